What follows belongs to an exercise in optimizing a design on an open flow for small area, a short achievable clock period and few clock cycles per item; a production flow would make more cautious choices.
The RTL was checked by simulation tests, not by an equivalence proof against the original design.
The runs stand in the order in which they began. Some may have run side by side, so a run need not build on the results above it, and the first need not be the original design.
The series may have gaps, and a smaller design here may also do less where the tests do not look.

`design/flow/design.v`:
```
`timescale 1ns/100ps
package rv_core_pkg;
    typedef logic [32-1:0] word_t;
    typedef logic [4:0]          reg_addr_t;
    typedef enum logic [6:0] {
        OPC_REG = 7'b0110011,
        OPC_IMM = 7'b0010011,
        OPC_LUI = 7'b0110111
    } opcode_e;
    typedef enum logic [3:0] {
        ALU_ADD  = 4'b0000,
        ALU_SUB  = 4'b0001,
        ALU_SLT  = 4'b0010,
        ALU_SLTU = 4'b0011,
        ALU_XOR  = 4'b0100,
        ALU_OR   = 4'b0101,
        ALU_AND  = 4'b0110,
        ALU_SLL  = 4'b0111,
        ALU_SRL  = 4'b1000,
        ALU_SRA  = 4'b1001
    } alu_op_e;
    typedef struct packed {
        alu_op_e   alu_op;
        word_t     op_a;
        word_t     op_b;
        reg_addr_t rd;
        logic      wr_en;    
        logic      illegal;
    } issue_t;
    typedef struct packed {
        reg_addr_t rd;
        word_t     result;
        logic      illegal;
    } retire_t;
    localparam int ISSUE_W  = 4 + 2 * 32 + 5 + 2;
    localparam int RETIRE_W = 5 + 32 + 1;
endpackage
`timescale 1ns/100ps
module reg_file (
    input  logic      clk,
    input  logic      rst_n,
    input  rv_core_pkg::reg_addr_t rs1_addr,
    input  rv_core_pkg::reg_addr_t rs2_addr,
    output rv_core_pkg::word_t     rs1_data,
    output rv_core_pkg::word_t     rs2_data,
    input  logic      wb_en,
    input  rv_core_pkg::reg_addr_t wb_rd,
    input  rv_core_pkg::word_t     wb_data
);
    rv_core_pkg::word_t regs [32];
    always_ff @(posedge clk or negedge rst_n) begin
        if (!rst_n) begin
            for (int i = 0; i < 32; i++) begin
                regs[i] <= '0;
            end
        end else if (wb_en && (wb_rd != '0)) begin   
            regs[wb_rd] <= wb_data;
        end
    end
    assign rs1_data = (rs1_addr == '0) ? '0 : regs[rs1_addr];
    assign rs2_data = (rs2_addr == '0) ? '0 : regs[rs2_addr];
endmodule
`timescale 1ns/100ps
module decode_issue (
    input  logic        clk,
    input  logic        rst_n,
    input  logic        instr_valid,
    input  logic [31:0] instr,
    output logic        instr_ready,
    output rv_core_pkg::reg_addr_t   rf_rs1_addr,
    output rv_core_pkg::reg_addr_t   rf_rs2_addr,
    input  rv_core_pkg::word_t       rf_rs1_data,
    input  rv_core_pkg::word_t       rf_rs2_data,
    input  logic        wb_en,
    input  rv_core_pkg::reg_addr_t   wb_rd,
    output logic        issue_valid,
    output rv_core_pkg::issue_t      issue_data,
    input  logic        issue_ready
);
    logic [32-1:0] pending;   
    rv_core_pkg::opcode_e    opcode;
    rv_core_pkg::reg_addr_t  rs1;
    rv_core_pkg::reg_addr_t  rs2;
    rv_core_pkg::reg_addr_t  rd;
    logic [2:0] funct3;
    logic       bit30;
    rv_core_pkg::word_t      imm_i;
    rv_core_pkg::word_t      imm_u;
    rv_core_pkg::alu_op_e    f3_op;
    logic       use_rs1;
    logic       use_rs2;
    logic       use_imm;
    logic       writes;
    logic       illegal;
    logic       hazard;
    logic       issue_fire;
    assign opcode = rv_core_pkg::opcode_e'(instr[6:0]);
    assign rd     = instr[11:7];
    assign funct3 = instr[14:12];
    assign rs1    = instr[19:15];
    assign rs2    = instr[24:20];
    assign bit30  = instr[30];
    assign imm_i = {{20{instr[31]}}, instr[31:20]};
    assign imm_u = {instr[31:12], 12'b0};
    assign rf_rs1_addr = rs1;
    assign rf_rs2_addr = rs2;
    always_comb begin
        case (funct3)
            3'b000:  f3_op = (bit30 && (opcode == rv_core_pkg::OPC_REG)) ? rv_core_pkg::ALU_SUB : rv_core_pkg::ALU_ADD;
            3'b001:  f3_op = rv_core_pkg::ALU_SLL;
            3'b010:  f3_op = rv_core_pkg::ALU_SLT;
            3'b011:  f3_op = rv_core_pkg::ALU_SLTU;
            3'b100:  f3_op = rv_core_pkg::ALU_XOR;
            3'b101:  f3_op = bit30 ? rv_core_pkg::ALU_SRA : rv_core_pkg::ALU_SRL;   
            3'b110:  f3_op = rv_core_pkg::ALU_OR;
            default: f3_op = rv_core_pkg::ALU_AND;
        endcase
    end
    always_comb begin
        use_rs1 = 1'b0;
        use_rs2 = 1'b0;
        use_imm = 1'b0;
        writes  = 1'b0;
        illegal = 1'b0;
        case (opcode)
            rv_core_pkg::OPC_REG: begin
                use_rs1 = 1'b1;
                use_rs2 = 1'b1;
                writes  = 1'b1;
            end
            rv_core_pkg::OPC_IMM: begin
                use_rs1 = 1'b1;
                use_imm = 1'b1;
                writes  = 1'b1;
            end
            rv_core_pkg::OPC_LUI: begin
                use_imm = 1'b1;    
                writes  = 1'b1;
            end
            default: illegal = 1'b1;
        endcase
    end
    assign hazard = (use_rs1 && pending[rs1]) ||
                    (use_rs2 && pending[rs2]) ||
                    (writes && pending[rd]);
    assign issue_valid = instr_valid && !hazard;
    assign instr_ready = issue_ready && !hazard;
    assign issue_fire  = issue_valid && issue_ready;
    assign issue_data.alu_op  = (opcode == rv_core_pkg::OPC_LUI) ? rv_core_pkg::ALU_ADD : f3_op;
    assign issue_data.op_a    = use_rs1 ? rf_rs1_data : '0;
    assign issue_data.op_b    = use_imm ? ((opcode == rv_core_pkg::OPC_LUI) ? imm_u : imm_i) : rf_rs2_data;
    assign issue_data.rd      = rd;
    assign issue_data.wr_en   = writes;
    assign issue_data.illegal = illegal;
    always_ff @(posedge clk or negedge rst_n) begin
        if (!rst_n) begin
            pending <= '0;
        end else begin
            if (wb_en)
                pending[wb_rd] <= 1'b0;
            if (issue_fire && writes && (rd != '0))
                pending[rd] <= 1'b1;
        end
    end
endmodule
`timescale 1ns/100ps
module op_fifo #(
    parameter int  WIDTH = 32,
    parameter int  DEPTH = 4
) (
    input  logic clk,
    input  logic rst_n,
    input  logic in_valid,
    output logic in_ready,
    input  logic [WIDTH-1:0] in_data,
    output logic out_valid,
    input  logic out_ready,
    output logic [WIDTH-1:0] out_data
);
    localparam int AW = (DEPTH > 1) ? $clog2(DEPTH) : 1;
    localparam int CW = $clog2(DEPTH + 1);
    logic [WIDTH-1:0] mem [DEPTH];
    logic [AW-1:0] wr_ptr;
    logic [AW-1:0] rd_ptr;
    logic [CW-1:0] count;
    logic          push;
    logic          pop;
    assign in_ready  = (count != CW'(DEPTH));
    assign out_valid = (count != '0);
    assign out_data  = mem[rd_ptr];
    assign push = in_valid && in_ready;
    assign pop  = out_valid && out_ready;
    always_ff @(posedge clk) begin
        if (push)
            mem[wr_ptr] <= in_data;
    end
    always_ff @(posedge clk or negedge rst_n) begin
        if (!rst_n) begin
            wr_ptr <= '0;
            rd_ptr <= '0;
            count  <= '0;
        end else begin
            if (push)
                wr_ptr <= (wr_ptr == AW'(DEPTH - 1)) ? '0 : wr_ptr + 1'b1;
            if (pop)
                rd_ptr <= (rd_ptr == AW'(DEPTH - 1)) ? '0 : rd_ptr + 1'b1;
            case ({push, pop})
                2'b10:   count <= count + 1'b1;
                2'b01:   count <= count - 1'b1;
                default: count <= count;   
            endcase
        end
    end
endmodule
`timescale 1ns/100ps
module alu (
    input  rv_core_pkg::word_t   operand_a,
    input  rv_core_pkg::word_t   operand_b,
    input  rv_core_pkg::alu_op_e alu_op,
    output rv_core_pkg::word_t   result
);
    logic [4:0] shamt;
    assign shamt = operand_b[4:0];   
    always_comb begin
        case (alu_op)
            rv_core_pkg::ALU_ADD:  result = operand_a + operand_b;
            rv_core_pkg::ALU_SUB:  result = operand_a - operand_b;
            rv_core_pkg::ALU_SLT:  result = rv_core_pkg::word_t'($signed(operand_a) < $signed(operand_b));
            rv_core_pkg::ALU_SLTU: result = rv_core_pkg::word_t'(operand_a < operand_b);
            rv_core_pkg::ALU_XOR:  result = operand_a ^ operand_b;
            rv_core_pkg::ALU_OR:   result = operand_a | operand_b;
            rv_core_pkg::ALU_AND:  result = operand_a & operand_b;
            rv_core_pkg::ALU_SLL:  result = operand_a << shamt;
            rv_core_pkg::ALU_SRL:  result = operand_a >> shamt;
            rv_core_pkg::ALU_SRA:  result = rv_core_pkg::word_t'($signed(operand_a) >>> shamt);
            default:  result = '0;
        endcase
    end
endmodule
`timescale 1ns/100ps
module execute_unit (
    input  logic      op_valid,
    output logic      op_ready,
    input  rv_core_pkg::issue_t    op_data,
    output logic      ret_valid,
    input  logic      ret_ready,
    output rv_core_pkg::retire_t   ret_data,
    output logic      wb_en,
    output rv_core_pkg::reg_addr_t wb_rd,
    output rv_core_pkg::word_t     wb_data
);
    rv_core_pkg::word_t alu_result;
    logic  fire;
    alu u_alu (
        .operand_a (op_data.op_a),
        .operand_b (op_data.op_b),
        .alu_op    (op_data.alu_op),
        .result    (alu_result)
    );
    assign op_ready  = ret_ready;
    assign ret_valid = op_valid;
    assign fire      = op_valid && ret_ready;
    assign wb_en   = fire && op_data.wr_en;
    assign wb_rd   = op_data.rd;
    assign wb_data = alu_result;
    assign ret_data.rd      = op_data.illegal ? '0 : op_data.rd;
    assign ret_data.result  = op_data.illegal ? '0 : alu_result;
    assign ret_data.illegal = op_data.illegal;
endmodule
`timescale 1ns/100ps
module rv_core (
    input  logic        clk,
    input  logic        rst_n,
    input  logic        instr_valid,
    input  logic [31:0] instr,
    output logic        instr_ready,
    output logic        ret_valid,
    output rv_core_pkg::reg_addr_t   ret_rd,
    output rv_core_pkg::word_t       ret_result,
    output logic        ret_illegal,
    input  logic        ret_ready
);
    logic      issue_valid;
    logic      issue_ready;
    rv_core_pkg::issue_t    issue_data;
    logic      op_valid;
    logic      op_ready;
    rv_core_pkg::issue_t    op_data;
    logic      exe_ret_valid;
    logic      exe_ret_ready;
    rv_core_pkg::retire_t   exe_ret_data;
    rv_core_pkg::retire_t   ret_data;    
    logic      wb_en;
    rv_core_pkg::reg_addr_t wb_rd;
    rv_core_pkg::word_t     wb_data;
    rv_core_pkg::reg_addr_t rf_rs1_addr;
    rv_core_pkg::reg_addr_t rf_rs2_addr;
    rv_core_pkg::word_t     rf_rs1_data;
    rv_core_pkg::word_t     rf_rs2_data;
    reg_file u_reg_file (
        .clk     (clk),
        .rst_n   (rst_n),
        .rs1_addr (rf_rs1_addr),
        .rs2_addr (rf_rs2_addr),
        .rs1_data (rf_rs1_data),
        .rs2_data (rf_rs2_data),
        .wb_en   (wb_en),
        .wb_rd   (wb_rd),
        .wb_data (wb_data)
    );
    decode_issue u_decode (
        .clk         (clk),
        .rst_n       (rst_n),
        .instr_valid (instr_valid),
        .instr       (instr),
        .instr_ready (instr_ready),
        .rf_rs1_addr (rf_rs1_addr),
        .rf_rs2_addr (rf_rs2_addr),
        .rf_rs1_data (rf_rs1_data),
        .rf_rs2_data (rf_rs2_data),
        .wb_en       (wb_en),
        .wb_rd       (wb_rd),
        .issue_valid (issue_valid),
        .issue_data  (issue_data),
        .issue_ready (issue_ready)
    );
    op_fifo #(.WIDTH(rv_core_pkg::ISSUE_W), .DEPTH(4)) u_op_fifo (
        .clk       (clk),
        .rst_n     (rst_n),
        .in_valid  (issue_valid),
        .in_ready  (issue_ready),
        .in_data   (issue_data),
        .out_valid (op_valid),
        .out_ready (op_ready),
        .out_data  (op_data)
    );
    execute_unit u_execute (
        .op_valid  (op_valid),
        .op_ready  (op_ready),
        .op_data   (op_data),
        .ret_valid (exe_ret_valid),
        .ret_ready (exe_ret_ready),
        .ret_data  (exe_ret_data),
        .wb_en     (wb_en),
        .wb_rd     (wb_rd),
        .wb_data   (wb_data)
    );
    op_fifo #(.WIDTH(rv_core_pkg::RETIRE_W), .DEPTH(4)) u_ret_fifo (
        .clk       (clk),
        .rst_n     (rst_n),
        .in_valid  (exe_ret_valid),
        .in_ready  (exe_ret_ready),
        .in_data   (exe_ret_data),
        .out_valid (ret_valid),
        .out_ready (ret_ready),
        .out_data  (ret_data)
    );
    assign ret_rd      = ret_data.rd;
    assign ret_result  = ret_data.result;
    assign ret_illegal = ret_data.illegal;
endmodule
```
`design/flow/run.sh`:
```
#!/bin/bash
# synth_recipe.tcl (not shown) runs the flow's synth.tcl, then flattens the netlist and writes it again
# the make line also repeats each setting of config.mk as NAME=value (left out here)
make -C /OpenROAD-flow-scripts/flow DESIGN_CONFIG=/design/flow/config.mk WORK_HOME=/design/flow/orfs CLKGATE_MAP_FILE= SYNTH_SCRIPT=/design/flow/synth_recipe.tcl finish
```
`design/flow/config.mk`:
```
export PLATFORM = sky130hd
export DESIGN_NAME = rv_core
export DESIGN_NICKNAME = rv_core
export VERILOG_FILES = /design/flow/design.v
export SDC_FILE = /design/flow/constraint.sdc
export NUM_CORES = 4
export LEC_CHECK = 0
export CAP_MARGIN = 20
export CORE_MARGIN = 2
export CORE_UTILIZATION = 40
export SLEW_MARGIN = 20
```
`design/flow/constraint.sdc`:
```
create_clock -name core_clock -period 6.0 [get_ports {clk}]
set_input_delay 1.2000 -clock core_clock [delete_from_list [all_inputs] [get_ports {clk}]]
set_output_delay 1.2000 -clock core_clock [all_outputs]
set_load 0.01 [all_outputs]
```
==> summary.md, run 1 <==
| Metric | Value |
|---|---|
| Outcome | `timing/DRC/antenna clean` |
| Post-CTS setup buffers | `0` |
| Global Route Usage Sum | `38.4%` |
| Crit-path leading delay family | `buffers and inverters` |
| Setup violations, final | `0` |
| Routed Antenna Nets | `0` |
| Worst flop-to-flop path startpoint | `u_op_fifo.rd_ptr[0]$_DFFE_PN0P_` |
| Worst EP required | `4.80 ns` |
| Max Fclk | `182 MHz` |
| Final worst path period share | `91.6%` |
| I/O Pins | `76` |
| First-pass GRT wire length | `518000 µm` |
| YS warnings | `6` |
| Cell Area, Synth | `75000 µm²` |
| Post-Place Worst Slack | `0.418 ns` |
| Via count | `69227` |
| Setup Skew | `0.0878 ns` |
| DRC violations left | `0` |
| Count of input and output buffers | `75` |
| GR Overflow Total | `0` |
| H-tree Lvls | `4` |
| Rel. slew slack | `12.6%` |
| Die X | `437 µm` |
| Syn Nets | `7534` |
| Antenna violations before repair | `24` |
| 1st-iter DRT viols | `12102` |
| Root Driver | `clkbuf_16` |
| Nets | `7669` |
| Row count | `158` |
| Clock-pin slew on the worst setup and hold paths | `0.06 ns` |
| Layout Area Growth over Synthesis | `17.2%` |
| Worst-Skew Late Latency | `0.86 ns` |
| Unique masters post-synth | `99` |
| Max cap viols | `0` |
| CTS Sinks | `1490` |
| CP arrival | `4.30 ns` |
| Crit path cell chain | `clkdlybuf4s50_1 > mux4_2 > mux4_2 > mux2i_1 > o32ai_1 > a311oi_2 > clkdlybuf4s50_1` |
| Met2 WL | `156000 µm` |
| Commonest non-fill, non-tap cells in the layout | `dfrtp_1 (1034), nand2_1 (976), o21ai_0 (970)` |
| TritonCTS clock tree | `done` |
| Critical path's slowest cell | `clkdlybuf4s50_1` |
| Crit. Startpoint | `instr[8]` |
| Post-CTS sizing | `0` |
| Setup WS post-layout | `0.504 ns` |
| Final GP Congestion | `1.00` |
| Top sig layer | `met5` |
| Num CTS Buffers | `164` |
| Setup TNS | `0 ns` |
| WS Path Type | `in -> out` |
| Pre-antenna DRT Iters | `12` |
| Vias in the first global route | `65338` |
| Most common cell after layout, fill and taps aside | `dfrtp_1` |
| Min Tclk post-route | `5.50 ns` |
| Synth Area per Inst | `10.2 µm²` |
| Post-synth EDFFs | `452` |
| Dpl hpwl | `250000 µm` |
| Largest net degree at the start of global routing | `150` |
| Hold Violations, Final | `0` |
| Avg WL per Cell | `36.9 µm` |
| Clock Path Buffers | `3` |
| Synthesized instance count | `7372` |
| Metal-1 WL | `139000 µm` |
| Ys async rst share | `69.7%` |
| RSZ-0062 raised after global routing | `no` |
| Share of cells above drive strength 1 | `15.1%` |
| Die Area | `191000 µm²` |
| Worst setup SP type | `input pin` |
| Slew @ Worst Pin | `1.31 ns` |
| Cts hold-fix bufs | `0` |
| Filler cell count | `17262` |
| Hold WC Path Type | `in -> async` |
| Buf+Inv Stages, Crit Path | `2` |
| Final WL | `374000 µm` |
| Core Area | `186000 µm²` |
| Worst Setup End Kind | `output pin` |
| DR vias/cell | `6.82` |
| Register area share after synthesis | `52.7%` |
| Worst stage delay on the critical path | `0.93 ns` |
| Max Slew Vio Count | `0` |
| Starting density of the core | `40.4%` |
| Top_reg_cell synth | `dfrtp_1` |
| Met3 routed WL | `49900 µm` |
| Seq cells post-synth | `1490` |
| Die Ht | `437 µm` |
| Crit-path max FO | `17` |
flip-flops by register name, indices dropped and copies added (netlist names):
signal             cells
u_reg_file.regs      992
u_op_fifo.mem        300
u_ret_fifo.mem       152
u_decode.pending      32
u_op_fifo.count        3
u_ret_fifo.count       3
u_op_fifo.rd_ptr       2
u_op_fifo.wr_ptr       2
u_ret_fifo.rd_ptr      2
u_ret_fifo.wr_ptr      2
through the flow:
stage,hold WS (ns),cell area (µm²),instances,util (%)
floorplan,0.455,75000,7372,-
global placement,0.475,82200,9817,44.2
detailed placement,0.480,82200,9818,44.2
CTS,0.391,87800,10120,47.2
global route,0.443,87900,10125,47.3
finish,0.382,87900,10147,47.3
routing by layer:
| layer | track usage [%] | up-vias |
|---|---|---|
| met5 | 0.126 | - |
| met4 | 23.5 | 34 |
| met3 | 14.9 | 1659 |
| met2 | 54.9 | 5511 |
| met1 | 48.7 | 34115 |
| li1 | - | 27908 |
cells by family (layout without fill, tap and decap cells):
kind of cell	after synthesis	after routing	synth area share [%]
adders and majority gates	126	126	2.14
AOI/OAI and AO/OA	2650	2650	22.9
xor gates and xnor gates	23	23	0.269
and+or+nand+nor	2042	2042	11.6
muxes	278	278	6.15
other	0	24	0
buffers and inverters	763	1034	4.21
DFF	1490	1490	52.7
worst paths after layout:
path / depth (start not counted) / endpoint / slack (ns)
max in group asynchronous: 2 / u_reg_file.regs[23][30]$_DFFE_PN0P_ / 4.15
setup reg to reg: 15 / u_ret_fifo.mem[1][31]$_DFFE_PP_ / 0.59
setup / recovery: 7 / instr_ready / 0.50
hold reg to reg: 1 / u_ret_fifo.count[0]$_DFFE_PN0P_ / 0.49
min in group core_clock: 1 / u_ret_fifo.count[0]$_DFFE_PN0P_ / 0.49
hold / removal: 1 / u_reg_file.regs[25][18]$_DFFE_PN0P_ / 0.38
synthesized netlist by cell type (all sizes together) (121+ instances only):
master | count | share of area (%)
inv | 121 | 0.61
dfrtp | 1038 | 35
a22o | 229 | 2.7
a221oi | 235 | 2.8
a22oi | 389 | 3.9
a21oi | 433 | 2.9
nor2 | 554 | 2.8
buf | 131 | 1.0
clkbuf | 511 | 2.6
mux4 | 142 | 4.3
edfxtp | 452 | 18
ha | 122 | 2.0
o21ai | 1056 | 7.1
nand4 | 137 | 1.1
nand2 | 1001 | 5.0
area by class of cell:
class	instances	area, µm²	share of cell area, %
multi-input cells	5119	33100	37.7
well taps	2480	3100	3.53
diodes	24	60.1	0.0683
clock buffers	228	4700	5.35
flip-flops and latches	1490	39600	45.0
repair buffers	611	6050	6.88
inverters	121	454	0.517
clock inverters	74	848	0.965
Testbench counts, summed over its fixed seeds: cycles 6,937, items 4,800.
Power of run 1 is not shown: the default activity estimate is doubtful for this run.
==> run 2: changes to the inputs <==
==> design/flow/design.v (replaced) <==
`timescale 1ns/100ps
package rv_core_pkg;
    typedef logic [32-1:0] word_t;
    typedef logic [4:0]          reg_addr_t;
    localparam logic [6:0] OPC_REG = 7'b0110011;
    localparam logic [6:0] OPC_IMM = 7'b0010011;
    localparam logic [6:0] OPC_LUI = 7'b0110111;
    localparam int C_ADD  = 0;    
    localparam int C_SLT  = 1;
    localparam int C_SLTU = 2;
    localparam int C_XOR  = 3;
    localparam int C_OR   = 4;
    localparam int C_AND  = 5;
    localparam int C_SHL  = 6;
    localparam int C_SHR  = 7;    
    localparam int C_PASS = 8;    
    localparam int C_W    = 9;
    localparam int RETIRE_W = 5 + 32 + 1;
endpackage
`timescale 1ns/100ps
module reg_file (
    input  logic                   clk,
    input  logic                   rst_n,
    input  rv_core_pkg::reg_addr_t rs1_addr,
    input  rv_core_pkg::reg_addr_t rs2_addr,
    output rv_core_pkg::word_t     rs1_data,
    output rv_core_pkg::word_t     rs2_data,
    input  logic                   wb_en,
    input  rv_core_pkg::reg_addr_t wb_rd,
    input  rv_core_pkg::word_t     wb_data
);
    rv_core_pkg::word_t regs [1:32-1];
    logic [32-1:1] vld;
    always_ff @(posedge clk or negedge rst_n) begin
        if (!rst_n) begin
            vld <= '0;
        end else begin
            for (int i = 1; i < 32; i++)
                if (wb_en && wb_rd == 5'(i)) vld[i] <= 1'b1;
        end
    end
    always_ff @(posedge clk) begin
        for (int i = 1; i < 32; i++)
            if (wb_en && wb_rd == 5'(i)) regs[i] <= wb_data;
    end
    always_comb begin
        rs1_data = '0;
        rs2_data = '0;
        for (int i = 1; i < 32; i++) begin
            rs1_data = rs1_data | ({32{vld[i] && rs1_addr == 5'(i)}} & regs[i]);
            rs2_data = rs2_data | ({32{vld[i] && rs2_addr == 5'(i)}} & regs[i]);
        end
    end
endmodule
`timescale 1ns/100ps
module decode_issue (
    input  logic [31:0]                 instr,
    output rv_core_pkg::reg_addr_t      rs1,
    output rv_core_pkg::reg_addr_t      rs2,
    output rv_core_pkg::reg_addr_t      rd,
    output logic                        use_rs2,     
    output rv_core_pkg::word_t          imm,         
    output logic                        writes,      
    output logic                        illegal,
    output logic                        sub,
    output logic                        sra,
    output logic [rv_core_pkg::C_W-1:0] ctl
);
    logic [6:0] opc;
    logic [2:0] f3;
    logic       is_reg, is_imm, is_lui, is_alu;
    assign opc    = instr[6:0];
    assign f3     = instr[14:12];
    assign rs1    = instr[19:15];
    assign rs2    = instr[24:20];
    assign is_reg = (opc == rv_core_pkg::OPC_REG);
    assign is_imm = (opc == rv_core_pkg::OPC_IMM);
    assign is_lui = (opc == rv_core_pkg::OPC_LUI);
    assign is_alu = is_reg | is_imm;
    assign illegal = !(is_alu | is_lui);
    assign rd     = illegal ? 5'd0 : instr[11:7];
    assign writes = !illegal && (instr[11:7] != 5'd0);
    assign use_rs2 = is_reg;
    assign imm    = is_lui ? {instr[31:12], 12'b0} : {{20{instr[31]}}, instr[31:20]};
    assign sub = is_reg && (f3 == 3'b000) && instr[30] || is_alu && (f3 == 3'b010 || f3 == 3'b011);
    assign sra = instr[30];
    always_comb begin
        ctl = '0;
        ctl[rv_core_pkg::C_ADD]  = is_alu && f3 == 3'b000;
        ctl[rv_core_pkg::C_SHL]  = is_alu && f3 == 3'b001;
        ctl[rv_core_pkg::C_SLT]  = is_alu && f3 == 3'b010;
        ctl[rv_core_pkg::C_SLTU] = is_alu && f3 == 3'b011;
        ctl[rv_core_pkg::C_XOR]  = is_alu && f3 == 3'b100;
        ctl[rv_core_pkg::C_SHR]  = is_alu && f3 == 3'b101;
        ctl[rv_core_pkg::C_OR]   = is_alu && f3 == 3'b110;
        ctl[rv_core_pkg::C_AND]  = is_alu && f3 == 3'b111;
        ctl[rv_core_pkg::C_PASS] = is_lui;
    end
endmodule
`timescale 1ns/100ps
module op_fifo #(
    parameter int WIDTH = rv_core_pkg::RETIRE_W
) (
    input  logic             clk,
    input  logic             rst_n,
    input  logic             in_valid,
    output logic             in_ready,
    input  logic [WIDTH-1:0] in_data,
    output logic             out_valid,
    input  logic             out_ready,
    output logic [WIDTH-1:0] out_data,
    output logic             skid_valid
);
    logic [WIDTH-1:0] skid;
    logic             pop, push;
    assign pop      = out_valid && out_ready;
    assign in_ready = !skid_valid || pop;
    assign push     = in_valid && in_ready;
    always_ff @(posedge clk or negedge rst_n) begin
        if (!rst_n) begin
            out_valid  <= 1'b0;
            skid_valid <= 1'b0;
        end else if (!out_valid) begin
            out_valid  <= push;
        end else if (pop) begin
            out_valid  <= skid_valid || push;
            skid_valid <= skid_valid && push;
        end else if (push) begin
            skid_valid <= 1'b1;
        end
    end
    always_ff @(posedge clk) begin
        if (!out_valid || pop)
            out_data <= skid_valid ? skid : in_data;
        if (in_ready)
            skid <= in_data;
    end
endmodule
`timescale 1ns/100ps
module alu (
    input  rv_core_pkg::word_t          a,
    input  rv_core_pkg::word_t          b,
    input  logic                        sub,
    input  logic                        sra,
    input  logic [rv_core_pkg::C_W-1:0] ctl,
    output rv_core_pkg::word_t          result
);
    rv_core_pkg::word_t sum;
    logic               cout;
    logic               lt_s, lt_u;
    rv_core_pkg::word_t sh_in, sh_out, sh_rev;
    logic [63:0]        sh_ext;
    assign {cout, sum} = {1'b0, a} + {1'b0, b ^ {32{sub}}} + {32'd0, sub};
    assign lt_u = !cout;
    assign lt_s = (a[31] ^ b[31]) ? a[31] : sum[31];
    always_comb begin
        for (int i = 0; i < 32; i++) sh_in[i] = ctl[rv_core_pkg::C_SHL] ? a[31-i] : a[i];
    end
    assign sh_ext = {{32{sra & a[31] & ctl[rv_core_pkg::C_SHR]}}, sh_in} >> b[4:0];
    assign sh_out = sh_ext[31:0];
    always_comb begin
        for (int i = 0; i < 32; i++) sh_rev[i] = sh_out[31-i];
    end
    assign result = ({32{ctl[rv_core_pkg::C_ADD]}}  & sum)
                  | ({32{ctl[rv_core_pkg::C_SLT]}}  & {31'd0, lt_s})
                  | ({32{ctl[rv_core_pkg::C_SLTU]}} & {31'd0, lt_u})
                  | ({32{ctl[rv_core_pkg::C_XOR]}}  & (a ^ b))
                  | ({32{ctl[rv_core_pkg::C_OR]}}   & (a | b))
                  | ({32{ctl[rv_core_pkg::C_AND]}}  & (a & b))
                  | ({32{ctl[rv_core_pkg::C_SHL]}}  & sh_rev)
                  | ({32{ctl[rv_core_pkg::C_SHR]}}  & sh_out)
                  | ({32{ctl[rv_core_pkg::C_PASS]}} & b);
endmodule
`timescale 1ns/100ps
module execute_unit (
    input  logic                        clk,
    input  logic                        rst_n,
    input  logic                        load,        
    input  logic                        issue,       
    input  rv_core_pkg::word_t          a_in,
    input  rv_core_pkg::word_t          b_in,
    input  logic                        sub_in,
    input  logic                        sra_in,
    input  logic [rv_core_pkg::C_W-1:0] ctl_in,
    input  rv_core_pkg::reg_addr_t      rd_in,
    input  logic                        wr_in,
    input  logic                        ill_in,
    output logic                        valid,
    output logic                        wr,          
    output rv_core_pkg::reg_addr_t      rd,
    output logic                        illegal,
    output rv_core_pkg::word_t          result
);
    rv_core_pkg::word_t          a, b;
    logic                        sub, sra;
    logic [rv_core_pkg::C_W-1:0] ctl;
    always_ff @(posedge clk or negedge rst_n) begin
        if (!rst_n) begin
            valid <= 1'b0;
            wr    <= 1'b0;
        end else if (load) begin
            valid <= issue;
            wr    <= issue && wr_in;
        end
    end
    always_ff @(posedge clk) begin
        if (load) begin
            a       <= a_in;
            b       <= b_in;
            sub     <= sub_in;
            sra     <= sra_in;
            ctl     <= ctl_in;
            rd      <= rd_in;
            illegal <= ill_in;
        end
    end
    alu u_alu (
        .a      (a),
        .b      (b),
        .sub    (sub),
        .sra    (sra),
        .ctl    (ctl),
        .result (result)
    );
endmodule
`timescale 1ns/100ps
module rv_core (
    input  logic        clk,
    input  logic        rst_n,
    input  logic        instr_valid,
    input  logic [31:0] instr,
    output logic        instr_ready,
    output logic        ret_valid,
    output rv_core_pkg::reg_addr_t   ret_rd,
    output rv_core_pkg::word_t       ret_result,
    output logic        ret_illegal,
    input  logic        ret_ready
);
    rv_core_pkg::reg_addr_t      rs1, rs2, rd;
    logic                        use_rs2, writes, illegal, sub, sra;
    rv_core_pkg::word_t          imm;
    logic [rv_core_pkg::C_W-1:0] ctl;
    rv_core_pkg::word_t          rf_rs1_data, rf_rs2_data;
    rv_core_pkg::word_t          a_in, b_in;
    logic                        x_valid, x_wr, x_ill, x_load, x_push, x_ready;
    rv_core_pkg::reg_addr_t      x_rd;
    rv_core_pkg::word_t          x_result;
    logic                        skid_valid;
    logic                        full_q;
    logic                        accept;
    decode_issue u_decode (
        .instr   (instr),
        .rs1     (rs1),
        .rs2     (rs2),
        .rd      (rd),
        .use_rs2 (use_rs2),
        .imm     (imm),
        .writes  (writes),
        .illegal (illegal),
        .sub     (sub),
        .sra     (sra),
        .ctl     (ctl)
    );
    reg_file u_reg_file (
        .clk      (clk),
        .rst_n    (rst_n),
        .rs1_addr (rs1),
        .rs2_addr (rs2),
        .rs1_data (rf_rs1_data),
        .rs2_data (rf_rs2_data),
        .wb_en    (x_wr),
        .wb_rd    (x_rd),
        .wb_data  (x_result)
    );
    assign a_in = (x_wr && x_rd == rs1) ? x_result : rf_rs1_data;
    assign b_in = (use_rs2 && x_wr && x_rd == rs2) ? x_result :
                  (use_rs2 ? rf_rs2_data : imm);
    assign instr_ready = !full_q;
    assign accept      = instr_valid && !full_q;
    assign x_push      = x_valid;
    assign x_load      = !x_valid || x_ready;
    execute_unit u_execute (
        .clk     (clk),
        .rst_n   (rst_n),
        .load    (x_load),
        .issue   (accept),
        .a_in    (a_in),
        .b_in    (b_in),
        .sub_in  (sub),
        .sra_in  (sra),
        .ctl_in  (ctl),
        .rd_in   (rd),
        .wr_in   (writes),
        .ill_in  (illegal),
        .valid   (x_valid),
        .wr      (x_wr),
        .rd      (x_rd),
        .illegal (x_ill),
        .result  (x_result)
    );
    op_fifo #(.WIDTH(rv_core_pkg::RETIRE_W)) u_ret_fifo (
        .clk        (clk),
        .rst_n      (rst_n),
        .in_valid   (x_push),
        .in_ready   (x_ready),
        .in_data    ({x_rd, x_result, x_ill}),
        .out_valid  (ret_valid),
        .out_ready  (ret_ready),
        .out_data   ({ret_rd, ret_result, ret_illegal}),
        .skid_valid (skid_valid)
    );
    logic x_valid_d, head_d, skid_d, pop;
    assign pop       = ret_valid && ret_ready;
    assign x_valid_d = x_load ? accept : 1'b1;
    assign head_d    = ret_valid ? (!pop || skid_valid || x_push) : x_push;
    assign skid_d    = ret_valid && (pop ? (skid_valid && x_push) : (skid_valid || x_push));
    always_ff @(posedge clk or negedge rst_n) begin
        if (!rst_n) full_q <= 1'b0;
        else        full_q <= x_valid_d && head_d && skid_d;
    end
endmodule
==> run 2 against run 1 <==
Compared with the run above: still clean on timing, DRC and antenna; register-to-register slack got worse by 0.06 ns; maximum frequency rose by 0.52%; final area fell by 28%; final cell count fell by 40%; non-clock buffer count fell by 297.
==> summary.md, run 2 <==
| Metric | Value |
|---|---|
| Setup Skew | `0.0515 ns (-0.0363 ns)` |
| Row count | `136 (-14%)` |
| Post-CTS setup buffers | `0 (unchanged)` |
| Routed Antenna Nets | `0 (unchanged)` |
| Critical path's slowest cell | `a2111oi_2` |
| First-pass GRT wire length | `374000 µm (-28%)` |
| Setup TNS | `0 ns (unchanged)` |
| Crit path cell chain | `buf_4 > xor2_1 > ha_1 > and4_1 > o21ai_0 > a2111oi_2 > o21ai_0 > a21oi_1 > a41oi_1 > mux2i_1 > a221oi_1 > buf_4 > inv_1 > buf_4` |
| Pre-antenna DRT Iters | `13 (+1)` |
| Most frequent cells after synthesis | `edfxtp_1 (1149), a22oi_1 (406), clkbuf_1 (291)` |
| Register area share after synthesis | `63.8% (+11 points)` |
| Crit. Startpoint | `u_execute.sub$_DFFE_PN_` |
| Setup violations, final | `0 (unchanged)` |
| Ys async rst share | `3.04% (-67 points)` |
| Fin util | `46.1% (-1.2 points)` |
| Die X | `376 µm (-14%)` |
| Worst-Skew Late Latency | `0.76 ns (-0.10 ns)` |
| Cell Area, Synth | `55500 µm² (-26%)` |
| GR Overflow Total | `0 (unchanged)` |
| Area contributors post-synth | `edfxtp_1 (62%), a22oi_1 (5.5%), a221oi_1 (4.3%), a22o_1 (4.1%), ha_1 (2.1%)` |
| Core Area | `137000 µm² (-26%)` |
| Worst EP required | `6.52 ns (+1.72 ns)` |
| Root Driver | `clkbuf_16` |
| Top-count cell post-synth | `edfxtp_1` |
| CP arrival | `5.98 ns (+1.68 ns)` |
| Vias in the first global route | `43929 (-33%)` |
| Yosys top cell by area | `edfxtp_1` |
| Max cap viols | `0 (unchanged)` |
| Nets | `4276 (-44%)` |
| Hold Worst Slack | `0.454 ns (+0.0716 ns)` |
| Min Tclk post-route | `5.47 ns (-0.0283 ns)` |
| Post-CTS sizing | `0 (unchanged)` |
| Top Registers | `u_reg_file.regs x992, u_ret_fifo.out_data x38, u_ret_fifo.skid x38` |
| Final worst path period share | `91.1% (-0.47 points)` |
| Final WL | `283000 µm (-24%)` |
| Layout Area Growth over Synthesis | `14.3%` |
| Count of input and output buffers | `75 (unchanged)` |
| Max Fclk | `183 MHz (+0.52%)` |
| Starting density of the core | `40.3% (about the same)` |
| Clock-pin slew on the worst setup and hold paths | `0.07 ns (about the same)` |
| Unique masters post-synth | `75 (-24%)` |
| Synthesized instance count | `4060 (-45%)` |
| Flop2flop setup slack | `0.53 ns (-0.06 ns)` |
| Crit-path leading delay family | `compound AO/OA/AOI/OAI gates` |
| Num CTS Buffers | `120 (-27%)` |
| Cts hold-fix bufs | `0 (unchanged)` |
| WS Path Type | `reg -> reg` |
| Via count | `47704 (-31%)` |
| Dpl hpwl | `175000 µm (-30%)` |
| Share of cells above drive strength 1 | `15.7% (+0.60 points)` |
| Worst setup SP type | `flip-flop` |
| Die Area | `142000 µm² (-26%)` |
| Outcome | `timing/DRC/antenna clean` |
| Hold WC Path Type | `reg -> reg` |
| Commonest non-fill, non-tap cells in the layout | `edfxtp_1 (1149), a22oi_1 (406), a221oi_1 (272)` |
| 1st-iter DRT viols | `12032 (-0.58%)` |
| Worst stage delay on the critical path | `0.59 ns (-0.34 ns)` |
| Worst reg2reg path depth | `14 (-1)` |
| CP endpoint | `u_reg_file.regs[1][28]$_DFFE_PP_` |
| Crit-path max FO | `32 (+15)` |
| Final GP Congestion | `1.03 (+2.9%)` |
| Share of the synthesized area in the top cell type | `62.2% (+28 points)` |
| DR vias/cell | `7.89 (+16%)` |
| Largest net degree at the start of global routing | `66 (-56%)` |
| Post-synth EDFFs | `1149 (+150%)` |
| R2r endpoint | `u_reg_file.regs[1][28]$_DFFE_PP_` |
| Seq cells post-synth | `1185 (-20%)` |
| Avg WL per Cell | `46.8 µm (+27%)` |
| Finished Cell Area | `63400 µm² (-28%)` |
| Syn Nets | `4192 (-44%)` |
| Worst Setup End Kind | `flip-flop` |
| Placed cell areas | `59500 µm² (-28%)` |
| Slew @ Worst Pin | `1.34 ns (+0.0320 ns)` |
| Hold Violations, Final | `0 (unchanged)` |
| I/O Pins | `76 (unchanged)` |
| TritonCTS clock tree | `done` |
| Global Route Usage Sum | `38.8% (+0.43 points)` |
| Top_reg_cell synth | `edfxtp_1` |
| Die Ht | `376 µm (-14%)` |
| Stages on the worst setup path | `14 (+7)` |
| YS warnings | `7 (+1)` |
| Filler cell count | `12112 (-30%)` |
| Largest Register | `u_reg_file.regs` |
| Buf+Inv Stages, Crit Path | `4 (+2)` |
| H-tree Lvls | `3 (-1)` |
| Max reg flops | `992 (unchanged)` |
| Rel. slew slack | `10.7% (-1.9 points)` |
| Synth Area per Inst | `13.7 µm² (+34%)` |
| Clock Path Buffers | `3 (unchanged)` |
| CP most frequent cell | `buf_4` |
| DRC violations left | `0 (unchanged)` |
| Max Slew Vio Count | `0 (unchanged)` |
| RSZ-0062 raised after global routing | `no` |
| Antenna violations before repair | `25 (+4.2%)` |
| Most common cell after layout, fill and taps aside | `edfxtp_1` |
| CTS Sinks | `1185 (-20%)` |
| Worst flop-to-flop path startpoint | `u_execute.sub$_DFFE_PN_` |
run 2: changes by cell type in the layout (fill, tap and decap cells not counted), moves of 40 or more:
cell       before   now
a21oi_1       429   100
and3_2          0    55
buf_12         98    11
buf_4         435   225
clkbuf_16     168   123
dfrtp_1      1034    35
edfxtp_1      452  1149
mux2i_1       102    31
mux4_2        141    48
nand2_1       976   181
nor2_1        478    80
o21ai_0       970    87
o21ai_1        85     1
xor2_1          9    49
run 2: cell type report:
class | instances | area (µm²) | area share [%]
Tap cell | 1794 | 2240 | 3.54
Antenna cell | 15 | 37.5 | 0.0592
Inverter | 100 | 375 | 0.592
Clock inverter | 70 | 658 | 1.04
Sequential cell | 1185 | 35400 | 55.9
Clock buffer | 147 | 3170 | 5.00
Timing Repair Buffer | 314 | 2720 | 4.28
Multi-Input combinational cell | 2423 | 18800 | 29.6
run 2: per-stage QoR:
stage / setup WS (ns) / cells
5_1_grt: 0.326 / 6036
6_report: 0.532 / 6048
2_1_floorplan: 0.996 / 4060
4_1_cts: 0.697 / 6030
3_5_place_dp: 0.510 / 5813
3_3_place_gp: 0.512 / 5805
run 2: cells by family (layout without fill, tap and decap cells):
family	Yosys count	count (layout)	share of synthesized area (%)
AND/OR/NAND/NOR	773	773	7.06
other	0	15	0
buffers and inverters	452	631	3.11
XOR/XNOR	61	61	0.963
AO/OA/AOI/OAI	1360	1360	19.3
flip-flops	1185	1185	63.8
multiplexers	133	133	3.60
adder cells (fa/ha/maj)	96	96	2.18
run 2: worst reg2reg max path, cell delays in order (launching register included):
cell       delay (ns)
edfxtp_1         0.50
buf_4            0.48
xor2_1           0.19
ha_1             0.42
and4_1           0.27
o21ai_0          0.13
a2111oi_2        0.59
o21ai_0          0.20
a21oi_1          0.49
a41oi_1          0.43
mux2i_1          0.34
a221oi_1         0.13
buf_4            0.20
inv_1            0.45
buf_4            0.41
run 2: worst min path at each step:
stage	startpoint	to	slack, ns	depth (start not counted)
6_report	u_execute.illegal$_DFFE_PN_	u_ret_fifo.skid[0]$_DFFE_PP_	0.45	0
5_1_grt	u_execute.illegal$_DFFE_PN_	u_ret_fifo.skid[0]$_DFFE_PP_	0.47	0
4_1_cts	u_execute.illegal$_DFFE_PN_	u_ret_fifo.skid[0]$_DFFE_PP_	0.46	0
3_5_place_dp	u_execute.illegal$_DFFE_PN_	u_ret_fifo.skid[0]$_DFFE_PP_	0.44	0
3_3_place_gp	u_execute.illegal$_DFFE_PN_	u_ret_fifo.skid[0]$_DFFE_PP_	0.43	0
2_1_floorplan	u_execute.illegal$_DFFE_PN_	u_ret_fifo.skid[0]$_DFFE_PP_	0.42	0
run 2: routing by layer:
metal / part of all wire (%) / vias up / global-route usage (%)
li1: - / 17061 / -
met1: 33 / 23164 / 46.7
met2: 40 / 5626 / 54.2
met3: 17 / 1825 / 18.4
met4: 9.7 / 28 / 27.8
met5: 0.081 / - / 0.412
Testbench counts for the RTL of run 2, summed over its fixed seeds: cycles 4,816, items 4,800.
Power of run 2 is not shown: the default activity estimate is doubtful for this run.
==> run 3: changes to the inputs <==
--- a/design/flow/design.v
+++ b/design/flow/design.v
@@ -33,2 +33,22 @@
     logic [32-1:1] vld;
+    logic [32-1:1] w_hit;     
+    logic [32-1:1] rd_ok;     
+    logic                     w_en;
+    rv_core_pkg::reg_addr_t   w_rd;
+    rv_core_pkg::word_t       w_data;
+    logic                     w1, w2;
+    always_ff @(posedge clk or negedge rst_n) begin
+        if (!rst_n) w_en <= 1'b0;
+        else        w_en <= wb_en;
+    end
+    always_ff @(posedge clk) begin
+        w_rd   <= wb_rd;
+        w_data <= wb_data;
+    end
+    always_comb begin
+        for (int i = 1; i < 32; i++) begin
+            w_hit[i] = w_en && w_rd == 5'(i);
+            rd_ok[i] = vld[i] && !w_hit[i];
+        end
+    end
     always_ff @(posedge clk or negedge rst_n) begin
@@ -38,3 +58,3 @@
             for (int i = 1; i < 32; i++)
-                if (wb_en && wb_rd == 5'(i)) vld[i] <= 1'b1;
+                if (w_hit[i]) vld[i] <= 1'b1;
         end
@@ -43,10 +63,12 @@
         for (int i = 1; i < 32; i++)
-            if (wb_en && wb_rd == 5'(i)) regs[i] <= wb_data;
+            if (w_hit[i]) regs[i] <= w_data;
     end
+    assign w1 = w_en && w_rd == rs1_addr;
+    assign w2 = w_en && w_rd == rs2_addr;
     always_comb begin
-        rs1_data = '0;
-        rs2_data = '0;
+        rs1_data = {32{w1}} & w_data;
+        rs2_data = {32{w2}} & w_data;
         for (int i = 1; i < 32; i++) begin
-            rs1_data = rs1_data | ({32{vld[i] && rs1_addr == 5'(i)}} & regs[i]);
-            rs2_data = rs2_data | ({32{vld[i] && rs2_addr == 5'(i)}} & regs[i]);
+            rs1_data = rs1_data | ({32{rd_ok[i] && rs1_addr == 5'(i)}} & regs[i]);
+            rs2_data = rs2_data | ({32{rd_ok[i] && rs2_addr == 5'(i)}} & regs[i]);
         end
@@ -142,2 +164,3 @@
     input  rv_core_pkg::word_t          b,
+    input  logic [4:0]                  shamt,
     input  logic                        sub,
@@ -158,3 +181,3 @@
     end
-    assign sh_ext = {{32{sra & a[31] & ctl[rv_core_pkg::C_SHR]}}, sh_in} >> b[4:0];
+    assign sh_ext = {{32{sra & a[31] & ctl[rv_core_pkg::C_SHR]}}, sh_in} >> shamt;
     assign sh_out = sh_ext[31:0];
@@ -181,2 +204,3 @@
     input  rv_core_pkg::word_t          b_in,
+    input  logic                        shift_in,    
     input  logic                        sub_in,
@@ -195,2 +219,3 @@
     logic                        sub, sra;
+    logic [4:0]                  shamt;              
     logic [rv_core_pkg::C_W-1:0] ctl;
@@ -209,2 +234,3 @@
             b       <= b_in;
+            shamt   <= shift_in ? b_in[4:0] : 5'd0;
             sub     <= sub_in;
@@ -219,2 +245,3 @@
         .b      (b),
+        .shamt  (shamt),
         .sub    (sub),
@@ -288,2 +315,3 @@
         .b_in    (b_in),
+        .shift_in (ctl[rv_core_pkg::C_SHL] | ctl[rv_core_pkg::C_SHR]),
         .sub_in  (sub),
--- a/design/flow/config.mk
+++ b/design/flow/config.mk
@@ -10,2 +10,3 @@
 export CORE_UTILIZATION = 40
+export SETUP_SLACK_MARGIN = 3.0
 export SLEW_MARGIN = 20
==> run 3 against run 2 <==
Compared with the run above: still clean; clock skew is 0.0034 ns lower; via count grew 7.6%; die area grew 4.3%; register-to-register slack better by 1.5 ns; core utilization increased by 4.5 points; setup slack improved by 1.5 ns; non-clock buffer count rose by 284; synthesized area is 4.4% higher.
==> summary.md, run 3 <==
| Metric | Value |
|---|---|
| Outcome | `timing/DRC/antenna clean` |
| Filler cell count | `11989 (-1.0%)` |
| Most common cell after layout, fill and taps aside | `edfxtp_1` |
| M3 GR Usage | `20.2% (+1.9 points)` |
| Antenna violations before repair | `22 (-12%)` |
| Pre-antenna DRT Iters | `31 (+18)` |
| Largest net degree at the start of global routing | `50 (-24%)` |
| Share of cells above drive strength 1 | `27.5% (+12 points)` |
| Die Area | `148000 µm² (+4.3%)` |
| YS warnings | `7 (unchanged)` |
| I/O Pins | `76 (unchanged)` |
| Setup TNS | `0 ns (unchanged)` |
| Top-count cell post-synth | `edfxtp_1` |
| Max cap viols | `0 (unchanged)` |
| Layout Area Growth over Synthesis | `25.7%` |
| Hold Path Stages | `0 (unchanged)` |
| H-tree Lvls | `3 (unchanged)` |
| Setup violations, final | `0 (unchanged)` |
| Nets | `4722 (+10%)` |
| Die X | `384 µm (+2.1%)` |
| CP arrival | `4.57 ns (-1.41 ns)` |
| Worst Setup End Kind | `flip-flop` |
| Worst EP required | `6.65 ns (+0.13 ns)` |
| Simple-gate share of the synthesized area | `6.63% (-0.43 points)` |
| Commonest non-fill, non-tap cells in the layout | `edfxtp_1 (1154), buf_4 (345), a22oi_1 (320)` |
| Clock Path Buffers | `3 (unchanged)` |
| TritonCTS clock tree | `done` |
| Register area share after synthesis | `62.7% (-1.1 points)` |
| Final WL | `300000 µm (+6.0%)` |
| Global routing usage on met1 | `46.0% (-0.66 points)` |
| 1st-iter DRT viols | `12664 (+5.3%)` |
| Slew @ Worst Pin | `1.25 ns (-0.0884 ns)` |
| Num CTS Buffers | `121 (+0.83%)` |
| Routed Antenna Nets | `0 (unchanged)` |
| Worst hold endpoint | `u_ret_fifo.skid[0]$_DFFE_PP_` |
| Top_reg_cell synth | `edfxtp_1` |
| Vias in the first global route | `47287 (+7.6%)` |
| Unique masters post-synth | `91 (+21%)` |
| R2r endpoint | `u_execute.a[30]$_DFFE_PN_` |
| Yosys top cell by area | `edfxtp_1` |
| Setup Skew | `0.0480 ns (-0.00343 ns)` |
| Row count | `139 (+2.2%)` |
| Hold WC Path Type | `reg -> reg` |
| Max reg flops | `992 (unchanged)` |
| DR vias/cell | `7.76 (-1.6%)` |
| GR Overflow Total | `0 (unchanged)` |
| Via count | `51343 (+7.6%)` |
| Worst-Skew Late Latency | `0.81 ns (+0.05 ns)` |
| Dpl hpwl | `160000 µm (-8.7%)` |
| RSZ-0062 raised after global routing | `yes` |
| Fraction of synthesized cell area in xor and xnor cells | `1.07% (+0.11 points)` |
| Multiplexer share of the synthesized area | `4.35% (+0.74 points)` |
| Hold_sp | `u_execute.illegal$_DFFE_PN_` |
| Final worst path period share | `65.3% (-26 points)` |
| Die Ht | `384 µm (+2.1%)` |
| Top Registers | `u_reg_file.regs x992, u_ret_fifo.out_data x38, u_ret_fifo.skid x38` |
| Root Driver | `clkbuf_16` |
| Crit-path max FO | `11 (-66%)` |
| WS Path Type | `reg -> reg` |
| CTS Sinks | `1228 (+3.6%)` |
| Max Fclk | `255 MHz (+40%)` |
| Min Tclk post-route | `3.92 ns (-1.55 ns)` |
| Final GP Congestion | `0.974 (-5.6%)` |
| Max Slew Vio Count | `0 (unchanged)` |
| Top Usage Layer GRT | `met2` |
| Largest Register | `u_reg_file.regs` |
| Met2 Usage GRT | `53.6% (-0.63 points)` |
| Starting density of the core | `40.3% (-0.047 points)` |
| Flop2flop setup slack | `2.08 ns (+1.55 ns)` |
| Global Route Usage Sum | `39.3% (+0.48 points)` |
| Synthesized instance count | `4177 (+2.9%)` |
| Count of input and output buffers | `75 (unchanged)` |
| First-pass GRT wire length | `397000 µm (+6.1%)` |
| Seq cells post-synth | `1228 (+3.6%)` |
| DRC violations left | `0 (unchanged)` |
| Share of the synthesized area in the top cell type | `59.9% (-2.3 points)` |
| Area contributors post-synth | `edfxtp_1 (60%), a221oi_1 (4.7%), a22o_1 (4.5%), a22oi_1 (4.3%), mux4_2 (2.6%)` |
| Rel. slew slack | `16.6% (+5.9 points)` |
| Worst setup SP type | `flip-flop` |
| Worst flop-to-flop path startpoint | `u_execute.sub$_DFFE_PN_` |
| Syn Nets | `4309 (+2.8%)` |
| Post-synth EDFFs | `1154 (+0.44%)` |
| Core Area | `144000 µm² (+4.5%)` |
| Ys async rst share | `3.01% (-0.025 points)` |
| Largest family of logic cells by synthesized area | `compound AO/OA/AOI/OAI gates` |
| Hold Violations, Final | `0 (unchanged)` |
| Most frequent cells after synthesis | `edfxtp_1 (1154), a22oi_1 (330), a221oi_1 (310)` |
| Worst reg2reg path depth | `14 (unchanged)` |
| Clock-pin slew on the worst setup and hold paths | `0.07 ns (about the same)` |
| Post-synthesis adder-cell area fraction | `2.09% (-0.091 points)` |
| Cell Area, Synth | `57900 µm² (+4.4%)` |
| Compound-Gate Fraction of Synth Area | `20.0% (+0.71 points)` |
| Synth Area per Inst | `13.9 µm² (+1.4%)` |
| Avg WL per Cell | `45.4 µm (-3.1%)` |
-- run 3: routing by layer --
metal / up-vias / wire, µm
li1: 18447 / -
met1: 24801 / 95800
met2: 6082 / 118000
met3: 1989 / 53500
met4: 24 / 32100
met5: - / 535
-- run 3: how the worst max path moves through the flow --
| stage | from | to | slack (ns) | cells after the start |
|---|---|---|---|---|
| after global placement | instr[24] | u_execute.b[28]$_DFFE_PN_ | 0.93 | 11 |
| final | u_execute.sub$_DFFE_PN_ | u_execute.a[30]$_DFFE_PN_ | 2.08 | 14 |
| after global routing | u_execute.sub$_DFFE_PN_ | u_ret_fifo.out_data[29]$_DFFE_PP_ | 2.03 | 15 |
| after detailed placement | instr[24] | u_execute.b[28]$_DFFE_PN_ | 0.90 | 11 |
| after floorplan | u_execute.sub$_DFFE_PN_ | u_ret_fifo.out_data[29]$_DFFE_PP_ | 2.75 | 13 |
| after CTS | u_execute.sub$_DFFE_PN_ | u_ret_fifo.out_data[29]$_DFFE_PP_ | 2.13 | 15 |
-- run 3: stage by stage --
step / worst slack (ns) / hold slack, ns / std cells / cell area, µm² / utilization, %
floorplan: 2.75 / 0.418 / 4177 / 60000 / -
global placement: 0.928 / 0.436 / 6062 / 63400 / 44.2
detailed placement: 0.904 / 0.450 / 6062 / 63400 / 44.2
CTS: 2.13 / 0.453 / 6535 / 71600 / 49.9
global route: 2.03 / 0.473 / 6600 / 72700 / 50.6
finish: 2.08 / 0.458 / 6616 / 72700 / 50.6
-- run 3: cell families (layout without fill, tap and decap cells) --
group | Yosys count | after routing
compound gates | 1452 | 1452
flops | 1228 | 1228
simple gates | 724 | 726
buf+inv | 445 | 958
mux | 161 | 161
fa+ha+maj | 96 | 96
xor+xnor | 71 | 71
other cells | 0 | 21
-- run 3: final cells by class --
| class | count | area, µm² | share of cell area, % |
|---|---|---|---|
| multi-input cells | 2506 | 23000 | 31.7 |
| clock buffers | 145 | 3190 | 4.38 |
| flip-flops and latches | 1228 | 36300 | 50.0 |
| well taps | 1903 | 2380 | 3.27 |
| clock inverters | 80 | 901 | 1.24 |
| diodes | 21 | 52.6 | 0.0722 |
| repair buffers | 598 | 6300 | 8.66 |
| inverters | 135 | 553 | 0.760 |
-- run 3: repair_timing --
action | CTS | global route
cloned | 11 | 2
setup endpoints to repair | 167 | 163
setup buffers | 237 | 58
pin swaps | 124 | 58
resized for setup | 412 | 114
hold buffers | 0 | 0
-- run 3: worst max-delay path: stages (launching register included) --
cell and delay, ns:
edfxtp_1 0.38, buf_6 0.15, buf_12 0.15, xor2_1 0.17, ha_1 0.41, and3_4 0.25, nand4_1 0.16, a211o_4 0.35
a2111o_1 0.48, a311oi_2 0.34, buf_4 0.17, o211ai_1 0.09, o211ai_1 0.15, buf_6 0.25, a2bb2oi_4 0.22
Testbench counts for the RTL of run 3, summed over its fixed seeds: cycles 4,816, items 4,800.
Power of run 3 is not shown: the default activity estimate is doubtful for this run.
==> run 4: changes to the inputs <==
--- a/design/flow/design.v
+++ b/design/flow/design.v
@@ -163,3 +163,3 @@
     input  rv_core_pkg::word_t          a,
-    input  rv_core_pkg::word_t          b,
+    input  rv_core_pkg::word_t          bx,
     input  logic [4:0]                  shamt,
@@ -168,12 +168,32 @@
     input  logic [rv_core_pkg::C_W-1:0] ctl,
-    output rv_core_pkg::word_t          result
+    output rv_core_pkg::word_t          r0,
+    output rv_core_pkg::word_t          r1,
+    output rv_core_pkg::word_t          csel
 );
-    rv_core_pkg::word_t sum;
-    logic               cout;
-    logic               lt_s, lt_u;
-    rv_core_pkg::word_t sh_in, sh_out, sh_rev;
+    rv_core_pkg::word_t p, g;
+    logic [31:0]        gp [0:5];
+    logic [31:0]        pp [0:5];
+    logic [32:0]        c;
+    logic               diff, e0;
+    rv_core_pkg::word_t sh_in, sh_out, sh_rev, other;
     logic [63:0]        sh_ext;
-    assign {cout, sum} = {1'b0, a} + {1'b0, b ^ {32{sub}}} + {32'd0, sub};
-    assign lt_u = !cout;
-    assign lt_s = (a[31] ^ b[31]) ? a[31] : sum[31];
+    assign p = a ^ bx;
+    assign g = a & bx;
+    always_comb begin
+        gp[0] = g;
+        pp[0] = p;
+        gp[0][0] = g[0] | (p[0] & sub);    
+        for (int l = 0; l < 5; l++) begin
+            for (int i = 0; i < 32; i++) begin
+                if (i >= (1 << l)) begin
+                    gp[l+1][i] = gp[l][i] | (pp[l][i] & gp[l][i - (1 << l)]);
+                    pp[l+1][i] = pp[l][i] & pp[l][i - (1 << l)];
+                end else begin
+                    gp[l+1][i] = gp[l][i];
+                    pp[l+1][i] = pp[l][i];
+                end
+            end
+        end
+        c = {gp[5], sub};
+    end
     always_comb begin
@@ -186,11 +206,19 @@
     end
-    assign result = ({32{ctl[rv_core_pkg::C_ADD]}}  & sum)
-                  | ({32{ctl[rv_core_pkg::C_SLT]}}  & {31'd0, lt_s})
-                  | ({32{ctl[rv_core_pkg::C_SLTU]}} & {31'd0, lt_u})
-                  | ({32{ctl[rv_core_pkg::C_XOR]}}  & (a ^ b))
-                  | ({32{ctl[rv_core_pkg::C_OR]}}   & (a | b))
-                  | ({32{ctl[rv_core_pkg::C_AND]}}  & (a & b))
-                  | ({32{ctl[rv_core_pkg::C_SHL]}}  & sh_rev)
-                  | ({32{ctl[rv_core_pkg::C_SHR]}}  & sh_out)
-                  | ({32{ctl[rv_core_pkg::C_PASS]}} & b);
+    assign other = ({32{ctl[rv_core_pkg::C_XOR]}}  & p)
+                 | ({32{ctl[rv_core_pkg::C_OR]}}   & (p | g))
+                 | ({32{ctl[rv_core_pkg::C_AND]}}  & g)
+                 | ({32{ctl[rv_core_pkg::C_SHL]}}  & sh_rev)
+                 | ({32{ctl[rv_core_pkg::C_SHR]}}  & sh_out)
+                 | ({32{ctl[rv_core_pkg::C_PASS]}} & bx);
+    assign diff = !p[31];                                
+    assign e0   = (ctl[rv_core_pkg::C_ADD] & (p[0] ^ sub)) | other[0];
+    always_comb begin
+        r0 = ({32{ctl[rv_core_pkg::C_ADD]}} &  p) | other;
+        r1 = ({32{ctl[rv_core_pkg::C_ADD]}} & ~p) | other;
+        r0[0] = e0 | (ctl[rv_core_pkg::C_SLT]  & (diff ? a[31] : 1'b1))
+                   | (ctl[rv_core_pkg::C_SLTU] & !g[31]);
+        r1[0] = e0 | (ctl[rv_core_pkg::C_SLT]  & diff & a[31])
+                   | (ctl[rv_core_pkg::C_SLTU] & !(g[31] | p[31]));
+        csel  = {c[31:1], c[31]};
+    end
 endmodule
@@ -203,3 +231,3 @@
     input  rv_core_pkg::word_t          a_in,
-    input  rv_core_pkg::word_t          b_in,
+    input  rv_core_pkg::word_t          b_in,        
     input  logic                        shift_in,    
@@ -215,3 +243,5 @@
     output logic                        illegal,
-    output rv_core_pkg::word_t          result
+    output rv_core_pkg::word_t          r0,
+    output rv_core_pkg::word_t          r1,
+    output rv_core_pkg::word_t          csel
 );
@@ -244,3 +274,3 @@
         .a      (a),
-        .b      (b),
+        .bx     (b),
         .shamt  (shamt),
@@ -249,3 +279,5 @@
         .ctl    (ctl),
-        .result (result)
+        .r0     (r0),
+        .r1     (r1),
+        .csel   (csel)
     );
@@ -301,5 +333,16 @@
     );
-    assign a_in = (x_wr && x_rd == rs1) ? x_result : rf_rs1_data;
-    assign b_in = (use_rs2 && x_wr && x_rd == rs2) ? x_result :
-                  (use_rs2 ? rf_rs2_data : imm);
+    rv_core_pkg::word_t x_r0, x_r1, x_csel, b_src;
+    logic               hit1, hit2;
+    assign hit1  = x_wr && x_rd == rs1;
+    assign hit2  = use_rs2 && x_wr && x_rd == rs2;
+    assign b_src = (use_rs2 ? rf_rs2_data : imm) ^ {32{sub}};
+    always_comb begin
+        for (int i = 0; i < 32; i++) begin
+            a_in[i] = x_csel[i] ? (hit1 ? x_r1[i] : rf_rs1_data[i])
+                                : (hit1 ? x_r0[i] : rf_rs1_data[i]);
+            b_in[i] = x_csel[i] ? (hit2 ? x_r1[i] ^ sub : b_src[i])
+                                : (hit2 ? x_r0[i] ^ sub : b_src[i]);
+            x_result[i] = x_csel[i] ? x_r1[i] : x_r0[i];
+        end
+    end
     assign instr_ready = !full_q;
@@ -326,3 +369,5 @@
         .illegal (x_ill),
-        .result  (x_result)
+        .r0      (x_r0),
+        .r1      (x_r1),
+        .csel    (x_csel)
     );
--- a/design/flow/config.mk
+++ b/design/flow/config.mk
@@ -10,3 +10,3 @@
 export CORE_UTILIZATION = 40
-export SETUP_SLACK_MARGIN = 3.0
+export SETUP_SLACK_MARGIN = 3.2
 export SLEW_MARGIN = 20
==> run 4 against run 3 <==
Compared with the run above: die area up 0.21%; clock-buffer cell count up 25; synthesized cell count up 2.4%; maximum frequency up 10%; setup slack better by 0.37 ns; critical path type unchanged.
==> summary.md, run 4 <==
| Metric | Value |
|---|---|
| Root Driver | `clkbuf_16` |
| Setup WS post-layout | `2.45 ns (+0.368 ns)` |
| Top_reg_cell synth | `edfxtp_1` |
| Cell Area, Synth | `58000 µm² (+0.21%)` |
| Synthesized instance count | `4277 (+2.4%)` |
| Share of cells above drive strength 1 | `30.9% (+3.5 points)` |
| Die Ht | `385 µm (+0.10%)` |
| DR vias/cell | `7.74 (-0.25%)` |
| Hold Violations, Final | `0 (unchanged)` |
| Largest Register | `u_reg_file.regs` |
| Most frequent cells after synthesis | `edfxtp_1 (1154), a221oi_1 (321), a22oi_1 (310)` |
| R2r endpoint | `u_execute.a[14]$_DFFE_PN_` |
| Ys async rst share | `3.01% (unchanged)` |
| Pre-antenna DRT Iters | `12 (-61%)` |
| Final worst path period share | `59.2% (-6.1 points)` |
| Max reg flops | `992 (unchanged)` |
| Antenna violations before repair | `19 (-14%)` |
| Clock Path Buffers | `3 (unchanged)` |
| Num CTS Buffers | `133 (+9.9%)` |
| Unique masters post-synth | `93 (+2.2%)` |
| CTS Sinks | `1228 (unchanged)` |
| YS warnings | `9 (+2)` |
| Post-Place Worst Slack | `0.742 ns (-0.162 ns)` |
| Yosys top cell by area | `edfxtp_1` |
| WS Path Type | `reg -> reg` |
| Area contributors post-synth | `edfxtp_1 (60%), a221oi_1 (4.8%), a22o_1 (4.7%), a22oi_1 (4.0%), mux4_2 (2.6%)` |
| CP arrival | `4.10 ns (-0.47 ns)` |
| Via count | `52710 (+2.7%)` |
| Max Fclk | `282 MHz (+10%)` |
| Register area share after synthesis | `62.6% (-0.13 points)` |
| H-tree Lvls | `4 (+1)` |
| Final WL | `309000 µm (+3.1%)` |
| Syn Nets | `4378 (+1.6%)` |
| RSZ-0062 raised after global routing | `yes` |
| DRC violations left | `0 (unchanged)` |
| GR Overflow Total | `0 (unchanged)` |
| Avg WL per Cell | `45.4 µm (+0.13%)` |
| Clock-pin slew on the worst setup and hold paths | `0.06 ns (about the same)` |
| Slew @ Worst Pin | `1.21 ns (-0.0381 ns)` |
| Setup violations, final | `0 (unchanged)` |
| Core Area | `144000 µm² (+0.12%)` |
| Max cap viols | `0 (unchanged)` |
| Die Area | `148000 µm² (+0.21%)` |
| Routed Antenna Nets | `0 (unchanged)` |
| Top-count cell post-synth | `edfxtp_1` |
| Crit. Startpoint | `u_execute.a[5]$_DFFE_PN_` |
| Vias in the first global route | `48316 (+2.2%)` |
| 1st-iter DRT viols | `12971 (+2.4%)` |
| Most common cell after layout, fill and taps aside | `edfxtp_1` |
| First-pass GRT wire length | `410000 µm (+3.2%)` |
| CP endpoint | `u_execute.a[14]$_DFFE_PN_` |
| Worst EP required | `6.55 ns (-0.10 ns)` |
| Top Registers | `u_reg_file.regs x992, u_ret_fifo.out_data x38, u_ret_fifo.skid x38` |
| Fin util | `52.2% (+1.6 points)` |
| Worst Setup End Kind | `flip-flop` |
| TritonCTS clock tree | `done` |
| Rel. slew slack | `19.1% (+2.5 points)` |
| Crit-path max FO | `5 (-6)` |
| Synth Area per Inst | `13.6 µm² (-2.1%)` |
| Global Route Usage Sum | `40.5% (+1.3 points)` |
| Setup TNS | `0 ns (unchanged)` |
| Count of input and output buffers | `75 (unchanged)` |
| Flop2flop setup slack | `2.45 ns (+0.37 ns)` |
| Min Tclk post-route | `3.55 ns (-0.368 ns)` |
| Seq cells post-synth | `1228 (unchanged)` |
| Die X | `385 µm (+0.10%)` |
| Max Slew Vio Count | `0 (unchanged)` |
| Dpl hpwl | `169000 µm (+5.5%)` |
| Layout Area Growth over Synthesis | `29.4%` |
| Largest net degree at the start of global routing | `89 (+78%)` |
| Worst setup SP type | `flip-flop` |
| Final GP Congestion | `1.02 (+4.5%)` |
| Worst reg2reg path depth | `12 (-2)` |
| Hold WC Path Type | `reg -> reg` |
| Filler cell count | `11759 (-1.9%)` |
| Row count | `139 (unchanged)` |
| Share of the synthesized area in the top cell type | `59.7% (-0.13 points)` |
| Area taken by multi-input logic gates | `24000 µm² (+4.3%)` |
| Post-synth EDFFs | `1154 (unchanged)` |
| Commonest non-fill, non-tap cells in the layout | `edfxtp_1 (1154), buf_4 (385), a22o_1 (308)` |
| Nets | `4888 (+3.5%)` |
| Worst flop-to-flop path startpoint | `u_execute.a[5]$_DFFE_PN_` |
| Setup Skew | `0.0451 ns (-0.00298 ns)` |
| Outcome | `timing/DRC/antenna clean` |
| Starting density of the core | `40.3% (about the same)` |
| I/O Pins | `76 (unchanged)` |
| Worst-Skew Late Latency | `0.83 ns (+0.02 ns)` |
| Register Area | `36300 µm² (about the same)` |
[run 4: area by class of cell]
class,count,area share (%)
diodes,11,0.0367
multi-input cells,2589,32.0
inverters,132,0.721
clock buffers,170,4.92
flip-flops and latches,1228,48.4
repair buffers,703,9.75
clock inverters,73,1.04
well taps,1903,3.17
[run 4: metrics by stage]
| stage | instances | area [µm²] | hold WS (ns) |
|---|---|---|---|
| CTS | 6703 | 73300 | 0.459 |
| floorplan | 4277 | 60800 | 0.405 |
| global placement | 6183 | 64300 | 0.439 |
| global route | 6800 | 75100 | 0.465 |
| finish | 6809 | 75100 | 0.451 |
| detailed placement | 6184 | 64300 | 0.446 |
[run 4: metal layers]
layer	vias to the layer above	track usage (%)	routed length [µm]
met2	6239	55.9	122000
met4	32	29.4	30900
met5	-	1.04	453
li1	18978	-	-
met3	1937	21.2	56600
met1	25524	47.9	99100
[run 4: timing repair]
action,4_1_cts,5_1_grt
setup endpoints to repair,715,188
gates cloned,9,2
resized for setup,571,219
hold buffers,0,0
setup buffers,267,93
pin swaps,153,129
[run 4: worst max-delay path, cell delays in order (launching register included)]
cell and delay (ns):
edfxtp_1 0.41, buf_12 0.17, buf_8 0.12, mux4_2 0.48, mux2_4 0.30, mux2_4 0.32
and2_4 0.16, o31a_1 0.32, a221oi_4 0.34, o21ai_4 0.22, nor2_1 0.15, a21oi_1 0.07
buf_4 0.19
[run 4: worst min path at each step]
stage	depth (start not counted)	slack (ns)	startpoint	end
floorplan	0	0.41	u_execute.wr$_DFFE_PN0N_	u_reg_file.w_en$_DFF_PN0_
global placement	0	0.44	u_execute.illegal$_DFFE_PN_	u_ret_fifo.skid[0]$_DFFE_PP_
detailed placement	0	0.45	u_execute.illegal$_DFFE_PN_	u_ret_fifo.skid[0]$_DFFE_PP_
CTS	0	0.46	u_execute.illegal$_DFFE_PN_	u_ret_fifo.skid[0]$_DFFE_PP_
global route	0	0.46	u_execute.illegal$_DFFE_PN_	u_ret_fifo.skid[0]$_DFFE_PP_
finish	0	0.45	u_execute.illegal$_DFFE_PN_	u_ret_fifo.skid[0]$_DFFE_PP_
[run 4: cell families after synthesis]
kind of cell | synth area share (%)
AOI/OAI and AO/OA | 20.3
xor gates and xnor gates | 0.936
adders and majority gates | 1.41
buffers and inverters | 3.22
DFF | 62.6
muxes | 4.55
and+or+nand+nor | 6.93
Testbench counts for the RTL of run 4, summed over its fixed seeds: cycles 4,816, items 4,800.
Power of run 4 is not shown: the default activity estimate is doubtful for this run.
==> run 5: changes to the inputs <==
--- a/design/flow/design.v
+++ b/design/flow/design.v
@@ -32,3 +32,2 @@
     rv_core_pkg::word_t regs [1:32-1];
-    logic [32-1:1] vld;
     logic [32-1:1] w_hit;     
@@ -48,6 +47,4 @@
     always_comb begin
-        for (int i = 1; i < 32; i++) begin
+        for (int i = 1; i < 32; i++)
             w_hit[i] = w_en && w_rd == 5'(i);
-            rd_ok[i] = vld[i] && !w_hit[i];
-        end
     end
@@ -55,6 +52,6 @@
         if (!rst_n) begin
-            vld <= '0;
+            rd_ok <= '0;
         end else begin
             for (int i = 1; i < 32; i++)
-                if (w_hit[i]) vld[i] <= 1'b1;
+                rd_ok[i] <= (rd_ok[i] || w_hit[i]) && !(wb_en && wb_rd == 5'(i));
         end
@@ -132,28 +129,11 @@
     input  logic             out_ready,
-    output logic [WIDTH-1:0] out_data,
-    output logic             skid_valid
+    output logic [WIDTH-1:0] out_data
 );
-    logic [WIDTH-1:0] skid;
-    logic             pop, push;
-    assign pop      = out_valid && out_ready;
-    assign in_ready = !skid_valid || pop;
-    assign push     = in_valid && in_ready;
+    assign in_ready = !out_valid || out_ready;
     always_ff @(posedge clk or negedge rst_n) begin
-        if (!rst_n) begin
-            out_valid  <= 1'b0;
-            skid_valid <= 1'b0;
-        end else if (!out_valid) begin
-            out_valid  <= push;
-        end else if (pop) begin
-            out_valid  <= skid_valid || push;
-            skid_valid <= skid_valid && push;
-        end else if (push) begin
-            skid_valid <= 1'b1;
-        end
+        if (!rst_n)        out_valid <= 1'b0;
+        else if (in_ready) out_valid <= in_valid;
     end
     always_ff @(posedge clk) begin
-        if (!out_valid || pop)
-            out_data <= skid_valid ? skid : in_data;
-        if (in_ready)
-            skid <= in_data;
+        if (in_ready) out_data <= in_data;
     end
@@ -164,3 +144,4 @@
     input  rv_core_pkg::word_t          bx,
-    input  logic [4:0]                  shamt,
+    input  logic [4:0]                  shamt_l,     
+    input  logic [4:0]                  shamt_r,     
     input  logic                        sub,
@@ -177,3 +158,3 @@
     logic               diff, e0;
-    rv_core_pkg::word_t sh_in, sh_out, sh_rev, other;
+    rv_core_pkg::word_t sh_l, sh_out, other;
     logic [63:0]        sh_ext;
@@ -198,10 +179,5 @@
     end
-    always_comb begin
-        for (int i = 0; i < 32; i++) sh_in[i] = ctl[rv_core_pkg::C_SHL] ? a[31-i] : a[i];
-    end
-    assign sh_ext = {{32{sra & a[31] & ctl[rv_core_pkg::C_SHR]}}, sh_in} >> shamt;
+    assign sh_l   = a << shamt_l;
+    assign sh_ext = {{32{sra & a[31]}}, a} >> shamt_r;
     assign sh_out = sh_ext[31:0];
-    always_comb begin
-        for (int i = 0; i < 32; i++) sh_rev[i] = sh_out[31-i];
-    end
     assign other = ({32{ctl[rv_core_pkg::C_XOR]}}  & p)
@@ -209,3 +185,3 @@
                  | ({32{ctl[rv_core_pkg::C_AND]}}  & g)
-                 | ({32{ctl[rv_core_pkg::C_SHL]}}  & sh_rev)
+                 | ({32{ctl[rv_core_pkg::C_SHL]}}  & sh_l)
                  | ({32{ctl[rv_core_pkg::C_SHR]}}  & sh_out)
@@ -232,3 +208,4 @@
     input  rv_core_pkg::word_t          b_in,        
-    input  logic                        shift_in,    
+    input  logic                        shl_in,      
+    input  logic                        shr_in,      
     input  logic                        sub_in,
@@ -249,3 +226,3 @@
     logic                        sub, sra;
-    logic [4:0]                  shamt;              
+    logic [4:0]                  shamt_l, shamt_r;   
     logic [rv_core_pkg::C_W-1:0] ctl;
@@ -264,3 +241,4 @@
             b       <= b_in;
-            shamt   <= shift_in ? b_in[4:0] : 5'd0;
+            shamt_l <= shl_in ? b_in[4:0] : 5'd0;
+            shamt_r <= shr_in ? b_in[4:0] : 5'd0;
             sub     <= sub_in;
@@ -275,3 +253,4 @@
         .bx     (b),
-        .shamt  (shamt),
+        .shamt_l (shamt_l),
+        .shamt_r (shamt_r),
         .sub    (sub),
@@ -306,4 +285,2 @@
     rv_core_pkg::word_t          x_result;
-    logic                        skid_valid;
-    logic                        full_q;
     logic                        accept;
@@ -347,6 +324,6 @@
     end
-    assign instr_ready = !full_q;
-    assign accept      = instr_valid && !full_q;
-    assign x_push      = x_valid;
     assign x_load      = !x_valid || x_ready;
+    assign instr_ready = x_load;
+    assign accept      = instr_valid && x_load;
+    assign x_push      = x_valid;
     execute_unit u_execute (
@@ -358,3 +335,4 @@
         .b_in    (b_in),
-        .shift_in (ctl[rv_core_pkg::C_SHL] | ctl[rv_core_pkg::C_SHR]),
+        .shl_in  (ctl[rv_core_pkg::C_SHL]),
+        .shr_in  (ctl[rv_core_pkg::C_SHR]),
         .sub_in  (sub),
@@ -381,14 +359,4 @@
         .out_ready  (ret_ready),
-        .out_data   ({ret_rd, ret_result, ret_illegal}),
-        .skid_valid (skid_valid)
+        .out_data   ({ret_rd, ret_result, ret_illegal})
     );
-    logic x_valid_d, head_d, skid_d, pop;
-    assign pop       = ret_valid && ret_ready;
-    assign x_valid_d = x_load ? accept : 1'b1;
-    assign head_d    = ret_valid ? (!pop || skid_valid || x_push) : x_push;
-    assign skid_d    = ret_valid && (pop ? (skid_valid && x_push) : (skid_valid || x_push));
-    always_ff @(posedge clk or negedge rst_n) begin
-        if (!rst_n) full_q <= 1'b0;
-        else        full_q <= x_valid_d && head_d && skid_d;
-    end
 endmodule
==> design/flow/flow/run.sh (new file) <==
#!/bin/bash
# The standard layout (standard.sh: standard synthesis, ORFS flow)
# with one change: the port buffers are buf_4 instead of the slow delay
# buffer buffer_ports picks by default. Every input and output still gets
# its own buffer. make's full output goes to flow_make.log here; ORFS keeps
# each tool's log under orfs/logs.
set -euo pipefail
bash standard.sh "BUFFER_PORTS_ARGS=-buffer_cell sky130_fd_sc_hd__buf_4" finish > flow_make.log 2>&1
==> design/flow/standard.sh (new file) <==
#!/bin/bash
# synth_recipe.tcl (not shown) runs the flow's synth.tcl, then flattens the netlist and writes it again
# the make line also repeats each setting of config.mk as NAME=value (left out here)
make -C /OpenROAD-flow-scripts/flow DESIGN_CONFIG=/design/flow/config.mk WORK_HOME=/design/flow/orfs CLKGATE_MAP_FILE= SYNTH_SCRIPT=/design/flow/synth_recipe.tcl "${@:-finish}"
--- a/design/flow/config.mk
+++ b/design/flow/config.mk
@@ -10,3 +10,3 @@
 export CORE_UTILIZATION = 40
-export SETUP_SLACK_MARGIN = 3.2
+export SETUP_SLACK_MARGIN = 2.8
 export SLEW_MARGIN = 20
removed: design/flow/run.sh
==> run 5 against run 4 <==
Compared with the run above: non-clock buffer count fell by 164; core utilization shrank 3.2 points; register-to-register slack better by 0.02 ns; critical path type unchanged; critical endpoint is now u_execute.b[25]$_DFFE_PN_; sequential share of layout area up 3.2 points; routed wire length down 1.9%; largest cell class unchanged; still clean on timing, DRC and antenna; first-iteration DRC count decreased by 0.79%; synthesized cell count decreased by 0.94%; die area fell by 3.0%.
==> summary.md, run 5 <==
| Metric | Value |
|---|---|
| Outcome | `timing/DRC/antenna clean` |
| Area taken by multi-input logic gates | `21300 µm² (-11%)` |
| Seq cells post-synth | `1193 (-2.9%)` |
| Core Area | `140000 µm² (-3.0%)` |
| Layout Area Growth over Synthesis | `21.5%` |
| Hold WC Path Type | `in -> async` |
| Final worst path period share | `58.9% (-0.27 points)` |
| WS Path Type | `reg -> reg` |
| Area contributors post-synth | `edfxtp_1 (60%), a22oi_1 (6.5%), a221oi_1 (3.7%), a22o_1 (3.3%), nand4_1 (2.0%)` |
| Max Slew Vio Count | `0 (unchanged)` |
| Share of the synthesized area in the top cell type | `59.8% (+0.11 points)` |
| Synthesized instance count | `4237 (-0.94%)` |
| Global Route Usage Sum | `40.9% (+0.33 points)` |
| CP arrival | `4.02 ns (-0.08 ns)` |
| Die Area | `144000 µm² (-3.0%)` |
| Max cap viols | `0 (unchanged)` |
| Via count | `50892 (-3.4%)` |
| DR vias/cell | `7.80 (+0.82%)` |
| Yosys top cell by area | `edfxtp_1` |
| Rel. slew slack | `15.5% (-3.6 points)` |
| TritonCTS clock tree | `done` |
| Antenna violations before repair | `28 (+9)` |
| Num CTS Buffers | `121 (-9.0%)` |
| Final WL | `304000 µm (-1.9%)` |
| Count of input and output buffers | `75 (unchanged)` |
| Routed Antenna Nets | `0 (unchanged)` |
| First-pass GRT wire length | `398000 µm (-2.9%)` |
| RSZ-0062 raised after global routing | `yes` |
| Clock-pin slew on the worst setup and hold paths | `0.06 ns (about the same)` |
| DRC violations left | `0 (unchanged)` |
| Starting density of the core | `40.3% (about the same)` |
| Setup TNS | `0 ns (unchanged)` |
| Commonest non-fill, non-tap cells in the layout | `edfxtp_1 (1121), a22oi_1 (477), buf_4 (428)` |
| Setup violations, final | `0 (unchanged)` |
| Cell Area, Synth | `56300 µm² (-3.0%)` |
| YS warnings | `9 (unchanged)` |
| Dpl hpwl | `178000 µm (+5.6%)` |
| H-tree Lvls | `3 (-1)` |
| GR Overflow Total | `0 (unchanged)` |
| Most frequent cells after synthesis | `edfxtp_1 (1121), a22oi_1 (487), clkbuf_1 (270)` |
| Hold Violations, Final | `0 (unchanged)` |
| Top_reg_cell synth | `edfxtp_1` |
| CTS Sinks | `1193 (-2.9%)` |
| Vias in the first global route | `46169 (-4.4%)` |
| Root Driver | `clkbuf_16` |
| Setup Skew | `0.0481 ns (+0.00302 ns)` |
| Die X | `379 µm (-1.5%)` |
| Register area share after synthesis | `62.7% (+0.12 points)` |
| 1st-iter DRT viols | `12869 (-0.79%)` |
| Register Area | `35300 µm² (-2.9%)` |
| Clock Path Buffers | `3 (unchanged)` |
| Share of cells above drive strength 1 | `25.1% (-5.8 points)` |
| I/O Pins | `76 (unchanged)` |
| Placed cell areas | `60200 µm² (-6.5%)` |
| Largest Register | `u_reg_file.regs` |
| Worst setup SP type | `flip-flop` |
| Crit-path max FO | `5 (unchanged)` |
| Slew @ Worst Pin | `1.27 ns (+0.0517 ns)` |
| Most common cell after layout, fill and taps aside | `edfxtp_1` |
| Die Ht | `379 µm (-1.5%)` |
| Max reg flops | `992 (unchanged)` |
| Ys async rst share | `2.93% (-0.079 points)` |
| Min Tclk post-route | `3.53 ns (-0.0160 ns)` |
| Final GP Congestion | `1.01 (-0.29%)` |
| Worst-Skew Late Latency | `0.79 ns (-0.04 ns)` |
| Synth Area per Inst | `13.3 µm² (-2.1%)` |
| Top Registers | `u_reg_file.regs x992, u_ret_fifo.out_data x38` |
| Post-synth EDFFs | `1121 (-2.9%)` |
| Syn Nets | `4338 (-0.91%)` |
| Avg WL per Cell | `46.5 µm (+2.5%)` |
| Nets | `4613 (-5.6%)` |
| Row count | `137 (-1.4%)` |
| Worst EP required | `6.49 ns (-0.06 ns)` |
| Max Fclk | `283 MHz (+0.45%)` |
| Top-count cell post-synth | `edfxtp_1` |
| Pre-antenna DRT Iters | `15 (+3)` |
| Unique masters post-synth | `83 (-11%)` |
| Cts hold-fix bufs | `0 (unchanged)` |
| Largest net degree at the start of global routing | `65 (-27%)` |
| Finished Cell Area | `68300 µm² (-9.0%)` |
| Worst Setup End Kind | `flip-flop` |
| Filler cell count | `12064 (+2.6%)` |
-- run 5: cell count changes after synthesis, moves of 45 or more --
cell,delta
a22oi_1,+177
o21ai_0,-45
a22o_1,-95
a221oi_1,-85
clkbuf_1,+45
mux2i_1,+54
and3_1,+64
nor3_1,-50
-- run 5: kinds of logic after synthesis --
family | after synthesis | share of synthesized area [%]
AO/OA/AOI/OAI | 1466 | 20.2
multiplexers | 164 | 3.88
adder cells (fa/ha/maj) | 65 | 1.46
XOR/XNOR | 66 | 1.03
flip-flops | 1193 | 62.7
AND/OR/NAND/NOR | 784 | 7.19
buffers and inverters | 499 | 3.53
-- run 5: metrics by stage --
stage	hold WS, ns	instances	utilization (%)	worst slack [ns]
finish	0.366	6521	49.0	2.47
global route	0.396	6504	49.0	2.46
CTS	0.377	6382	47.6	2.58
detailed placement	0.413	6017	43.1	0.817
global placement	0.402	6012	43.0	0.970
floorplan	0.352	4237	-	1.38
-- run 5: worst paths after layout --
path	start	end	slack, ns	depth (start not counted)
max in group asynchronous	rst_n	u_ret_fifo.out_valid$_DFFE_PN0P_	5.28	1
setup reg to reg	u_execute.a[6]$_DFFE_PN_	u_execute.b[25]$_DFFE_PN_	2.47	13
setup / recovery	u_execute.a[6]$_DFFE_PN_	u_execute.b[25]$_DFFE_PN_	2.47	13
hold / removal	rst_n	u_reg_file.rd_ok[17]$_DFF_PN0_	0.37	1
hold reg to reg	u_execute.illegal$_DFFE_PN_	u_ret_fifo.out_data[0]$_DFFE_PP_	0.43	0
min in group core_clock	u_execute.illegal$_DFFE_PN_	u_ret_fifo.out_data[0]$_DFFE_PP_	0.43	0
-- run 5: timing repair --
item / 4_1_cts / 5_1_grt
pin swaps: 64 / 78
gates resized for setup: 225 / 177
setup buffers: 134 / 106
cloned: 1 / 4
setup endpoints to repair: 137 / 102
-- run 5: per-layer routing --
metal	vias up	share of wire [%]	track usage, %
li1	18190	-	-
met1	24369	32	47.8
met2	6279	39	56.1
met3	2038	18	20.6
met4	16	11	32.1
met5	-	0.14	2.16
-- run 5: layout make-up --
type	instances	area share [%]
sequential	1193	51.6
clock buffer	145	4.62
clock inverter	85	1.17
inverter	107	0.621
timing repair buffer	539	7.31
antenna	26	0.0952
tap	1876	3.43
multi-input combinational	2550	31.1
-- run 5: critical path: stages (launching register included) --
cell and delay (ns):
edfxtp_1 0.49, inv_1 0.13, ha_1 0.35, o21a_1 0.14
o211ai_1 0.18, buf_4 0.17, nor2_4 0.05, buf_12 0.14
a311oi_4 0.43, nor3_1 0.08, or3_1 0.36, a221o_2 0.45
mux2i_2 0.21, xnor2_1 0.09
Testbench counts for the RTL of run 5, summed over its fixed seeds: cycles 4,816, items 4,800.
Power of run 5 is not shown: the default activity estimate is doubtful for this run.
==> run 6: changes to the inputs <==
--- a/design/flow/design.v
+++ b/design/flow/design.v
@@ -27,5 +27,6 @@
     output rv_core_pkg::word_t     rs2_data,
-    input  logic                   wb_en,
+    input  logic                   wb_en,      
     input  rv_core_pkg::reg_addr_t wb_rd,
-    input  rv_core_pkg::word_t     wb_data
+    input  rv_core_pkg::reg_addr_t w_rd,       
+    input  rv_core_pkg::word_t     w_data
 );
@@ -35,4 +36,2 @@
     logic                     w_en;
-    rv_core_pkg::reg_addr_t   w_rd;
-    rv_core_pkg::word_t       w_data;
     logic                     w1, w2;
@@ -42,6 +41,2 @@
     end
-    always_ff @(posedge clk) begin
-        w_rd   <= wb_rd;
-        w_data <= wb_data;
-    end
     always_comb begin
@@ -125,3 +120,2 @@
     input  logic             in_valid,
-    output logic             in_ready,
     input  logic [WIDTH-1:0] in_data,
@@ -129,11 +123,25 @@
     input  logic             out_ready,
-    output logic [WIDTH-1:0] out_data
+    output logic [WIDTH-1:0] out_data,
+    output logic             skid_valid,
+    output logic [WIDTH-1:0] skid,
+    output logic             to_skid       
 );
-    assign in_ready = !out_valid || out_ready;
+    logic pop, head_ld;
+    assign pop     = out_valid && out_ready;
+    assign head_ld = !out_valid || pop;
+    assign to_skid = out_valid && (pop ? skid_valid : 1'b1);
     always_ff @(posedge clk or negedge rst_n) begin
-        if (!rst_n)        out_valid <= 1'b0;
-        else if (in_ready) out_valid <= in_valid;
+        if (!rst_n) begin
+            out_valid  <= 1'b0;
+            skid_valid <= 1'b0;
+        end else begin
+            if (head_ld) out_valid <= skid_valid || in_valid;
+            skid_valid <= pop ? (skid_valid && in_valid) : (skid_valid || (out_valid && in_valid));
+        end
     end
     always_ff @(posedge clk) begin
-        if (in_ready) out_data <= in_data;
+        if (head_ld)
+            out_data <= skid_valid ? skid : in_data;
+        if (in_valid && to_skid)
+            skid <= in_data;
     end
@@ -204,3 +212,2 @@
     input  logic                        rst_n,
-    input  logic                        load,        
     input  logic                        issue,       
@@ -232,3 +239,3 @@
             wr    <= 1'b0;
-        end else if (load) begin
+        end else begin
             valid <= issue;
@@ -238,13 +245,11 @@
     always_ff @(posedge clk) begin
-        if (load) begin
-            a       <= a_in;
-            b       <= b_in;
-            shamt_l <= shl_in ? b_in[4:0] : 5'd0;
-            shamt_r <= shr_in ? b_in[4:0] : 5'd0;
-            sub     <= sub_in;
-            sra     <= sra_in;
-            ctl     <= ctl_in;
-            rd      <= rd_in;
-            illegal <= ill_in;
-        end
+        a       <= a_in;
+        b       <= b_in;
+        shamt_l <= shl_in ? b_in[4:0] : 5'd0;
+        shamt_r <= shr_in ? b_in[4:0] : 5'd0;
+        sub     <= sub_in;
+        sra     <= sra_in;
+        ctl     <= ctl_in;
+        rd      <= rd_in;
+        illegal <= ill_in;
     end
@@ -282,3 +287,7 @@
     rv_core_pkg::word_t          a_in, b_in;
-    logic                        x_valid, x_wr, x_ill, x_load, x_push, x_ready;
+    logic                        x_valid, x_wr, x_ill;
+    logic                        skid_valid, to_skid, w_skid;
+    rv_core_pkg::reg_addr_t      skid_rd;
+    rv_core_pkg::word_t          skid_result;
+    logic                        skid_ill;
     rv_core_pkg::reg_addr_t      x_rd;
@@ -308,3 +317,4 @@
         .wb_rd    (x_rd),
-        .wb_data  (x_result)
+        .w_rd     (w_skid ? skid_rd : ret_rd),
+        .w_data   (w_skid ? skid_result : ret_result)
     );
@@ -324,6 +334,8 @@
     end
-    assign x_load      = !x_valid || x_ready;
-    assign instr_ready = x_load;
-    assign accept      = instr_valid && x_load;
-    assign x_push      = x_valid;
+    assign instr_ready = !ret_valid || (!skid_valid && !x_valid) ||
+                         (ret_ready && !(skid_valid && x_valid));
+    assign accept      = instr_valid && instr_ready;
+    always_ff @(posedge clk) begin
+        w_skid <= to_skid;
+    end
     execute_unit u_execute (
@@ -331,3 +343,2 @@
         .rst_n   (rst_n),
-        .load    (x_load),
         .issue   (accept),
@@ -354,4 +365,3 @@
         .rst_n      (rst_n),
-        .in_valid   (x_push),
-        .in_ready   (x_ready),
+        .in_valid   (x_valid),
         .in_data    ({x_rd, x_result, x_ill}),
@@ -359,3 +369,6 @@
         .out_ready  (ret_ready),
-        .out_data   ({ret_rd, ret_result, ret_illegal})
+        .out_data   ({ret_rd, ret_result, ret_illegal}),
+        .skid_valid (skid_valid),
+        .skid       ({skid_rd, skid_result, skid_ill}),
+        .to_skid    (to_skid)
     );
--- a/design/flow/config.mk
+++ b/design/flow/config.mk
@@ -7,3 +7,3 @@
 export LEC_CHECK = 0
-export CAP_MARGIN = 20
+export CAP_MARGIN = 30
 export CORE_MARGIN = 2
@@ -11,2 +11,2 @@
 export SETUP_SLACK_MARGIN = 2.8
-export SLEW_MARGIN = 20
+export SLEW_MARGIN = 30
==> run 6 against run 5 <==
Compared with the run above: register-to-register slack better by 0.12 ns; critical path depth decreased by 2; routed wire length fell by 0.66%; still clean on timing, DRC and antenna; final cell count shrank 0.87%; clock-buffer cell count grew 7; sequential share of layout area is 0.24 points higher; synthesized cell count up 1.4%; core utilization fell by 0.77 points; die area up 0.15%; final area shrank 1.4%.
==> summary.md, run 6 <==
| Metric | Value |
|---|---|
| Outcome | `timing/DRC/antenna clean` |
| Hold Worst Slack | `0.358 ns (-0.00761 ns)` |
| M3 GR Usage | `18.0% (-2.6 points)` |
| Setup TNS | `0 ns (unchanged)` |
| Most frequent cells after synthesis | `edfxtp_1 (1068), a22oi_1 (497), clkbuf_1 (291)` |
| Routed Antenna Nets | `0 (unchanged)` |
| Die Area | `144000 µm² (+0.15%)` |
| Root Driver | `clkbuf_16` |
| Global Route Usage Sum | `40.0% (-0.86 points)` |
| Hold WC Path Type | `in -> async` |
| Largest net degree at the start of global routing | `51 (-22%)` |
| Synth Area per Inst | `13.1 µm² (-1.2%)` |
| Top Usage Layer GRT | `met2` |
| Worst setup SP type | `input pin` |
| Crit-path leading delay family | `simple AND/OR/NAND/NOR gates` |
| Stages on the worst setup path | `11 (-2)` |
| Syn Nets | `4398 (+1.4%)` |
| Crit-path max FO | `12 (+7)` |
| Met2 Usage GRT | `56.9% (+0.77 points)` |
| Share of the synthesized area in the top cell type | `56.9% (-2.9 points)` |
| Starting density of the core | `40.3% (about the same)` |
| Rel. slew slack | `20.2% (+4.7 points)` |
| Antenna violations before repair | `29 (+3.6%)` |
| DR vias/cell | `7.80 (about the same)` |
| Unique masters post-synth | `86 (+3.6%)` |
| Vias in the first global route | `46224 (+0.12%)` |
| Crit path cell chain | `buf_4 > and3_1 > and3_4 > buf_4 > a22o_1 > a221oi_1 > nand4_1 > a21oi_1 > a21oi_2 > o21ai_1 > xnor2_1` |
| Setup Skew | `0.0710 ns (+0.0229 ns)` |
| GR Overflow Total | `0 (unchanged)` |
| Dpl hpwl | `183000 µm (+2.7%)` |
| Ys async rst share | `3.01% (+0.076 points)` |
| 1st-iter DRT viols | `12722 (-1.1%)` |
| Top-count cell post-synth | `edfxtp_1` |
| Worst-Skew Late Latency | `0.82 ns (+0.03 ns)` |
| Final worst path period share | `58.2% (-0.70 points)` |
| Hold Violations, Final | `0 (unchanged)` |
| Post-synth EDFFs | `1068 (-4.7%)` |
| Via count | `50442 (-0.88%)` |
| I/O Pins | `76 (unchanged)` |
| Worst Setup End Kind | `flip-flop` |
| CP most frequent cell | `buf_4` |
| RSZ-0062 raised after global routing | `yes` |
| Largest Register | `u_reg_file.regs` |
| Clock Path Buffers | `3 (unchanged)` |
| Area contributors post-synth | `edfxtp_1 (57%), a22oi_1 (6.6%), a221oi_1 (3.4%), a22o_1 (3.3%), dfxtp_1 (3.3%)` |
| Die Ht | `379 µm (about the same)` |
| Slew @ Worst Pin | `1.20 ns (-0.0681 ns)` |
| Area taken by multi-input logic gates | `21400 µm² (+0.58%)` |
| Pre-antenna DRT Iters | `21 (+6)` |
| Top_reg_cell synth | `edfxtp_1` |
| Final WL | `302000 µm (-0.66%)` |
| Most common cell after layout, fill and taps aside | `edfxtp_1` |
| Seq cells post-synth | `1196 (+0.25%)` |
| DRC violations left | `0 (unchanged)` |
| Layout Area Growth over Synthesis | `19.6%` |
| Row count | `137 (unchanged)` |
| Register area share after synthesis | `61.8% (-0.92 points)` |
| CP arrival | `4.16 ns (+0.14 ns)` |
| Clock-pin slew on the worst setup and hold paths | `0.06 ns (about the same)` |
| Nets | `4574 (-0.85%)` |
| Filler cell count | `12144 (+0.66%)` |
| Min Tclk post-route | `3.49 ns (-0.0420 ns)` |
| Top Registers | `u_reg_file.regs x992, u_ret_fifo.out_data x38, u_ret_fifo.skid x38` |
| Max cap viols | `0 (unchanged)` |
| H-tree Lvls | `3 (unchanged)` |
| Worst reg2reg path depth | `14 (+1)` |
| Synthesized instance count | `4297 (+1.4%)` |
| Post-Place Worst Slack | `0.902 ns (+0.0850 ns)` |
| Register Area | `34900 µm² (-0.99%)` |
| Final GP Congestion | `1.02 (+0.50%)` |
| Setup violations, final | `0 (unchanged)` |
| YS warnings | `9 (unchanged)` |
| Yosys top cell by area | `edfxtp_1` |
| Count of input and output buffers | `75 (unchanged)` |
| Max Slew Vio Count | `0 (unchanged)` |
| CTS Sinks | `1196 (+0.25%)` |
| First-pass GRT wire length | `392000 µm (-1.5%)` |
| Num CTS Buffers | `121 (unchanged)` |
| Commonest non-fill, non-tap cells in the layout | `edfxtp_1 (1068), a22oi_1 (496), buf_4 (352)` |
| Avg WL per Cell | `46.6 µm (+0.22%)` |
| Critical path's slowest cell | `and3_4` |
| TritonCTS clock tree | `done` |
| Global routing usage on met1 | `46.9% (-0.91 points)` |
| Max reg flops | `992 (unchanged)` |
| WS Path Type | `in -> reg` |
| Worst EP required | `6.67 ns (+0.18 ns)` |
| Share of cells above drive strength 1 | `23.8% (-1.3 points)` |
| Worst stage delay on the critical path | `0.50 ns (about the same)` |
| Core Area | `140000 µm² (+0.12%)` |
| Buf+Inv Stages, Crit Path | `2 (-1)` |
| Max Fclk | `286 MHz (+1.2%)` |
| Cell Area, Synth | `56300 µm² (+0.15%)` |
| Setup WS post-layout | `2.51 ns (+0.0420 ns)` |
| Die X | `379 µm (about the same)` |
==> run 6: per-layer routing <==
metal / share of wire (%) / routed length (µm) / vias to the layer above
met2: 40 / 121000 / 5938
met1: 32 / 96100 / 24366
met5: 0.29 / 870 / -
met4: 11 / 32800 / 38
li1: - / - / 18118
met3: 17 / 51200 / 1982
==> run 6: worst register-to-register path: cells and delay by family (launching register included) <==
| family | cells | cell delay, ns |
|---|---|---|
| compound gates | 6 | 1.37 |
| buf+inv | 4 | 0.44 |
| simple gates | 1 | 0.44 |
| flops | 1 | 0.42 |
| fa+ha+maj | 1 | 0.25 |
| mux | 1 | 0.25 |
| xor+xnor | 1 | 0.14 |
==> run 6: cells by family after synthesis <==
group,share of synthesized area [%]
fa+ha+maj,1.47
xor+xnor,1.06
simple gates,7.13
mux,5.13
buf+inv,3.38
flops,61.8
compound gates,20.0
==> run 6: cell type report <==
cell class                      instances  share of cell area, %
Inverter                              111                  0.628
Clock buffer                          152                   4.89
Tap cell                             1876                   3.48
Sequential cell                      1196                   51.9
Timing Repair Buffer                  424                   5.98
Clock inverter                         77                   1.36
Antenna cell                            9                 0.0334
Multi-Input combinational cell       2619                   31.8
==> run 6: per-stage QoR <==
stage / cell area [µm²] / util [%] / instances
after floorplan: 56400 / - / 4297
after CTS: 65800 / 47.1 / 6358
after detailed placement: 60200 / 43.1 / 6080
after global routing: 67300 / 48.2 / 6455
after global placement: 59800 / 42.8 / 6068
final: 67400 / 48.2 / 6464
==> run 6: worst paths after layout <==
kind / from / to / slack (ns)
worst max register to register: u_execute.a[1]$_DFF_P_ / u_execute.b[0]$_DFF_P_ / 2.59
worst min register to register: u_execute.illegal$_DFF_P_ / u_ret_fifo.skid[0]$_DFFE_PP_ / 0.43
worst min-delay path: rst_n / u_reg_file.rd_ok[15]$_DFF_PN0_ / 0.36
max in group asynchronous: rst_n / u_ret_fifo.skid_valid$_DFF_PN0_ / 5.24
min in group core_clock: u_execute.illegal$_DFF_P_ / u_ret_fifo.skid[0]$_DFFE_PP_ / 0.43
worst max-delay path: instr[21] / u_execute.b[4]$_DFF_P_ / 2.51
==> run 6: what timing repair did <==
action / in CTS / in global routing
cloned: 1 / 8
pin swaps: 37 / 51
gates resized for setup: 220 / 147
setup buffers: 48 / 87
hold buffers: 0 / 0
endpoints found under the setup margin: 551 / 290
endpoints found under the hold margin: 0 / 0
Testbench counts for the RTL of run 6, summed over its fixed seeds: cycles 4,816, items 4,800.
Power of run 6 is not shown: the default activity estimate is doubtful for this run.

what the ideal ports hide:
Ports are ideal in the flow. The routed layouts listed here were re-timed in OpenROAD. Step 1 sets driving cells, clkbuf_16 on the clock port and buf_2 on the other inputs (assumed; they add their load-dependent delay and slew). Step 2 also shifts input and output timing later by t, the mid clock arrival at the registers, as if the neighbouring blocks saw the same clock. Three values: ideal, step 1, step 2; two values: the first two.
run | t (ns) | slack for setup (ns) | worst slew at a driven data input, ns
run 1 | 0.906 | 0.504 / 0.455 / 0.064 | 0.13
run 2 | 0.810 | 0.532 / 0.532 / 0.022 | 0.07
run 3 | 0.867 | 2.081 / 2.081 / 1.498 | 0.07
run 4 | 0.893 | 2.449 / 2.449 / 1.706 | 0.13
run 5 | 0.850 | 2.465 / 2.465 / 1.753 | 0.14
run 6 | 0.857 | 2.507 / 2.540 / 1.682 | 0.17
After both steps every run listed still meets setup and hold. The setup slack of run 6, which loses most, moves by +0.033 ns with the drivers and by -0.825 ns with both steps.
